Context: an optimization exercise on an open-source flow, tuned for small area, a short achievable clock period and few clock cycles per item. The choices shown serve that exercise and are no tape-out recipe. Function was checked by simulation only, so behaviour that the tests miss may differ from the original. Order is by start time. A run may have started before the one above it ended, and the first run may already hold edits. Some runs may be left out. An edit can pass the tests and still lose a function that they never use.

File: flow/config.mk
export PLATFORM = sky130hd
export DESIGN_NAME = overlap_linear_blend_unit
export DESIGN_NICKNAME = overlap_linear_blend_unit
export VERILOG_FILES = /design/flow/design.v
export SDC_FILE = /design/flow/constraint.sdc
export NUM_CORES = 4
export LEC_CHECK = 0
export CAP_MARGIN = 20
export CORE_MARGIN = 2
export CORE_UTILIZATION = 40
export SLEW_MARGIN = 20
File: flow/constraint.sdc
create_clock -name core_clock -period 8.5 [get_ports {clk_i}]
set_input_delay 1.7000 -clock core_clock [delete_from_list [all_inputs] [get_ports {clk_i}]]
set_output_delay 1.7000 -clock core_clock [all_outputs]
set_load 0.01 [all_outputs]
File: flow/design.v
`default_nettype none
package olb_pkg;
  localparam int unsigned MAX_IMAGE_WIDTH = 4096;
  localparam int unsigned COL_W  = 12;
  localparam int unsigned WID_W  = 13;
  localparam int unsigned PIX_W  = 8;
  localparam int unsigned CFG_W  = 13;
  localparam int unsigned IDX_W  = 2;
  localparam int unsigned NUM_CH = 3;                
  localparam int unsigned NUM_NODES = 10;
  localparam logic [NUM_NODES-1:0] CUT = 10'b10_1010_1011;
  localparam int unsigned DIV_STYLE = 0;
  localparam logic [IDX_W-1:0] CFG_OVERLAP_START = 2'd0;
  localparam logic [IDX_W-1:0] CFG_FIRST_WIDTH   = 2'd1;
  localparam logic [IDX_W-1:0] CFG_DARK_THRESH   = 2'd2;
  localparam logic [COL_W-1:0] START_RESET = '0;
  localparam logic [WID_W-1:0] WIDTH_RESET = WID_W'(MAX_IMAGE_WIDTH);
  localparam logic [PIX_W-1:0] DARK_RESET  = 8'd50;
endpackage
`default_nettype wire
`default_nettype none
module overlap_linear_blend_unit (
  input  wire                         clk_i,
  input  wire                         rst_ni,
  input  wire                         cfg_we_i,
  input  wire [olb_pkg::IDX_W-1:0]    cfg_idx_i,
  input  wire [olb_pkg::CFG_W-1:0]    cfg_data_i,
  input  wire                         in_valid_i,
  output logic                        in_stall_o,
  input  wire [olb_pkg::COL_W-1:0]    column_i,
  input  wire [olb_pkg::PIX_W-1:0]    first_blue_i,
  input  wire [olb_pkg::PIX_W-1:0]    first_green_i,
  input  wire [olb_pkg::PIX_W-1:0]    first_red_i,
  input  wire [olb_pkg::PIX_W-1:0]    warped_blue_i,
  input  wire [olb_pkg::PIX_W-1:0]    warped_green_i,
  input  wire [olb_pkg::PIX_W-1:0]    warped_red_i,
  output logic                        out_valid_o,
  input  wire                         out_stall_i,
  output logic [olb_pkg::PIX_W-1:0]   out_blue_o,
  output logic [olb_pkg::PIX_W-1:0]   out_green_o,
  output logic [olb_pkg::PIX_W-1:0]   out_red_o
);
  localparam int unsigned NCH = olb_pkg::NUM_CH;
  localparam int unsigned PW  = olb_pkg::PIX_W;
  localparam int unsigned WW  = olb_pkg::WID_W;
  localparam int unsigned CW  = olb_pkg::COL_W;
  localparam int unsigned NS  = olb_pkg::NUM_NODES;
  localparam logic [NS-1:0] CUT = olb_pkg::CUT | NS'(1);
  function automatic logic [WW:0] div_step(
    input logic [WW-1:0] r,
    input logic          l,
    input logic [WW-1:0] w
  );
    logic [WW:0] t, u;
    logic [WW+1:0] b;
    t = {r, l};
    if (olb_pkg::DIV_STYLE == 1) begin
      b[0] = 1'b0;
      for (int i = 0; i <= WW; i++) begin
        logic wi;
        wi = (i < WW) ? w[i] : 1'b0;
        u[i]   = t[i] ^ wi ^ b[i];
        b[i+1] = (!t[i] && (wi || b[i])) || (wi && b[i]);
      end
    end else begin
      {b[WW+1], u} = {1'b0, t} - {2'b0, w};
    end
    div_step = b[WW+1] ? {1'b0, t[WW-1:0]} : {1'b1, u[WW-1:0]};
  endfunction
  logic [CW-1:0] start_q;
  logic [WW-1:0] width_q;
  logic [PW-1:0] dark_q;
  always_ff @(posedge clk_i or negedge rst_ni) begin
    if (!rst_ni) begin
      start_q <= olb_pkg::START_RESET;
      width_q <= olb_pkg::WIDTH_RESET;
      dark_q  <= olb_pkg::DARK_RESET;
    end else if (cfg_we_i) begin
      case (cfg_idx_i)
        olb_pkg::CFG_OVERLAP_START: start_q <= cfg_data_i[CW-1:0];
        olb_pkg::CFG_FIRST_WIDTH:   width_q <= cfg_data_i[WW-1:0];
        olb_pkg::CFG_DARK_THRESH:   dark_q  <= cfg_data_i[PW-1:0];
        default: ;
      endcase
    end
  end
  logic en_q;
  logic skid_v_q;
  assign en_q       = !skid_v_q;
  assign in_stall_o = skid_v_q;
  logic              v_d [NS], v_q [NS], v_n [NS];
  logic [CW-1:0]     o_d [NS], o_q [NS], o_n [NS];
  logic [WW-1:0]     w_d [NS], w_q [NS], w_n [NS];
  logic [NCH*WW-1:0] r_d [NS], r_q [NS], r_n [NS];
  logic [NCH*PW-1:0] l_d [NS], l_q [NS], l_n [NS];
  logic [NCH*PW-1:0] a_d [NS], a_q [NS], a_n [NS];
  logic [NCH*PW-1:0] b_d [NS], b_q [NS], b_n [NS];
  logic [NCH-1:0]    s_d [NS], s_q [NS], s_n [NS];
  always_comb begin
    logic [CW:0]   col_s;
    logic [WW:0]   col_w;
    logic          before_start, past_width, is_dark, blend;
    logic [NCH*PW-1:0] f, x;
    f = {first_red_i, first_green_i, first_blue_i};
    x = {warped_red_i, warped_green_i, warped_blue_i};
    col_s = {1'b0, column_i} - {1'b0, start_q};
    col_w = {2'b0, column_i} - {1'b0, width_q};
    before_start = col_s[CW];
    past_width   = !col_w[WW];
    is_dark      = (warped_blue_i < dark_q) && (warped_green_i < dark_q) &&
                   (warped_red_i < dark_q);
    blend        = !before_start && !past_width && !is_dark;
    v_d[0] = in_valid_i && en_q;
    o_d[0] = blend ? col_s[CW-1:0] : '0;
    w_d[0] = blend ? width_q - {1'b0, start_q} : {WW{1'b1}};
    r_d[0] = '0;
    l_d[0] = '0;
    for (int c = 0; c < NCH; c++) begin
      logic [PW-1:0] fc, xc, e;
      logic [PW:0]   d;
      fc = f[c*PW +: PW];
      xc = x[c*PW +: PW];
      d  = {1'b0, xc} - {1'b0, fc};
      e  = fc - xc;
      s_d[0][c]          = d[PW];
      a_d[0][c*PW +: PW] = d[PW] ? e : d[PW-1:0];
      b_d[0][c*PW +: PW] = (!before_start && past_width) ? xc : fc;
    end
  end
  always_comb begin
    v_d[1] = v_n[0];
    o_d[1] = o_n[0];
    w_d[1] = w_n[0];
    a_d[1] = a_n[0];
    b_d[1] = b_n[0];
    s_d[1] = s_n[0];
    for (int c = 0; c < NCH; c++) begin
      logic [PW+CW-1:0] p;
      p = (PW+CW)'(a_n[0][c*PW +: PW]) * (PW+CW)'(o_n[0]);
      r_d[1][c*WW +: WW] = WW'(p[PW+CW-1:PW]);
      l_d[1][c*PW +: PW] = p[PW-1:0];
    end
  end
  for (genvar k = 0; k < PW; k++) begin : g_div
    always_comb begin
      v_d[k+2] = v_n[k+1];
      o_d[k+2] = o_n[k+1];
      w_d[k+2] = w_n[k+1];
      a_d[k+2] = a_n[k+1];
      b_d[k+2] = b_n[k+1];
      s_d[k+2] = s_n[k+1];
      for (int c = 0; c < NCH; c++) begin
        logic [WW:0]   step;
        logic [PW-1:0] l;
        l    = l_n[k+1][c*PW +: PW];
        step = div_step(r_n[k+1][c*WW +: WW], l[PW-1], w_n[k+1]);
        r_d[k+2][c*WW +: WW] = step[WW-1:0];
        l_d[k+2][c*PW +: PW] = {l[PW-2:0], step[WW]};
      end
    end
  end
  for (genvar n = 0; n < NS; n++) begin : g_node
    if (CUT[n]) begin : g_reg
      always_ff @(posedge clk_i or negedge rst_ni) begin
        if (!rst_ni)    v_q[n] <= 1'b0;
        else if (en_q)  v_q[n] <= v_d[n];
      end
      always_ff @(posedge clk_i) begin
        if (en_q) begin
          o_q[n] <= o_d[n];
          w_q[n] <= w_d[n];
          r_q[n] <= r_d[n];
          l_q[n] <= l_d[n];
          a_q[n] <= a_d[n];
          b_q[n] <= b_d[n];
          s_q[n] <= s_d[n];
        end
      end
      assign v_n[n] = v_q[n];
      assign o_n[n] = o_q[n];
      assign w_n[n] = w_q[n];
      assign r_n[n] = r_q[n];
      assign l_n[n] = l_q[n];
      assign a_n[n] = a_q[n];
      assign b_n[n] = b_q[n];
      assign s_n[n] = s_q[n];
    end else begin : g_wire
      assign v_n[n] = v_d[n];
      assign o_n[n] = o_d[n];
      assign w_n[n] = w_d[n];
      assign r_n[n] = r_d[n];
      assign l_n[n] = l_d[n];
      assign a_n[n] = a_d[n];
      assign b_n[n] = b_d[n];
      assign s_n[n] = s_d[n];
    end
  end
  logic [NCH*PW-1:0] res;
  logic              res_v;
  always_comb begin
    res_v = v_n[NS-1] && en_q;
    for (int c = 0; c < NCH; c++) begin
      logic [PW-1:0] q, bc;
      logic          sc, rz;
      q  = l_n[NS-1][c*PW +: PW];
      bc = b_n[NS-1][c*PW +: PW];
      sc = s_n[NS-1][c];
      rz = r_n[NS-1][c*WW +: WW] == '0;
      res[c*PW +: PW] = bc + (sc ? ~q : q) + PW'(sc && rz);
    end
  end
  logic              out_v_q;
  logic [NCH*PW-1:0] out_q, skid_q;
  logic              out_v_d, skid_v_d;
  logic              out_hold;
  assign out_hold = out_v_q && out_stall_i;
  always_comb begin
    skid_v_d = skid_v_q;
    out_v_d  = out_v_q;
    if (out_hold) begin
      if (res_v) skid_v_d = 1'b1;
    end else if (skid_v_q) begin
      out_v_d  = 1'b1;
      skid_v_d = res_v;
    end else begin
      out_v_d  = res_v;
    end
  end
  always_ff @(posedge clk_i or negedge rst_ni) begin
    if (!rst_ni) begin
      out_v_q  <= 1'b0;
      skid_v_q <= 1'b0;
    end else begin
      out_v_q  <= out_v_d;
      skid_v_q <= skid_v_d;
    end
  end
  always_ff @(posedge clk_i) begin
    if (!out_hold) begin
      out_q <= skid_v_q ? skid_q : res;
    end
    if (res_v && (out_hold || skid_v_q)) begin
      skid_q <= res;
    end
  end
  assign out_valid_o = out_v_q;
  assign out_blue_o  = out_q[0*PW +: PW];
  assign out_green_o = out_q[1*PW +: PW];
  assign out_red_o   = out_q[2*PW +: PW];
endmodule
`default_nettype wire
File: flow/run.sh
#!/bin/bash
# synth_recipe.tcl (not shown) runs the flow's synth.tcl, then flattens the netlist and writes it again
# the make line also repeats each setting of config.mk as NAME=value (left out here)
make -C /OpenROAD-flow-scripts/flow DESIGN_CONFIG=/design/flow/config.mk WORK_HOME=/design/flow/orfs CLKGATE_MAP_FILE= SYNTH_SCRIPT=/design/flow/synth_recipe.tcl finish
==> results.py, run 1 <==
metrics = {
    "logic_synthesis": {
        "yosys.area_share.simple": 0.113,
        "synth_top_flop_cell": "edfxtp_1",
        "synth-edff-count": 623,
        "synth.top_cells.by_count": "623 x edfxtp_1, 551 x ha_1, 494 x inv_1",
        "synth_most_common_cell": "edfxtp_1",
        "synth_fa_ha_area_frac": 0.222,
        "yosysUniqueCellTypes": 82,
        "ys_seq_area_frac": 0.390,
        "synth_top_area_cell": "edfxtp_1",
        "synthesis.area_um2": 50600,
        "netlist_instances": 4654,
        "synth_nets": 5503,
        "synth_compound_area_frac": 0.103,
        "muxShareOfSynthArea": 0.0687,
        "async_reset_ff_frac": 0.0617,
        "netlist_top_cells_area": "edfxtp_1 37%, ha_1 14%, fa_1 8.6%",
        "synth_comb_area_leader": "adder cells",
        "yosys_register_bits": 664,
        "synth_xor_area_frac": 0.0585,
        "postSynthAreaPerCell_um2": 10.9,
        "synth_warnings": 25,
        "netlist.area_leader.share": 0.370,
    },
    "setup_path": {
        "endpoint": "r_q[5][5]$_DFFE_PN_",
        "slowest_stage": "nor3_2",
        "crit_path_max_incr_delay_ns": 0.71,
        "setup.worst_path.start": "w_q[3][0]$_DFFE_PN_",
        "crit_chain": "ha_1 -> inv_1 -> fa_1 -> a21o_1 -> a21oi_1 -> o21ai_0 -> a31oi_1 -> a21oi_1 -> a41o_1 -> nor3_2 -> mux2i_1 -> fa_1 -> a21o_1 -> a21oi_1 -> o21ai_0 -> o41ai_2 -> o21ai_0 -> o21a_1 -> o21ai_0 -> o311ai_4 -> mux2_2",
        "crit_top_cell": "o21ai_0",
        "cp_top_family": "compound AO/OA/AOI/OAI gates",
        "regToRegStartpoint": "w_q[3][0]$_DFFE_PN_",
        "rrSetupSlack_ns": 1.68,
        "arrival_ns": 7.21,
        "critPathLaunchType": "flop",
        "cp_num_buf_inv": 1,
        "cp.depth": 21,
        "ff2ff_path_depth": 21,
        "required_ns": 8.89,
        "regToRegEndpoint": "r_q[5][5]$_DFFE_PN_",
        "path_class": "flop to flop",
        "end_kind": "flop",
        "path_max_fanout": 13,
    },
    "floorplanning": {
        "die_x_um": 360,
        "io_pins": 106,
        "die_y_um": 360,
        "die-area_um2": 129000,
        "coreArea_um2": 126000,
        "rows": 130,
        "initial_core_util": 0.403,
    },
    "detailed_routing": {
        "wire_per_inst_um": 18.1,
        "dr.pass1.iters": 5,
        "drt_iter0_markers": 2071,
        "drc": 0,
        "postRouteAntennaNets": 0,
        "drt_wl_total_um": 117000,
        "drt-vias-per-instance": 5.22,
        "vias": 33820,
    },
    "global_routing": {
        "grt_max_degree": 173,
        "grt_pass1_vias": 33976,
        "grt.overflow.total": 0,
        "antenna_found_initial": 1,
        "grtUsageTotal": 0.182,
        "grt_pass1_wl_um": 187000,
    },
    "clock_tree": {
        "cts_setup_buffers": 0,
        "cts_tree": "done",
        "htree_levels": 3,
        "cts.path.max_buffers": 3,
        "cts_hold_buf": 0,
        "root_buffer": "clkbuf_16",
        "path_clk_slew_ns": 0.07,
        "numCtsBuffers": 73,
        "cts-resized-gates": 0,
        "cts.sinks": 664,
        "clk_latency_ns": 0.65,
    },
    "run_status": {
        "status": "timing/DRC/antenna clean",
    },
    "sta": {
        "setup_viol": 0,
        "worst_pin_slew_ns": 1.01,
        "clock_skew_ns": 0.0418,
        "fmax_mhz": 147,
        "finalCritPeriodShare": 0.803,
        "setup_slack_ns": 1.68,
        "hold_viol": 0,
        "drv_slew": 0,
        "maxSlewHeadroom": 0.325,
        "final.setup.tns_ns": 0,
        "fin_crit_ns": 6.82,
        "rsz0062_at_grt": "false",
    },
    "placement": {
        "hpwl_um": 90000,
        "place_congestion": 0.836,
        "place_ws_ns": 1.72,
        "portBuffers": 105,
    },
    "job": {
        "max_cap_viol_count": 0,
    },
    "final_layout": {
        "seq_area_um2": 19700,
        "nFillCells": 11673,
        "finalNetCount": 5623,
        "antenna_cells": 0,
        "drive_gt1_frac": 0.0898,
        "multi_input_area_um2": 28700,
        "area_delta_synth_final_pct": 10.9,
    },
    "min_path": {
        "hold_class": "flop to flop",
    },
}
[stage by stage]
stage	std cells	hold slack [ns]	util	cell area [um2]
after floorplan	4654	0.400	-	50600
after global placement	6346	0.401	0.427	53600
after detailed placement	6346	0.405	0.427	53700
after CTS	6479	0.399	0.447	56100
after global routing	6482	0.400	0.447	56100
final	6482	0.395	0.447	56100
[placed cells by master (no fill, tap or decap), drive strengths merged, types with 56 or more instances in the layout]
cell type      count
a21o              86
a21oi            280
and2             251
clkbuf            92
clkdlybuf4s50    104
edfxtp           623
fa               218
ha               551
inv              499
mux2             247
mux2i             67
nand2            288
nand3             65
nor2             268
nor2b             56
nor3              86
o21a              59
o21ai            150
xnor2            215
xor2             123
[layout make-up]
cell class                      instances  share of cell area
Clock buffer                           90              0.0342
Clock inverter                         43             0.00923
Inverter                              498              0.0334
Multi-Input combinational cell       3398               0.511
Sequential cell                       664               0.352
Tap cell                             1650              0.0368
Timing Repair Buffer                  139              0.0236
[how the worst min path moves through the flow]
stage	startpoint	to	slack, ns	cells after the start
6_report	b_q[3][2]$_DFFE_PN_	b_q[5][2]$_DFFE_PN_	0.39	0
5_1_grt	l_q[1][11]$_DFFE_PN_	l_q[3][13]$_DFFE_PN_	0.40	0
3_3_place_gp	b_q[3][1]$_DFFE_PN_	b_q[5][1]$_DFFE_PN_	0.40	0
3_5_place_dp	b_q[0][11]$_DFFE_PN_	b_q[1][11]$_DFFE_PN_	0.40	0
4_1_cts	b_q[3][2]$_DFFE_PN_	b_q[5][2]$_DFFE_PN_	0.40	0
2_1_floorplan	b_q[0][0]$_DFFE_PN_	b_q[1][0]$_DFFE_PN_	0.40	0
[logic make-up (layout without fill, tap and decap cells)]
group,Yosys count,count (layout)
flip-flops,664,664
AO/OA/AOI/OAI,818,818
buffers and inverters,592,770
AND/OR/NAND/NOR,1159,1159
multiplexers,314,314
adder cells (fa/ha/maj),769,769
XOR/XNOR,338,338
[sequential cells by signal, indices dropped and copies added (netlist names)]
signal,cells
a_q,24
b_q,144
dark_q,8
l_q,120
o_q,12
out_q,24
out_v_q,1
r_n,36
r_q,156
s_q,18
skid_q,24
skid_v_q,1
start_q,12
v_q,6
w_q,65
width_q,13
[metal layers]
layer  share of wire  up-vias  GRT usage
li1                -    16684          -
met1            0.47    16365      0.246
met2            0.48      624      0.310
met3           0.034      147     0.0221
met4           0.024        0     0.0468
met5               0        -          0
Testbench counts, summed over its fixed seeds: cycles 16,632, items 16,384.
Power of run 1 is not shown: default switching activity piles up to over one toggle a cycle in this logic, so the estimate is an artifact.
==> run 2, diff against run 1 <==
--- a/flow/config.mk
+++ b/flow/config.mk
@@ -5,7 +5,9 @@
 export SDC_FILE = /design/flow/constraint.sdc
 export NUM_CORES = 4
 export LEC_CHECK = 0
+export ABC_AREA = 1
 export CAP_MARGIN = 20
 export CORE_MARGIN = 2
 export CORE_UTILIZATION = 40
+export SETUP_SLACK_MARGIN = 4
 export SLEW_MARGIN = 20
==> results.py, run 2 <==
metrics = {
    "setup_path": {
        "regToRegStartpoint": "a_q[0][10]$_DFFE_PN_",
        "required_ns": 8.89,
        "ff2ff_path_depth": 18,
        "end_kind": "flop",
        "path_max_fanout": 7,
        "regToRegEndpoint": "r_n[1][24]$_DFFE_PN_",
        "path_class": "flop to flop",
        "critPathLaunchType": "flop",
        "rrSetupSlack_ns": 4.19,
        "arrival_ns": 4.70,
    },
    "final_layout": {
        "final_common_cell": "nand2_1",
        "antenna_cells": 0,
        "mostFrequentLayoutCells": "2132 x nand2_1, 1102 x inv_1, 623 x edfxtp_1, 540 x ha_1, 419 x nand3_1",
        "regMostFlops": "r_q",
        "drive_gt1_frac": 0.0734,
        "largest_registers": "r_q x156, b_q x144, l_q x120",
        "nFillCells": 13634,
        "largest_register_ffs": 156,
        "area_delta_synth_final_pct": 12.4,
        "finalNetCount": 7972,
    },
    "run_status": {
        "status": "timing/DRC/antenna clean",
    },
    "global_routing": {
        "grt.busiest_layer": "met2",
        "grtUsageTotal": 0.208,
        "grt_pass1_vias": 43405,
        "use_met3": 0.0254,
        "antenna_found_initial": 0,
        "grt.met2_usage": 0.355,
        "grt_pass1_wl_um": 235000,
        "met1_usage": 0.273,
        "grt_max_degree": 193,
        "grt.overflow.total": 0,
    },
    "floorplanning": {
        "die_x_um": 379,
        "initial_core_util": 0.403,
        "die_y_um": 379,
        "rows": 137,
        "die-area_um2": 144000,
        "io_pins": 106,
        "coreArea_um2": 140000,
    },
    "logic_synthesis": {
        "yosysUniqueCellTypes": 53,
        "netlist.area_leader.share": 0.332,
        "synth_warnings": 25,
        "synth.top_cells.by_count": "2132 x nand2_1, 1135 x inv_1, 623 x edfxtp_1",
        "postSynthAreaPerCell_um2": 8.15,
        "synth_most_common_cell": "nand2_1",
        "synth_top_area_cell": "edfxtp_1",
        "ys_seq_area_frac": 0.350,
        "netlist_instances": 6910,
        "yosys_register_bits": 664,
        "netlist_top_cells_area": "edfxtp_1 33%, nand2_1 14%, ha_1 12%",
        "synth_nets": 7759,
        "synth-edff-count": 623,
        "async_reset_ff_frac": 0.0617,
        "synthesis.area_um2": 56300,
        "synth_top_flop_cell": "edfxtp_1",
    },
    "placement": {
        "place_congestion": 0.919,
        "place_ws_ns": 3.68,
        "portBuffers": 105,
        "hpwl_um": 116000,
    },
    "detailed_routing": {
        "drt_wl_total_um": 149000,
        "drt-vias-per-instance": 4.95,
        "vias": 44832,
        "drc": 0,
        "dr.pass1.iters": 5,
        "wire_per_inst_um": 16.5,
        "postRouteAntennaNets": 0,
        "drt_iter0_markers": 3133,
    },
    "sta": {
        "maxSlewHeadroom": 0.279,
        "worst_pin_slew_ns": 1.08,
        "rsz0062_at_grt": "true",
        "final.setup.tns_ns": 0,
        "fmax_mhz": 232,
        "fin_crit_ns": 4.31,
        "finalCritPeriodShare": 0.507,
        "drv_slew": 0,
        "setup_viol": 0,
        "setup_slack_ns": 4.19,
        "hold_viol": 0,
        "holdWs_ns": 0.396,
        "clock_skew_ns": 0.0478,
    },
    "clock_tree": {
        "clk_latency_ns": 0.68,
        "root_buffer": "clkbuf_16",
        "path_clk_slew_ns": 0.06,
        "numCtsBuffers": 75,
        "cts.path.max_buffers": 3,
        "cts_tree": "done",
        "cts_hold_buf": 0,
        "htree_levels": 3,
        "cts.sinks": 664,
    },
    "min_path": {
        "hp-start": "l_q[1][21]$_DFFE_PN_",
        "hold_path_depth": 0,
        "hold_class": "flop to flop",
        "min_to": "l_q[3][23]$_DFFE_PN_",
    },
    "job": {
        "max_cap_viol_count": 0,
    },
}
[run 2: worst max path at each step]
| stage | startpoint | endpoint | slack (ns) | cells after the start |
|---|---|---|---|---|
| final | a_q[0][10]$_DFFE_PN_ | r_n[1][24]$_DFFE_PN_ | 4.19 | 18 |
| after floorplan | o_q[0][5]$_SDFFCE_PN0N_ | r_n[1][30]$_DFFE_PN_ | 4.24 | 16 |
| after detailed placement | o_q[0][6]$_SDFFCE_PN0N_ | r_n[1][23]$_DFFE_PN_ | 3.68 | 16 |
| after global placement | o_q[0][6]$_SDFFCE_PN0N_ | r_n[1][24]$_DFFE_PN_ | 3.72 | 16 |
| after global routing | w_q[5][8]$_DFFE_PN_ | r_q[7][15]$_DFFE_PN_ | 3.90 | 22 |
| after CTS | a_q[0][12]$_DFFE_PN_ | r_n[1][23]$_DFFE_PN_ | 4.00 | 16 |
[run 2: area by class of cell]
cell class	instances	area (um2)	share of cell area
Tap cell	1876	2350	0.0371
Timing Repair Buffer	263	2480	0.0392
Clock buffer	87	1940	0.0307
Clock inverter	50	586	0.00925
Timing Repair inverter	2	12.5	0.000198
Sequential cell	664	19700	0.312
Multi-Input combinational cell	4958	31700	0.501
Inverter	1159	4490	0.0709
[run 2: repair_timing]
item	CTS	global route
endpoints found under the setup margin	49	191
gates cloned	0	3
pin swaps	0	8
setup buffers	34	103
gates resized for setup	7	116
[run 2: worst max-delay path: stages, from the launching register on]
cell,delay (ns)
edfxtp_1,0.45
buf_4,0.21
nand2_1,0.06
inv_1,0.05
fa_1,0.50
fa_1,0.50
fa_1,0.49
inv_1,0.05
fa_1,0.48
inv_1,0.04
ha_1,0.34
a21oi_1,0.21
o21ai_0,0.11
nor2_1,0.21
o21ai_2,0.10
nand3_1,0.09
nand2_1,0.05
nand2_1,0.05
nand2_1,0.04
[run 2: layer usage]
| layer | vias to the layer above | wire, um | share of wire |
|---|---|---|---|
| li1 | 22642 | - | - |
| met2 | 929 | 71000 | 0.48 |
| met4 | 0 | 4860 | 0.033 |
| met1 | 21047 | 67300 | 0.45 |
| met3 | 214 | 6170 | 0.041 |
| met5 | - | 0 | 0 |
[run 2: logic make-up after synthesis]
logic type,share of synthesized area
AO/OA/AOI/OAI,0.0637
XOR/XNOR,0.0527
adder cells (fa/ha/maj),0.200
buffers and inverters,0.0901
flip-flops,0.350
AND/OR/NAND/NOR,0.243
[run 2: stage by stage]
step	area, um2	util	cells
after floorplan	56300	-	6910
after global placement	59200	0.424	8782
after detailed placement	59200	0.424	8782
after CTS	62100	0.444	8953
after global routing	63300	0.453	9059
final	63300	0.453	9059
Power of run 2 is left out for the same reason.
==> run 3, diff against run 2 <==
--- a/flow/design.v
+++ b/flow/design.v
@@ -8,7 +8,7 @@
   localparam int unsigned IDX_W  = 2;
   localparam int unsigned NUM_CH = 3;                
   localparam int unsigned NUM_NODES = 10;
-  localparam logic [NUM_NODES-1:0] CUT = 10'b10_1010_1011;
+  localparam logic [NUM_NODES-1:0] CUT = 10'b01_0101_0111;
   localparam int unsigned DIV_STYLE = 0;
   localparam logic [IDX_W-1:0] CFG_OVERLAP_START = 2'd0;
   localparam logic [IDX_W-1:0] CFG_FIRST_WIDTH   = 2'd1;
@@ -45,7 +45,17 @@
   localparam int unsigned WW  = olb_pkg::WID_W;
   localparam int unsigned CW  = olb_pkg::COL_W;
   localparam int unsigned NS  = olb_pkg::NUM_NODES;
+  localparam int unsigned PPW = PW + CW;       
   localparam logic [NS-1:0] CUT = olb_pkg::CUT | NS'(1);
+  function automatic logic [2*PPW-1:0] csa(
+    input logic [PPW-1:0] x,
+    input logic [PPW-1:0] y,
+    input logic [PPW-1:0] z
+  );
+    logic [PPW-1:0] mj;
+    mj  = (x & y) | (x & z) | (y & z);
+    csa = {mj[PPW-2:0], 1'b0, x ^ y ^ z};
+  endfunction
   function automatic logic [WW:0] div_step(
     input logic [WW-1:0] r,
     input logic          l,
@@ -96,6 +106,8 @@
   logic [NCH*PW-1:0] a_d [NS], a_q [NS], a_n [NS];
   logic [NCH*PW-1:0] b_d [NS], b_q [NS], b_n [NS];
   logic [NCH-1:0]    s_d [NS], s_q [NS], s_n [NS];
+  logic [NCH*PPW-1:0] ps_d [NS], ps_q [NS], ps_n [NS];
+  logic [NCH*PPW-1:0] pc_d [NS], pc_q [NS], pc_n [NS];
   always_comb begin
     logic [CW:0]   col_s;
     logic [WW:0]   col_w;
@@ -115,6 +127,8 @@
     w_d[0] = blend ? width_q - {1'b0, start_q} : {WW{1'b1}};
     r_d[0] = '0;
     l_d[0] = '0;
+    ps_d[0] = '0;
+    pc_d[0] = '0;
     for (int c = 0; c < NCH; c++) begin
       logic [PW-1:0] fc, xc, e;
       logic [PW:0]   d;
@@ -134,11 +148,22 @@
     a_d[1] = a_n[0];
     b_d[1] = b_n[0];
     s_d[1] = s_n[0];
+    r_d[1] = '0;
+    l_d[1] = '0;
     for (int c = 0; c < NCH; c++) begin
-      logic [PW+CW-1:0] p;
-      p = (PW+CW)'(a_n[0][c*PW +: PW]) * (PW+CW)'(o_n[0]);
-      r_d[1][c*WW +: WW] = WW'(p[PW+CW-1:PW]);
-      l_d[1][c*PW +: PW] = p[PW-1:0];
+      logic [PPW-1:0] pp [PW];
+      logic [2*PPW-1:0] t0, t1, t2, t3, t4, t5;
+      for (int i = 0; i < PW; i++) begin
+        pp[i] = a_n[0][c*PW + i] ? ({{PW{1'b0}}, o_n[0]} << i) : '0;
+      end
+      t0 = csa(pp[0], pp[1], pp[2]);
+      t1 = csa(pp[3], pp[4], pp[5]);
+      t2 = csa(t0[PPW-1:0], t0[2*PPW-1:PPW], t1[PPW-1:0]);
+      t3 = csa(t1[2*PPW-1:PPW], pp[6], pp[7]);
+      t4 = csa(t2[PPW-1:0], t2[2*PPW-1:PPW], t3[PPW-1:0]);
+      t5 = csa(t4[PPW-1:0], t4[2*PPW-1:PPW], t3[2*PPW-1:PPW]);
+      ps_d[1][c*PPW +: PPW] = t5[PPW-1:0];
+      pc_d[1][c*PPW +: PPW] = t5[2*PPW-1:PPW];
     end
   end
   for (genvar k = 0; k < PW; k++) begin : g_div
@@ -149,11 +174,22 @@
       a_d[k+2] = a_n[k+1];
       b_d[k+2] = b_n[k+1];
       s_d[k+2] = s_n[k+1];
+      ps_d[k+2] = '0;
+      pc_d[k+2] = '0;
       for (int c = 0; c < NCH; c++) begin
         logic [WW:0]   step;
+        logic [WW-1:0] r;
         logic [PW-1:0] l;
-        l    = l_n[k+1][c*PW +: PW];
-        step = div_step(r_n[k+1][c*WW +: WW], l[PW-1], w_n[k+1]);
+        logic [PPW-1:0] p;
+        if (k == 0) begin
+          p = ps_n[1][c*PPW +: PPW] + pc_n[1][c*PPW +: PPW];
+          r = WW'(p[PPW-1:PW]);
+          l = p[PW-1:0];
+        end else begin
+          r = r_n[k+1][c*WW +: WW];
+          l = l_n[k+1][c*PW +: PW];
+        end
+        step = div_step(r, l[PW-1], w_n[k+1]);
         r_d[k+2][c*WW +: WW] = step[WW-1:0];
         l_d[k+2][c*PW +: PW] = {l[PW-2:0], step[WW]};
       end
@@ -174,6 +210,8 @@
           a_q[n] <= a_d[n];
           b_q[n] <= b_d[n];
           s_q[n] <= s_d[n];
+          ps_q[n] <= ps_d[n];
+          pc_q[n] <= pc_d[n];
         end
       end
       assign v_n[n] = v_q[n];
@@ -184,6 +222,8 @@
       assign a_n[n] = a_q[n];
       assign b_n[n] = b_q[n];
       assign s_n[n] = s_q[n];
+      assign ps_n[n] = ps_q[n];
+      assign pc_n[n] = pc_q[n];
     end else begin : g_wire
       assign v_n[n] = v_d[n];
       assign o_n[n] = o_d[n];
@@ -193,6 +233,8 @@
       assign a_n[n] = a_d[n];
       assign b_n[n] = b_d[n];
       assign s_n[n] = s_d[n];
+      assign ps_n[n] = ps_d[n];
+      assign pc_n[n] = pc_d[n];
     end
   end
   logic [NCH*PW-1:0] res;
--- a/flow/config.mk
+++ b/flow/config.mk
@@ -9,5 +9,5 @@
 export CAP_MARGIN = 20
 export CORE_MARGIN = 2
 export CORE_UTILIZATION = 40
-export SETUP_SLACK_MARGIN = 4
+export SETUP_SLACK_MARGIN = 4.5
 export SLEW_MARGIN = 20
==> results.py, run 3 <==
metrics = {
    "global_routing": {
        "grtUsageTotal": 0.203,
        "grt.overflow.total": 0,
        "grt_pass1_vias": 40296,
        "grt_max_degree": 199,
        "grt_pass1_wl_um": 220000,
        "antenna_found_initial": 1,
    },
    "floorplanning": {
        "die_x_um": 371,
        "die_y_um": 371,
        "rows": 134,
        "coreArea_um2": 134000,
        "io_pins": 106,
        "die-area_um2": 138000,
        "initial_core_util": 0.403,
    },
    "logic_synthesis": {
        "ys_seq_area_frac": 0.397,
        "synth_warnings": 34,
        "synth_top_flop_cell": "edfxtp_1",
        "postSynthAreaPerCell_um2": 8.92,
        "netlist.area_leader.share": 0.378,
        "netlist_top_cells_area": "edfxtp_1 38%, ha_1 12%, nand2_1 11%",
        "yosys_register_bits": 719,
        "synthesis.area_um2": 53900,
        "yosysUniqueCellTypes": 58,
        "netlist_instances": 6038,
        "synth_top_area_cell": "edfxtp_1",
        "synth-edff-count": 678,
        "synth_most_common_cell": "nand2_1",
        "async_reset_ff_frac": 0.0570,
        "synth.top_cells.by_count": "1568 x nand2_1, 985 x inv_1, 678 x edfxtp_1",
        "synth_nets": 6863,
    },
    "sta": {
        "finalCritPeriodShare": 0.483,
        "maxSlewHeadroom": 0.220,
        "setup_viol": 0,
        "drv_slew": 0,
        "rsz0062_at_grt": "true",
        "worst_pin_slew_ns": 1.17,
        "clock_skew_ns": 0.0593,
        "final.setup.tns_ns": 0,
        "fmax_mhz": 244,
        "hold_viol": 0,
        "fin_crit_ns": 4.11,
    },
    "clock_tree": {
        "path_clk_slew_ns": 0.06,
        "root_buffer": "clkbuf_16",
        "clk_latency_ns": 0.71,
        "cts_hold_buf": 0,
        "numCtsBuffers": 78,
        "cts_tree": "done",
        "htree_levels": 3,
        "cts.sinks": 719,
        "cts.path.max_buffers": 3,
    },
    "final_layout": {
        "drive_gt1_frac": 0.146,
        "mostFrequentLayoutCells": "1521 x nand2_1, 933 x inv_1, 678 x edfxtp_1, 446 x ha_1, 317 x a21oi_1",
        "largest_register_ffs": 156,
        "area_delta_synth_final_pct": 19.8,
        "finalNetCount": 7284,
        "regMostFlops": "r_q",
        "final_common_cell": "nand2_1",
        "largest_registers": "r_q x156, b_q x144, l_q x96",
    },
    "detailed_routing": {
        "dr.pass1.iters": 5,
        "drt_iter0_markers": 3068,
        "drt-vias-per-instance": 5.05,
        "wire_per_inst_um": 17.3,
        "vias": 41856,
        "drc": 0,
        "drt_wl_total_um": 144000,
        "postRouteAntennaNets": 0,
    },
    "placement": {
        "hpwl_um": 105000,
        "portBuffers": 105,
        "place_congestion": 0.901,
    },
    "setup_path": {
        "crit_path_max_incr_delay_ns": 0.52,
        "slowest_stage": "fa_2",
        "crit_chain": "buf_6 -> ha_4 -> fa_2 -> nand3_2 -> a21oi_2 -> nand3_1 -> nor2_1 -> nand3b_1 -> nor3_2 -> nand4_1 -> nand2_1 -> nand2_2 -> fa_2 -> fa_2 -> o21ai_4 -> a21oi_2 -> o21ai_1 -> xor2_1 -> nand2_1 -> nand2_1",
        "cp_num_buf_inv": 1,
        "path_class": "flop to flop",
        "arrival_ns": 4.67,
        "critPathLaunchType": "flop",
        "path_max_fanout": 3,
        "end_kind": "flop",
        "cp_top_family": "adder cells",
        "required_ns": 9.07,
    },
    "run_status": {
        "status": "timing/DRC/antenna clean",
    },
    "min_path": {
        "hold_class": "flop to flop",
    },
    "job": {
        "max_cap_viol_count": 0,
    },
}
==> run 3: cell types whose count changed in the layout (fill, tap and decap cells not counted), moves of 20 or more <==
cell	previous run	this run
nand2_1	2132	1521
inv_1	1102	933
nand3_1	419	260
buf_4	131	285
nor2_1	362	215
ha_1	540	446
edfxtp_1	623	678
ha_4	3	56
o21ai_2	5	57
o21ai_1	40	89
a21oi_2	14	51
fa_2	0	28
nand2_2	27	51
xor2_1	208	188
==> run 3: through the flow <==
step                setup WS [ns]  std cells  instance area, um2  hold WS [ns]  utilization
finish                       4.39       8292               64500         0.404        0.483
global route                 4.24       8291               64500         0.408        0.483
CTS                          4.41       8095               61200         0.398        0.458
detailed placement           3.14       7821               56800         0.405        0.425
global placement             3.08       7821               56800         0.401        0.425
floorplan                    4.70       6038               53900         0.400            -
==> run 3: worst reg2reg max path, cell delays in order, from the launching register on <==
cell and delay [ns]:
edfxtp_1 0.42, buf_6 0.16, ha_4 0.16, fa_2 0.52, nand3_2 0.06, a21oi_2 0.12, nand3_1 0.08, nor2_1 0.10
nand3b_1 0.10, nor3_2 0.18, nand4_1 0.14, nand2_1 0.10, nand2_2 0.07, fa_2 0.43, fa_2 0.43, o21ai_4 0.19
a21oi_2 0.08, o21ai_1 0.17, xor2_1 0.27, nand2_1 0.08, nand2_1 0.09
==> run 3: cell type report <==
cell class	instances	area [um2]
Antenna cell	2	5.00
Clock buffer	93	2070
Clock inverter	50	621
Fill cell	12421	69100
Inverter	1007	4030
Multi-Input combinational cell	4217	30400
Sequential cell	719	21400
Tap cell	1768	2210
Timing Repair Buffer	425	3740
Timing Repair inverter	11	85.1
==> run 3: path summary, 6_finish.rpt <==
kind                                       from                endpoint  slack (ns)  cells after the start
min in group asynchronous                rst_ni  width_q[9]$_DFFE_PN0P_        1.13                      2
setup reg to reg            w_q[8][0]$_DFFE_PN_      out_q[6]$_DFFE_PN_        4.39                     20
max in group asynchronous                rst_ni  width_q[3]$_DFFE_PN0P_        6.94                      2
hold / removal             ps_q[1][2]$_DFFE_PN_     l_q[2][3]$_DFFE_PN_        0.40                      0
setup / recovery            w_q[8][0]$_DFFE_PN_      out_q[6]$_DFFE_PN_        4.39                     20
hold reg to reg            ps_q[1][2]$_DFFE_PN_     l_q[2][3]$_DFFE_PN_        0.40                      0
==> run 3: metal layers <==
| layer | part of all wire | wire [um] | vias up | track usage |
|---|---|---|---|---|
| met5 | 0 | 0 | - | 0 |
| met2 | 0.48 | 69500 | 883 | 0.347 |
| met3 | 0.035 | 5070 | 260 | 0.0248 |
| met4 | 0.034 | 4920 | 0 | 0.0637 |
| li1 | - | - | 20737 | - |
| met1 | 0.45 | 64100 | 19976 | 0.267 |
==> run 3: timing repair <==
action / in CTS / in global routing
setup endpoints to repair: 187 / 214
setup buffers: 116 / 175
gates resized for setup: 168 / 397
cloned: 15 / 18
pin swaps: 36 / 138
==> run 3: cells by family (layout without fill, tap and decap cells) <==
logic type                 Yosys count  count (layout)  synth area share
AOI/OAI and AO/OA                  864             865            0.0888
xor gates and xnor gates           320             320            0.0520
adders and majority gates          745             745             0.205
buffers and inverters             1120            1586            0.0811
DFF                                719             719             0.397
muxes                                3               3          0.000557
other                                0               2                 0
and+or+nand+nor                   2267            2284             0.176
Testbench counts for the RTL of run 3, summed over its fixed seeds: cycles 16,632, items 16,384.
Power of run 3 is left out for the same reason.
==> run 4, diff against run 3 <==
--- a/flow/design.v
+++ b/flow/design.v
@@ -94,10 +94,10 @@
       endcase
     end
   end
-  logic en_q;
-  logic skid_v_q;
-  assign en_q       = !skid_v_q;
-  assign in_stall_o = skid_v_q;
+  logic en_q;     
+  logic out_v_q;
+  assign en_q       = !(out_v_q && out_stall_i);
+  assign in_stall_o = !en_q;
   logic              v_d [NS], v_q [NS], v_n [NS];
   logic [CW-1:0]     o_d [NS], o_q [NS], o_n [NS];
   logic [WW-1:0]     w_d [NS], w_q [NS], w_n [NS];
@@ -240,7 +240,7 @@
   logic [NCH*PW-1:0] res;
   logic              res_v;
   always_comb begin
-    res_v = v_n[NS-1] && en_q;
+    res_v = v_n[NS-1];
     for (int c = 0; c < NCH; c++) begin
       logic [PW-1:0] q, bc;
       logic          sc, rz;
@@ -251,39 +251,13 @@
       res[c*PW +: PW] = bc + (sc ? ~q : q) + PW'(sc && rz);
     end
   end
-  logic              out_v_q;
-  logic [NCH*PW-1:0] out_q, skid_q;
-  logic              out_v_d, skid_v_d;
-  logic              out_hold;
-  assign out_hold = out_v_q && out_stall_i;
-  always_comb begin
-    skid_v_d = skid_v_q;
-    out_v_d  = out_v_q;
-    if (out_hold) begin
-      if (res_v) skid_v_d = 1'b1;
-    end else if (skid_v_q) begin
-      out_v_d  = 1'b1;
-      skid_v_d = res_v;
-    end else begin
-      out_v_d  = res_v;
-    end
-  end
+  logic [NCH*PW-1:0] out_q;
   always_ff @(posedge clk_i or negedge rst_ni) begin
-    if (!rst_ni) begin
-      out_v_q  <= 1'b0;
-      skid_v_q <= 1'b0;
-    end else begin
-      out_v_q  <= out_v_d;
-      skid_v_q <= skid_v_d;
-    end
+    if (!rst_ni)    out_v_q <= 1'b0;
+    else if (en_q)  out_v_q <= res_v;
   end
   always_ff @(posedge clk_i) begin
-    if (!out_hold) begin
-      out_q <= skid_v_q ? skid_q : res;
-    end
-    if (res_v && (out_hold || skid_v_q)) begin
-      skid_q <= res;
-    end
+    if (en_q) out_q <= res;
   end
   assign out_valid_o = out_v_q;
   assign out_blue_o  = out_q[0*PW +: PW];
--- a/flow/config.mk
+++ b/flow/config.mk
@@ -11,3 +11,4 @@
 export CORE_UTILIZATION = 40
 export SETUP_SLACK_MARGIN = 4.5
 export SLEW_MARGIN = 20
+export TNS_END_PERCENT = 0
==> results.py, run 4 <==
metrics = {
    "placement": {
        "dpl_cell_area_um2": 55600,
        "portBuffers": 105,
        "hpwl_um": 104000,
        "dp.cells": 7684,
        "place_congestion": 0.941,
    },
    "setup_path": {
        "required_ns": 6.80,
        "crit_path_max_incr_delay_ns": 0.30,
        "crit_chain": "buf_6 -> nand2_8 -> inv_2 -> dlygate4sd2_1",
        "end_kind": "output pin",
        "arrival_ns": 2.35,
        "path_class": "input pin to output pin",
        "critPathLaunchType": "input pin",
        "slowest_stage": "dlygate4sd2_1",
        "path_max_fanout": 6,
    },
    "sta": {
        "finalCritPeriodShare": 0.476,
        "rsz0062_at_grt": "true",
        "maxSlewHeadroom": 0.228,
        "setup_viol": 0,
        "final.setup.tns_ns": 0,
        "clock_skew_ns": 0.0490,
        "fin_crit_ns": 4.05,
        "holdWs_ns": 0.400,
        "worst_pin_slew_ns": 1.16,
        "hold_viol": 0,
        "drv_slew": 0,
        "fmax_mhz": 247,
    },
    "logic_synthesis": {
        "synth_nets": 6733,
        "postSynthAreaPerCell_um2": 8.94,
        "ys_seq_area_frac": 0.391,
        "muxShareOfSynthArea": 0.000569,
        "synth_top_flop_cell": "edfxtp_1",
        "synth.top_cells.by_count": "1516 x nand2_1, 972 x inv_1, 654 x edfxtp_1",
        "synth_top_area_cell": "edfxtp_1",
        "yosys_register_bits": 694,
        "yosysUniqueCellTypes": 62,
        "synthesis.area_um2": 52800,
        "netlist_instances": 5908,
        "synth_compound_area_frac": 0.0909,
        "async_reset_ff_frac": 0.0576,
        "synth-edff-count": 654,
        "synth_xor_area_frac": 0.0531,
        "synth_warnings": 34,
        "yosys.area_share.simple": 0.174,
        "synth_fa_ha_area_frac": 0.209,
        "netlist.area_leader.share": 0.372,
        "netlist_top_cells_area": "edfxtp_1 37%, ha_1 12%, nand2_1 11%",
        "synth_most_common_cell": "nand2_1",
        "synth_comb_area_leader": "adder cells",
    },
    "floorplanning": {
        "rows": 133,
        "die_x_um": 367,
        "coreArea_um2": 131000,
        "die-area_um2": 135000,
        "die_y_um": 367,
        "initial_core_util": 0.402,
        "io_pins": 106,
    },
    "final_layout": {
        "fin_area_um2": 60900,
        "finalNetCount": 7026,
        "largest_registers": "r_q x156, b_q x144, l_q x96",
        "final_cells": 8011,
        "area_delta_synth_final_pct": 15.4,
        "drive_gt1_frac": 0.0967,
        "largest_register_ffs": 156,
        "regMostFlops": "r_q",
        "final_common_cell": "nand2_1",
        "mostFrequentLayoutCells": "1498 x nand2_1, 937 x inv_1, 654 x edfxtp_1, 495 x ha_1, 348 x a21oi_1",
    },
    "clock_tree": {
        "cts_hold_buf": 0,
        "root_buffer": "clkbuf_16",
        "clk_latency_ns": 0.70,
        "cts_tree": "done",
        "cts.sinks": 694,
        "numCtsBuffers": 78,
        "path_clk_slew_ns": 0.06,
        "htree_levels": 3,
        "cts.path.max_buffers": 3,
    },
    "detailed_routing": {
        "dr.pass1.iters": 6,
        "wl_met3_um": 5500,
        "drt_wl_total_um": 138000,
        "wire_per_inst_um": 17.2,
        "wl_met2_um": 67200,
        "drt_iter0_markers": 2509,
        "postRouteAntennaNets": 0,
        "highest_layer": "met4",
        "drc": 0,
        "drt-vias-per-instance": 5.00,
        "wl_met1_um": 60500,
        "vias": 40074,
    },
    "global_routing": {
        "grt_pass1_vias": 39738,
        "grt_max_degree": 175,
        "grt.overflow.total": 0,
        "grt_pass1_wl_um": 214000,
        "grtUsageTotal": 0.201,
        "antenna_found_initial": 3,
    },
    "min_path": {
        "hold_class": "flop to flop",
    },
    "job": {
        "max_cap_viol_count": 0,
    },
    "run_status": {
        "status": "timing/DRC/antenna clean",
    },
}
[run 4: cell types whose count changed in the layout (fill, tap and decap cells not counted), moves of 29 or more]
| cell | change |
|---|---|
| buf_4 | -113 |
| o21ai_0 | +71 |
| ha_1 | +49 |
| o21ai_1 | -48 |
| ha_4 | -38 |
| a21oi_1 | +31 |
| o21ai_2 | -29 |
[run 4: area by class of cell]
class                   instances  area, um2
fillers                     12418      70400
repair buffers                300       2770
repair inverters                2       13.8
flip-flops and latches        694      20600
multi-input cells            4133      28700
inverters                     992       3930
well taps                    1755       2200
diodes                          1       2.50
clock inverters                44        632
clock buffers                  90       2020
[run 4: worst paths after layout]
| path | startpoint | end | slack [ns] | cells after the start |
|---|---|---|---|---|
| setup / recovery | out_stall_i | in_stall_o | 4.45 | 4 |
| hold / removal | b_q[4][14]$_DFFE_PN_ | b_q[6][14]$_DFFE_PN_ | 0.40 | 0 |
| setup reg to reg | w_q[2][5]$_DFFE_PN_ | r_q[4][0]$_DFFE_PN_ | 4.49 | 21 |
| hold reg to reg | b_q[4][14]$_DFFE_PN_ | b_q[6][14]$_DFFE_PN_ | 0.40 | 0 |
| max in group asynchronous | rst_ni | v_q[6]$_DFFE_PN0N_ | 6.77 | 1 |
| min in group asynchronous | rst_ni | start_q[6]$_DFFE_PN0P_ | 1.15 | 1 |
[run 4: cell families after synthesis]
kind of cell | Yosys count
xor gates and xnor gates | 320
and+or+nand+nor | 2189
muxes | 3
adders and majority gates | 745
AOI/OAI and AO/OA | 863
DFF | 694
buffers and inverters | 1094
[run 4: metal layers]
layer  vias to the layer above  global-route usage
li1                      20028                   -
met1                     18998               0.259
met2                       814               0.349
met3                       234              0.0244
met4                         0              0.0651
met5                         -                   0
[run 4: repair_timing]
action	in CTS	in global routing
resized for setup	101	177
setup buffers	72	104
setup endpoints to repair	318	208
pin swaps	20	63
gates cloned	8	7
[run 4: critical path: cells and delay by family]
family	cells	cell delay [ns]
buffers and inverters	3	0.59
AND/OR/NAND/NOR	1	0.06
[run 4: metrics by stage]
| stage | util | setup WS (ns) |
|---|---|---|
| 2_1_floorplan | - | 2.02 |
| 3_3_place_gp | 0.424 | 3.09 |
| 3_5_place_dp | 0.424 | 3.06 |
| 4_1_cts | 0.452 | 4.40 |
| 5_1_grt | 0.464 | 4.23 |
| 6_report | 0.464 | 4.45 |
Testbench counts for the RTL of run 4, summed over its fixed seeds: cycles 16,632, items 16,384.
Power of run 4 is left out for the same reason.
==> run 5, diff against run 4 <==
--- a/flow/config.mk
+++ b/flow/config.mk
@@ -9,6 +9,6 @@
 export CAP_MARGIN = 20
 export CORE_MARGIN = 2
 export CORE_UTILIZATION = 40
-export SETUP_SLACK_MARGIN = 4.5
+export SETUP_SLACK_MARGIN = 4.7
 export SLEW_MARGIN = 20
 export TNS_END_PERCENT = 0
==> results.py, run 5 <==
metrics = {
    "detailed_routing": {
        "drc": 0,
        "drt-vias-per-instance": 5.02,
        "vias": 40383,
        "dr.pass1.iters": 5,
        "drt_iter0_markers": 2513,
        "wire_per_inst_um": 17.2,
        "drt_wl_total_um": 139000,
        "postRouteAntennaNets": 0,
    },
    "placement": {
        "portBuffers": 105,
        "place_congestion": 0.941,
        "dpl_cell_area_um2": 55600,
        "place_ws_ns": 3.06,
        "hpwl_um": 104000,
    },
    "sta": {
        "fin_crit_ns": 4.02,
        "finalCritPeriodShare": 0.473,
        "drv_slew": 0,
        "hold_viol": 0,
        "final.setup.tns_ns": 0,
        "rsz0062_at_grt": "true",
        "setup_slack_ns": 4.48,
        "setup_viol": 0,
        "fmax_mhz": 249,
        "maxSlewHeadroom": 0.220,
        "clock_skew_ns": 0.0479,
        "worst_pin_slew_ns": 1.17,
    },
    "logic_synthesis": {
        "yosys_register_bits": 694,
        "netlist.area_leader.share": 0.372,
        "netlist_top_cells_area": "edfxtp_1 37%, ha_1 12%, nand2_1 11%",
        "postSynthAreaPerCell_um2": 8.94,
        "synth_warnings": 34,
        "yosys.area_share.simple": 0.174,
        "synth_most_common_cell": "nand2_1",
        "synth_xor_area_frac": 0.0531,
        "async_reset_ff_frac": 0.0576,
        "synth_compound_area_frac": 0.0909,
        "synth_top_flop_cell": "edfxtp_1",
        "netlist_instances": 5908,
        "muxShareOfSynthArea": 0.000569,
        "synth-edff-count": 654,
        "synth_nets": 6733,
        "synth_fa_ha_area_frac": 0.209,
        "synthesis.area_um2": 52800,
        "yosysUniqueCellTypes": 62,
        "ys_seq_area_frac": 0.391,
        "synth_top_area_cell": "edfxtp_1",
        "synth_comb_area_leader": "adder cells",
        "synth.top_cells.by_count": "1516 x nand2_1, 972 x inv_1, 654 x edfxtp_1",
    },
    "final_layout": {
        "finalNetCount": 7068,
        "largest_register_ffs": 156,
        "antenna_cells": 0,
        "fin_area_um2": 61700,
        "area_delta_synth_final_pct": 16.8,
        "drive_gt1_frac": 0.113,
        "regMostFlops": "r_q",
        "mostFrequentLayoutCells": "1489 x nand2_1, 933 x inv_1, 654 x edfxtp_1, 475 x ha_1, 336 x a21oi_1",
        "largest_registers": "r_q x156, b_q x144, l_q x96",
        "final_common_cell": "nand2_1",
        "postLayoutCoreUtil": 0.470,
    },
    "setup_path": {
        "regToRegEndpoint": "r_q[4][0]$_DFFE_PN_",
        "ff2ff_path_depth": 17,
        "regToRegStartpoint": "w_q[2][9]$_DFFE_PN_",
        "path_max_fanout": 6,
        "end_kind": "output pin",
        "rrSetupSlack_ns": 4.53,
        "path_class": "input pin to output pin",
        "cp_num_buf_inv": 3,
        "slowest_stage": "clkdlybuf4s15_1",
        "critPathLaunchType": "input pin",
        "crit_chain": "buf_6 -> nand2_8 -> inv_2 -> clkdlybuf4s15_1",
        "required_ns": 6.80,
        "arrival_ns": 2.32,
        "crit_path_max_incr_delay_ns": 0.27,
        "cp_top_family": "buffers and inverters",
    },
    "global_routing": {
        "use_met3": 0.0243,
        "antenna_found_initial": 3,
        "grtUsageTotal": 0.201,
        "met1_usage": 0.259,
        "grt_pass1_vias": 39855,
        "grt.overflow.total": 0,
        "grt.busiest_layer": "met2",
        "grt_pass1_wl_um": 215000,
        "grt_max_degree": 175,
        "grt.met2_usage": 0.351,
    },
    "clock_tree": {
        "cts_hold_buf": 0,
        "numCtsBuffers": 78,
        "cts.path.max_buffers": 3,
        "clk_latency_ns": 0.70,
        "cts_tree": "done",
        "root_buffer": "clkbuf_16",
        "cts.sinks": 694,
        "path_clk_slew_ns": 0.06,
        "htree_levels": 3,
    },
    "floorplanning": {
        "coreArea_um2": 131000,
        "initial_core_util": 0.402,
        "die_x_um": 367,
        "die_y_um": 367,
        "io_pins": 106,
        "rows": 133,
        "die-area_um2": 135000,
    },
    "min_path": {
        "min_to": "b_q[6][14]$_DFFE_PN_",
        "hold_class": "flop to flop",
        "hold_path_depth": 0,
        "hp-start": "b_q[4][14]$_DFFE_PN_",
    },
    "job": {
        "max_cap_viol_count": 0,
    },
    "run_status": {
        "status": "timing/DRC/antenna clean",
    },
}
## run 5: cell types whose count changed in the layout (fill, tap and decap cells not counted), moves of 5 or more
cell,delta
o21ai_0,-15
nand2_2,+9
nand2_1,-9
buf_4,+35
a21oi_1,-12
nor2_1,-5
ha_2,+9
a21oi_2,+12
ha_1,-20
o21ai_1,+8
nor2_2,+6
buf_12,+5
ha_4,+11
## run 5: worst reg2reg max path, delay by kind of cell, from the launching register on
kind / cells / cell delay (ns)
AOI/OAI and AO/OA: 5 / 1.12
buffers and inverters: 2 / 0.42
adders and majority gates: 2 / 0.77
DFF: 1 / 0.47
and+or+nand+nor: 8 / 0.95
## run 5: cell type report
class	count	area, um2
fill	12338	69600
timing repair buffer	341	3140
sequential	694	20600
tap	1755	2200
inverter	992	3950
clock inverter	44	632
timing repair inverter	2	13.8
clock buffer	90	2020
multi-input combinational	4134	29100
## run 5: repair_timing
item / in CTS / in global routing
setup endpoints to repair: 344 / 314
pin swaps: 31 / 89
gates resized for setup: 121 / 250
setup buffers: 84 / 133
cloned: 8 / 8
## run 5: worst max-delay path by stage
stage	cells after the start	start	slack (ns)	end
after floorplan	2	out_stall_i	2.02	in_stall_o
after global placement	4	out_stall_i	3.09	in_stall_o
after detailed placement	4	out_stall_i	3.06	in_stall_o
after CTS	19	w_q[2][8]$_DFFE_PN_	4.44	r_q[4][0]$_DFFE_PN_
after global routing	22	w_q[6][10]$_DFFE_PN_	4.31	r_q[8][5]$_DFFE_PN_
final	4	out_stall_i	4.48	in_stall_o
## run 5: cell families after synthesis
kind of cell               Yosys count
buffers and inverters             1094
xor gates and xnor gates           320
AOI/OAI and AO/OA                  863
and+or+nand+nor                   2189
DFF                                694
adders and majority gates          745
muxes                                3
## run 5: per-stage QoR
stage	hold slack, ns	instances
global route	0.414	8052
global placement	0.401	7684
finish	0.400	8052
CTS	0.393	7910
floorplan	0.400	5908
detailed placement	0.405	7684
## run 5: metal layers
| layer | share of wire | wire length, um |
|---|---|---|
| met1 | 0.44 | 60500 |
| met2 | 0.49 | 67900 |
| met3 | 0.040 | 5530 |
| met4 | 0.034 | 4730 |
| met5 | 0 | 0 |
Power of run 5 is left out for the same reason.
==> run 6, diff against run 5 <==
--- a/flow/design.v
+++ b/flow/design.v
@@ -59,23 +59,13 @@
   function automatic logic [WW:0] div_step(
     input logic [WW-1:0] r,
     input logic          l,
-    input logic [WW-1:0] w
+    input logic [WW-1:0] nw
   );
-    logic [WW:0] t, u;
-    logic [WW+1:0] b;
+    logic [WW:0]   t;
+    logic [WW+1:0] u;
     t = {r, l};
-    if (olb_pkg::DIV_STYLE == 1) begin
-      b[0] = 1'b0;
-      for (int i = 0; i <= WW; i++) begin
-        logic wi;
-        wi = (i < WW) ? w[i] : 1'b0;
-        u[i]   = t[i] ^ wi ^ b[i];
-        b[i+1] = (!t[i] && (wi || b[i])) || (wi && b[i]);
-      end
-    end else begin
-      {b[WW+1], u} = {1'b0, t} - {2'b0, w};
-    end
-    div_step = b[WW+1] ? {1'b0, t[WW-1:0]} : {1'b1, u[WW-1:0]};
+    u = {1'b0, t} - {2'b0, ~nw};              
+    div_step = u[WW+1] ? {1'b0, t[WW-1:0]} : {1'b1, u[WW-1:0]};
   endfunction
   logic [CW-1:0] start_q;
   logic [WW-1:0] width_q;
@@ -94,10 +84,10 @@
       endcase
     end
   end
-  logic en_q;     
-  logic out_v_q;
-  assign en_q       = !(out_v_q && out_stall_i);
-  assign in_stall_o = !en_q;
+  logic en_q;
+  logic skid_v_q;
+  assign en_q       = !skid_v_q;
+  assign in_stall_o = skid_v_q;
   logic              v_d [NS], v_q [NS], v_n [NS];
   logic [CW-1:0]     o_d [NS], o_q [NS], o_n [NS];
   logic [WW-1:0]     w_d [NS], w_q [NS], w_n [NS];
@@ -106,6 +96,7 @@
   logic [NCH*PW-1:0] a_d [NS], a_q [NS], a_n [NS];
   logic [NCH*PW-1:0] b_d [NS], b_q [NS], b_n [NS];
   logic [NCH-1:0]    s_d [NS], s_q [NS], s_n [NS];
+  logic [NCH-1:0]    z_d [NS], z_q [NS], z_n [NS];    
   logic [NCH*PPW-1:0] ps_d [NS], ps_q [NS], ps_n [NS];
   logic [NCH*PPW-1:0] pc_d [NS], pc_q [NS], pc_n [NS];
   always_comb begin
@@ -124,10 +115,11 @@
     blend        = !before_start && !past_width && !is_dark;
     v_d[0] = in_valid_i && en_q;
     o_d[0] = blend ? col_s[CW-1:0] : '0;
-    w_d[0] = blend ? width_q - {1'b0, start_q} : {WW{1'b1}};
+    w_d[0] = blend ? ~(width_q - {1'b0, start_q}) : '0;    
     r_d[0] = '0;
     l_d[0] = '0;
     ps_d[0] = '0;
+    z_d[0]  = '0;
     pc_d[0] = '0;
     for (int c = 0; c < NCH; c++) begin
       logic [PW-1:0] fc, xc, e;
@@ -148,6 +140,7 @@
     a_d[1] = a_n[0];
     b_d[1] = b_n[0];
     s_d[1] = s_n[0];
+    z_d[1] = '0;
     r_d[1] = '0;
     l_d[1] = '0;
     for (int c = 0; c < NCH; c++) begin
@@ -176,6 +169,7 @@
       s_d[k+2] = s_n[k+1];
       ps_d[k+2] = '0;
       pc_d[k+2] = '0;
+      z_d[k+2]  = '0;
       for (int c = 0; c < NCH; c++) begin
         logic [WW:0]   step;
         logic [WW-1:0] r;
@@ -190,6 +184,9 @@
           l = l_n[k+1][c*PW +: PW];
         end
         step = div_step(r, l[PW-1], w_n[k+1]);
+        if (k == PW - 1) begin
+          z_d[k+2][c] = step[WW] ? ({r, l[PW-1]} == {1'b0, ~w_n[k+1]}) : ({r, l[PW-1]} == '0);
+        end
         r_d[k+2][c*WW +: WW] = step[WW-1:0];
         l_d[k+2][c*PW +: PW] = {l[PW-2:0], step[WW]};
       end
@@ -210,6 +207,7 @@
           a_q[n] <= a_d[n];
           b_q[n] <= b_d[n];
           s_q[n] <= s_d[n];
+          z_q[n] <= z_d[n];
           ps_q[n] <= ps_d[n];
           pc_q[n] <= pc_d[n];
         end
@@ -222,6 +220,7 @@
       assign a_n[n] = a_q[n];
       assign b_n[n] = b_q[n];
       assign s_n[n] = s_q[n];
+      assign z_n[n] = z_q[n];
       assign ps_n[n] = ps_q[n];
       assign pc_n[n] = pc_q[n];
     end else begin : g_wire
@@ -233,6 +232,7 @@
       assign a_n[n] = a_d[n];
       assign b_n[n] = b_d[n];
       assign s_n[n] = s_d[n];
+      assign z_n[n] = z_d[n];
       assign ps_n[n] = ps_d[n];
       assign pc_n[n] = pc_d[n];
     end
@@ -240,24 +240,49 @@
   logic [NCH*PW-1:0] res;
   logic              res_v;
   always_comb begin
-    res_v = v_n[NS-1];
+    res_v = v_n[NS-1] && en_q;
     for (int c = 0; c < NCH; c++) begin
       logic [PW-1:0] q, bc;
-      logic          sc, rz;
+      logic          sc;
       q  = l_n[NS-1][c*PW +: PW];
       bc = b_n[NS-1][c*PW +: PW];
       sc = s_n[NS-1][c];
-      rz = r_n[NS-1][c*WW +: WW] == '0;
-      res[c*PW +: PW] = bc + (sc ? ~q : q) + PW'(sc && rz);
-    end
-  end
-  logic [NCH*PW-1:0] out_q;
+      res[c*PW +: PW] = bc + (sc ? ~q : q) + PW'(sc && z_n[NS-1][c]);
+    end
+  end
+  logic              out_v_q;
+  logic [NCH*PW-1:0] out_q, skid_q;
+  logic              out_v_d, skid_v_d;
+  logic              out_hold;
+  assign out_hold = out_v_q && out_stall_i;
+  always_comb begin
+    skid_v_d = skid_v_q;
+    out_v_d  = out_v_q;
+    if (out_hold) begin
+      if (res_v) skid_v_d = 1'b1;
+    end else if (skid_v_q) begin
+      out_v_d  = 1'b1;
+      skid_v_d = res_v;
+    end else begin
+      out_v_d  = res_v;
+    end
+  end
   always_ff @(posedge clk_i or negedge rst_ni) begin
-    if (!rst_ni)    out_v_q <= 1'b0;
-    else if (en_q)  out_v_q <= res_v;
+    if (!rst_ni) begin
+      out_v_q  <= 1'b0;
+      skid_v_q <= 1'b0;
+    end else begin
+      out_v_q  <= out_v_d;
+      skid_v_q <= skid_v_d;
+    end
   end
   always_ff @(posedge clk_i) begin
-    if (en_q) out_q <= res;
+    if (!out_hold) begin
+      out_q <= skid_v_q ? skid_q : res;
+    end
+    if (res_v && (out_hold || skid_v_q)) begin
+      skid_q <= res;
+    end
   end
   assign out_valid_o = out_v_q;
   assign out_blue_o  = out_q[0*PW +: PW];
--- a/flow/config.mk
+++ b/flow/config.mk
@@ -9,6 +9,6 @@
 export CAP_MARGIN = 20
 export CORE_MARGIN = 2
 export CORE_UTILIZATION = 40
-export SETUP_SLACK_MARGIN = 4.7
+export SETUP_SLACK_MARGIN = 5
 export SLEW_MARGIN = 20
 export TNS_END_PERCENT = 0
==> results.py, run 6 <==
metrics = {
    "logic_synthesis": {
        "async_reset_ff_frac": 0.0570,
        "synth_most_common_cell": "nand2_1",
        "synth.top_cells.by_count": "2024 x nand2_1, 1168 x inv_1, 678 x edfxtp_1",
        "synth_top_area_cell": "edfxtp_1",
        "yosys_register_bits": 719,
        "netlist_instances": 6735,
        "netlist_top_cells_area": "edfxtp_1 36%, nand2_1 13%, ha_1 12%",
        "synth_warnings": 37,
        "yosysUniqueCellTypes": 47,
        "synth_nets": 7566,
        "netlist.area_leader.share": 0.361,
        "synth-edff-count": 678,
        "synthesis.area_um2": 56400,
        "synth_top_flop_cell": "edfxtp_1",
        "postSynthAreaPerCell_um2": 8.37,
        "ys_seq_area_frac": 0.379,
    },
    "sta": {
        "final.setup.tns_ns": 0,
        "fin_crit_ns": 3.64,
        "hold_viol": 0,
        "worst_pin_slew_ns": 0.979,
        "fmax_mhz": 275,
        "clock_skew_ns": 0.0539,
        "holdWs_ns": 0.395,
        "setup_viol": 0,
        "finalCritPeriodShare": 0.428,
        "maxSlewHeadroom": 0.347,
        "drv_slew": 0,
        "rsz0062_at_grt": "true",
    },
    "placement": {
        "hpwl_um": 114000,
        "place_congestion": 0.934,
        "portBuffers": 105,
    },
    "setup_path": {
        "path_max_fanout": 10,
        "endpoint": "r_q[8][8]$_DFFE_PN_",
        "end_kind": "flop",
        "setup.worst_path.start": "w_q[6][5]$_DFFE_PN_",
        "path_class": "flop to flop",
        "regToRegStartpoint": "w_q[6][5]$_DFFE_PN_",
        "regToRegEndpoint": "r_q[8][8]$_DFFE_PN_",
        "ff2ff_path_depth": 22,
        "arrival_ns": 4.10,
        "rrSetupSlack_ns": 4.86,
        "critPathLaunchType": "flop",
        "required_ns": 8.96,
    },
    "detailed_routing": {
        "vias": 45268,
        "drt_wl_total_um": 156000,
        "dr.pass1.iters": 6,
        "drt_iter0_markers": 3220,
        "wire_per_inst_um": 17.3,
        "drc": 0,
        "drt-vias-per-instance": 5.00,
        "postRouteAntennaNets": 0,
    },
    "global_routing": {
        "grt_pass1_wl_um": 238000,
        "grt.overflow.total": 0,
        "grtUsageTotal": 0.212,
        "antenna_found_initial": 4,
        "grt_pass1_vias": 43932,
        "grt_max_degree": 151,
    },
    "final_layout": {
        "nFillCells": 13152,
        "largest_registers": "r_q x156, b_q x144, l_q x96",
        "mostFrequentLayoutCells": "1909 x nand2_1, 1145 x inv_1, 678 x edfxtp_1, 401 x nand3_1, 388 x ha_1",
        "final_common_cell": "nand2_1",
        "finalNetCount": 7948,
        "largest_register_ffs": 156,
        "drive_gt1_frac": 0.135,
        "regMostFlops": "r_q",
        "area_delta_synth_final_pct": 19.7,
    },
    "clock_tree": {
        "htree_levels": 3,
        "path_clk_slew_ns": 0.06,
        "cts_tree": "done",
        "cts.sinks": 719,
        "cts.path.max_buffers": 3,
        "clk_latency_ns": 0.72,
        "numCtsBuffers": 81,
        "root_buffer": "clkbuf_16",
    },
    "floorplanning": {
        "die_y_um": 379,
        "die-area_um2": 144000,
        "coreArea_um2": 140000,
        "io_pins": 106,
        "die_x_um": 379,
        "initial_core_util": 0.404,
        "rows": 137,
    },
    "job": {
        "max_cap_viol_count": 0,
    },
    "min_path": {
        "hold_class": "flop to flop",
    },
    "run_status": {
        "status": "timing/DRC/antenna clean",
    },
}
run 6: cell count changes after synthesis, sizes merged, moves of 23 or more:
cell | before | now
inv | 989 | 1182
nand3 | 256 | 454
a31oi | 18 | 48
nor2 | 233 | 394
xor2 | 202 | 144
a21oi | 380 | 275
o21ai | 317 | 227
nand2 | 1545 | 2058
nand3b | 14 | 42
edfxtp | 654 | 678
nor3 | 38 | 15
run 6: area by class of cell:
cell class                      count  area, um2  share of cell area
Tap cell                         1876       2350              0.0348
Clock buffer                      101       2110              0.0313
Antenna cell                        2       5.00           0.0000742
Multi-Input combinational cell   4732      32900               0.487
Timing Repair inverter              2       15.0            0.000222
Clock inverter                     48        646             0.00957
Sequential cell                   719      21400               0.317
Inverter                         1183       4520              0.0669
Timing Repair Buffer              398       3570              0.0528
run 6: what timing repair did:
action	4_1_cts	5_1_grt
gates cloned	2	16
endpoints found under the setup margin	237	281
setup buffers	143	126
hold buffers	0	0
resized for setup	133	451
pin swaps	21	132
run 6: through the flow:
stage	worst slack [ns]	area, um2	utilization	std cells
after floorplan	4.71	56400	-	6735
after global placement	3.90	59300	0.424	8620
after detailed placement	3.90	59300	0.424	8620
after CTS	4.79	64000	0.458	8914
after global routing	4.73	67500	0.483	9059
final	4.86	67500	0.483	9061
run 6: how the worst min path moves through the flow:
| stage | from | endpoint | slack (ns) | cells past startpoint |
|---|---|---|---|---|
| 6_report | l_q[6][18]$_DFFE_PN_ | l_q[8][20]$_DFFE_PN_ | 0.39 | 0 |
| 5_1_grt | l_q[6][18]$_DFFE_PN_ | l_q[8][20]$_DFFE_PN_ | 0.39 | 0 |
| 4_1_cts | ps_q[1][22]$_DFFE_PN_ | l_q[2][11]$_DFFE_PN_ | 0.39 | 0 |
| 3_5_place_dp | b_q[1][9]$_DFFE_PN_ | b_q[2][9]$_DFFE_PN_ | 0.40 | 0 |
| 3_3_place_gp | b_q[6][11]$_DFFE_PN_ | b_q[8][11]$_DFFE_PN_ | 0.40 | 0 |
| 2_1_floorplan | b_q[0][0]$_DFFE_PN_ | b_q[1][0]$_DFFE_PN_ | 0.40 | 0 |
run 6: worst max-delay path: stages (launching register included):
cell      delay [ns]
edfxtp_1        0.32
buf_4           0.33
ha_4            0.28
nand2_1         0.11
inv_1           0.05
nand2_1         0.09
nand3_2         0.12
nand2_4         0.16
nand2_8         0.10
buf_4           0.16
o21ai_2         0.24
ha_4            0.27
nand3_1         0.09
nand3_2         0.13
nand3_1         0.10
nand3_1         0.10
nand2_2         0.10
inv_2           0.07
nor2_8          0.16
nand2_8         0.09
buf_6           0.15
nand2_1         0.06
nand2_1         0.07
run 6: logic make-up (layout without fill, tap and decap cells):
kind of cell | after synthesis | count (layout) | synth area share
AOI/OAI and AO/OA | 631 | 631 | 0.0622
adders and majority gates | 751 | 751 | 0.197
DFF | 719 | 719 | 0.379
other | 0 | 2 | 0
and+or+nand+nor | 3076 | 3092 | 0.231
buffers and inverters | 1300 | 1732 | 0.0903
xor gates and xnor gates | 258 | 258 | 0.0401
run 6: per-layer routing:
metal / global-route usage / vias to the layer above / wire length [um]
met1: 0.271 / 21461 / 67900
met4: 0.0720 / 4 / 6180
met2: 0.367 / 1021 / 75600
li1: - / 22473 / -
met3: 0.0273 / 309 / 6760
met5: 0 / - / 27
Testbench counts for the RTL of run 6, summed over its fixed seeds: cycles 16,632, items 16,384.
Power of run 6 is left out for the same reason.
==> run 7, diff against run 6 <==
--- a/flow/config.mk
+++ b/flow/config.mk
@@ -9,6 +9,6 @@
 export CAP_MARGIN = 20
 export CORE_MARGIN = 2
 export CORE_UTILIZATION = 40
-export SETUP_SLACK_MARGIN = 5
+export SETUP_SLACK_MARGIN = 4.85
 export SLEW_MARGIN = 20
 export TNS_END_PERCENT = 0
==> results.py, run 7 <==
metrics = {
    "floorplanning": {
        "rows": 137,
        "coreArea_um2": 140000,
        "die_x_um": 379,
        "io_pins": 106,
        "die-area_um2": 144000,
        "die_y_um": 379,
        "initial_core_util": 0.404,
    },
    "logic_synthesis": {
        "ys_seq_area_frac": 0.379,
        "async_reset_ff_frac": 0.0570,
        "postSynthAreaPerCell_um2": 8.37,
        "synth_most_common_cell": "nand2_1",
        "yosysUniqueCellTypes": 47,
        "synth_nets": 7566,
        "muxShareOfSynthArea": 0,
        "yosys_register_bits": 719,
        "synth_top_flop_cell": "edfxtp_1",
        "netlist.area_leader.share": 0.361,
        "synth_fa_ha_area_frac": 0.197,
        "synthesis.area_um2": 56400,
        "synth.top_cells.by_count": "2024 x nand2_1, 1168 x inv_1, 678 x edfxtp_1",
        "netlist_top_cells_area": "edfxtp_1 36%, nand2_1 13%, ha_1 12%",
        "synth_top_area_cell": "edfxtp_1",
        "synth_xor_area_frac": 0.0401,
        "synth_warnings": 37,
        "synth_compound_area_frac": 0.0622,
        "yosys.area_share.simple": 0.231,
        "netlist_instances": 6735,
        "synth-edff-count": 678,
        "synth_comb_area_leader": "simple AND/OR/NAND/NOR gates",
    },
    "min_path": {
        "hp-start": "l_q[6][18]$_DFFE_PN_",
        "hold_class": "flop to flop",
    },
    "run_status": {
        "status": "timing/DRC/antenna clean",
    },
    "final_layout": {
        "postLayoutCoreUtil": 0.462,
        "mostFrequentLayoutCells": "2009 x nand2_1, 1152 x inv_1, 678 x edfxtp_1, 473 x ha_1, 419 x nand3_1",
        "largest_register_ffs": 156,
        "nFillCells": 13442,
        "regMostFlops": "r_q",
        "area_delta_synth_final_pct": 14.6,
        "finalNetCount": 7837,
        "final_common_cell": "nand2_1",
        "largest_registers": "r_q x156, b_q x144, l_q x96",
        "drive_gt1_frac": 0.0829,
    },
    "global_routing": {
        "grt_pass1_vias": 43787,
        "antenna_found_initial": 3,
        "grt_max_degree": 151,
        "grtUsageTotal": 0.211,
        "grt.overflow.total": 0,
        "grt_pass1_wl_um": 237000,
    },
    "setup_path": {
        "ff2ff_path_depth": 23,
        "crit_top_cell": "nand2_1",
        "path_max_fanout": 7,
        "path_class": "flop to flop",
        "crit_chain": "clkinvlp_4 -> buf_6 -> ha_2 -> fa_2 -> inv_2 -> nand2_1 -> nand3_2 -> nand2_2 -> nand2_4 -> buf_4 -> nand3_1 -> nand2_1 -> ha_4 -> a21oi_2 -> nor2_1 -> nor2_1 -> nand3_1 -> nand2_1 -> inv_1 -> nor2_4 -> buf_2 -> nand3_1 -> nand2_1",
        "rrSetupSlack_ns": 4.73,
        "setup.worst_path.start": "w_q[4][0]$_DFFE_PN_",
        "end_kind": "flop",
        "arrival_ns": 4.34,
        "regToRegEndpoint": "r_q[6][35]$_DFFE_PN_",
        "endpoint": "r_q[6][35]$_DFFE_PN_",
        "critPathLaunchType": "flop",
        "required_ns": 9.07,
        "regToRegStartpoint": "w_q[4][0]$_DFFE_PN_",
        "slowest_stage": "edfxtp_1",
        "crit_path_max_incr_delay_ns": 0.40,
    },
    "job": {
        "max_cap_viol_count": 0,
    },
    "sta": {
        "hold_viol": 0,
        "drv_slew": 0,
        "finalCritPeriodShare": 0.444,
        "setup_slack_ns": 4.73,
        "maxSlewHeadroom": 0.218,
        "setup_viol": 0,
        "fmax_mhz": 265,
        "holdWs_ns": 0.395,
        "rsz0062_at_grt": "true",
        "worst_pin_slew_ns": 1.17,
        "final.setup.tns_ns": 0,
        "fin_crit_ns": 3.77,
        "clock_skew_ns": 0.0539,
    },
    "detailed_routing": {
        "vias": 44341,
        "dr.pass1.iters": 6,
        "postRouteAntennaNets": 0,
        "drt-vias-per-instance": 4.95,
        "drt_iter0_markers": 3072,
        "drc": 0,
        "drt_wl_total_um": 151000,
        "wire_per_inst_um": 16.9,
    },
    "clock_tree": {
        "root_buffer": "clkbuf_16",
        "path_clk_slew_ns": 0.06,
        "htree_levels": 3,
        "cts_tree": "done",
        "cts.sinks": 719,
        "cts.path.max_buffers": 3,
        "numCtsBuffers": 81,
        "clk_latency_ns": 0.72,
    },
    "placement": {
        "place_ws_ns": 3.90,
        "hpwl_um": 114000,
        "place_congestion": 0.934,
        "portBuffers": 105,
    },
}
## run 7: cell type report
class	instances	area, um2	share of cell area
diodes	1	2.50	0.0000388
clock buffers	101	2110	0.0327
clock inverters	48	646	0.0100
inverters	1183	4480	0.0694
multi-input cells	4720	30900	0.478
flip-flops and latches	719	21400	0.331
well taps	1876	2350	0.0363
repair buffers	299	2690	0.0416
repair inverters	2	15.0	0.000233
## run 7: worst max-delay path: cells and delay by family (launching register included)
kind	cells	cell delay, ns
flops	1	0.40
buf+inv	6	0.98
compound gates	1	0.16
simple gates	13	1.28
fa+ha+maj	3	0.81
## run 7: cells by family (layout without fill, tap and decap cells)
kind of cell / after synthesis / after routing
AND/OR/NAND/NOR: 3076 / 3080
buffers and inverters: 1300 / 1633
adder cells (fa/ha/maj): 751 / 751
flip-flops: 719 / 719
AO/OA/AOI/OAI: 631 / 631
XOR/XNOR: 258 / 258
other: 0 / 1
## run 7: worst min-delay path by stage
stage / slack, ns / cells after the start / to
after floorplan: 0.40 / 0 / b_q[1][0]$_DFFE_PN_
after global placement: 0.40 / 0 / b_q[8][11]$_DFFE_PN_
after detailed placement: 0.40 / 0 / b_q[2][9]$_DFFE_PN_
after CTS: 0.39 / 0 / l_q[2][11]$_DFFE_PN_
after global routing: 0.39 / 0 / l_q[8][20]$_DFFE_PN_
final: 0.39 / 0 / l_q[8][20]$_DFFE_PN_
## run 7: timing repair
action / in CTS / in global routing
setup endpoints to repair: 192 / 230
setup buffers: 135 / 34
pin swaps: 20 / 22
gates cloned: 2 / 5
hold buffers: 0 / 0
gates resized for setup: 111 / 95
## run 7: per-layer routing
metal | share of wire | vias up | global-route usage | wire length (um)
li1 | - | 22246 | - | -
met1 | 0.44 | 20899 | 0.271 | 66900
met2 | 0.48 | 915 | 0.366 | 72500
met3 | 0.040 | 277 | 0.0270 | 6010
met4 | 0.037 | 4 | 0.0707 | 5660
met5 | 0.00018 | - | 0 | 27
## run 7: stage by stage
stage | cells | cell area [um2]
floorplan | 6735 | 56400
global placement | 8620 | 59300
detailed placement | 8620 | 59300
CTS | 8906 | 63800
global route | 8948 | 64600
finish | 8949 | 64600
Power of run 7 is left out for the same reason.

## re-timing with driven ports
The flow's constraints put no driver on any port. The routed layouts listed below were extracted and timed again, unchanged, in two steps. Step 1 (the two cells are an assumption about what drives the block):
set clk [get_ports {clk_i}]
set_driving_cell -lib_cell sky130_fd_sc_hd__clkbuf_16 $clk
set_driving_cell -lib_cell sky130_fd_sc_hd__buf_2 [delete_from_list [all_inputs] $clk]
Step 2 moves the port delays by t, midway between the first and last clock arrival at a register: inputs arrive t later, outputs are due t later. That takes back most of the time a late clock gives input paths. Three values: ideal, step 1, step 2; two values: the first two.
run | shift t [ns] | setup slack, ns | hold slack, ns | worst setup path after step 2 | slew at the worst register clock pin (ns)
run 1 | 0.707 | 1.678 / 1.678 / 1.678 | 0.395 / 0.395 / 0.395 | register to register | 0.07 / 0.07
run 2 | 0.728 | 4.190 / 4.190 / 3.767 | 0.396 / 0.396 / 0.396 | input to register | 0.07 / 0.07
run 3 | 0.758 | 4.394 / 4.394 / 4.002 | 0.404 / 0.404 / 0.404 | input to register | 0.07 / 0.07
run 4 | 0.748 | 4.451 / 4.412 / 3.824 | 0.400 / 0.400 / 0.400 | input to register | 0.07 / 0.07
run 5 | 0.747 | 4.478 / 4.440 / 3.951 | 0.400 / 0.400 / 0.400 | input to register | 0.07 / 0.07
run 6 | 0.766 | 4.860 / 4.786 / 4.223 | 0.395 / 0.395 / 0.395 | input to register | 0.07 / 0.07
run 7 | 0.764 | 4.728 / 4.728 / 4.117 | 0.395 / 0.395 / 0.395 | input to register | 0.07 / 0.07
After both steps setup and hold are still met in every run listed. For run 6, which loses most, drivers alone change the setup slack by -0.074 ns; drivers and shift together by -0.637 ns.
